This design comes from an exercise in tuning for small area on the open sky130 flow, not from production work.
Where RTL was checked, it was by simulation tests only, not by an equivalence proof against the original.
Order is by start time. A run may have started before the one above it ended, and the first run may already hold edits.
The series may have gaps, and a smaller design here may also do less where the tests do not look.
The RTL of runs 3 and 4 was laid out without a check of its function.
Power and IR drop assume default switching activity.

==> design/flow/design.v <==
module wb_regfile #(
    parameter logic [31:0] RESET_VAL = 32'h0000_0000,
    parameter bit          BYPASS_EN = 1'b1
) (
    input  logic        clk,
    input  logic        reset,
    input  logic [31:0] IR_W,
    input  logic [31:0] PC_W,
    input  logic [31:0] PC8_W,
    input  logic [31:0] AO_W,
    input  logic [31:0] MDO_W,
    input  logic [31:0] DR_W,
    input  logic [4:0]  A1,
    input  logic [4:0]  A2,
    output logic [31:0] RD1,
    output logic [31:0] RD2,
    output logic        WE_W,
    output logic [4:0]  WA_W,
    output logic [31:0] WD_W
);
    localparam logic [5:0] OP_SPECIAL = 6'h00, OP_JAL  = 6'h03, OP_ADDIU = 6'h09,
                           OP_SLTI    = 6'h0a, OP_SLTIU = 6'h0b, OP_ANDI = 6'h0c,
                           OP_ORI     = 6'h0d, OP_XORI = 6'h0e, OP_LUI   = 6'h0f,
                           OP_LB      = 6'h20, OP_LH   = 6'h21, OP_LW    = 6'h23,
                           OP_LBU     = 6'h24, OP_LHU  = 6'h25;
    localparam logic [5:0] F_SLL  = 6'h00, F_SRL  = 6'h02, F_SRA  = 6'h03, F_SLLV = 6'h04,
                           F_SRLV = 6'h06, F_SRAV = 6'h07, F_JALR = 6'h09, F_MFHI = 6'h10,
                           F_MFLO = 6'h12, F_ADDU = 6'h21, F_SUBU = 6'h23, F_AND  = 6'h24,
                           F_OR   = 6'h25, F_XOR  = 6'h26, F_NOR  = 6'h27, F_SLT  = 6'h2a,
                           F_SLTU = 6'h2b;
    logic [31:0][31:0] r_regs;
    logic [5:0]  w_op;
    logic [5:0]  w_funct;
    logic [4:0]  w_rt;
    logic [4:0]  w_rd;
    logic        w_wr;
    logic [4:0]  w_wa;
    logic [31:0] w_wd;
    logic        w_unused;
    assign w_op     = IR_W[31:26];
    assign w_funct  = IR_W[5:0];
    assign w_rt     = IR_W[20:16];
    assign w_rd     = IR_W[15:11];
    assign w_unused = ^{PC_W, IR_W[25:21], IR_W[10:6]};
    function automatic logic [31:0] load_ext(input logic [5:0] op, input logic [31:0] word,
                                             input logic [1:0] ofs);
        logic [7:0]  b;
        logic [15:0] h;
        case (ofs)
            2'b00:   b = word[7:0];
            2'b01:   b = word[15:8];
            2'b10:   b = word[23:16];
            default: b = word[31:24];
        endcase
        h = ofs[1] ? word[31:16] : word[15:0];
        case (op)
            OP_LB:   load_ext = {{24{b[7]}}, b};
            OP_LBU:  load_ext = {24'h0, b};
            OP_LH:   load_ext = {{16{h[15]}}, h};
            OP_LHU:  load_ext = {16'h0, h};
            default: load_ext = word;
        endcase
    endfunction
    always_comb begin
        w_wr = 1'b0;
        w_wa = w_rd;
        w_wd = AO_W;
        case (w_op)
            OP_SPECIAL: begin
                case (w_funct)
                    F_SLL, F_SRL, F_SRA, F_SLLV, F_SRLV, F_SRAV, F_ADDU, F_SUBU,
                    F_AND, F_OR, F_XOR, F_NOR, F_SLT, F_SLTU: begin
                        w_wr = 1'b1;
                    end
                    F_JALR: begin
                        w_wr = 1'b1;
                        w_wd = PC8_W;
                    end
                    F_MFHI, F_MFLO: begin
                        w_wr = 1'b1;
                        w_wd = MDO_W;
                    end
                    default: w_wr = 1'b0;
                endcase
            end
            OP_ADDIU, OP_ANDI, OP_ORI, OP_XORI, OP_LUI, OP_SLTI, OP_SLTIU: begin
                w_wr = 1'b1;
                w_wa = w_rt;
            end
            OP_JAL: begin
                w_wr = 1'b1;
                w_wa = 5'd31;
                w_wd = PC8_W;
            end
            OP_LW, OP_LH, OP_LHU, OP_LB, OP_LBU: begin
                w_wr = 1'b1;
                w_wa = w_rt;
                w_wd = load_ext(w_op, DR_W, AO_W[1:0]);
            end
            default: w_wr = 1'b0;
        endcase
    end
    assign WE_W = w_wr && (w_wa != 5'd0);
    assign WA_W = w_wa;
    assign WD_W = w_wd;
    always_ff @(posedge clk) begin
        if (reset) begin
            for (int i = 0; i < 32; i++) begin
                r_regs[i[4:0]] <= (i == 0) ? 32'h0 : RESET_VAL;
            end
        end else if (WE_W) begin
            r_regs[WA_W] <= WD_W;
        end
    end
    assign RD1 = (A1 == 5'd0) ? 32'h0 :
                 (BYPASS_EN && WE_W && (A1 == WA_W)) ? WD_W : r_regs[A1];
    assign RD2 = (A2 == 5'd0) ? 32'h0 :
                 (BYPASS_EN && WE_W && (A2 == WA_W)) ? WD_W : r_regs[A2];
endmodule
==> design/flow/run.sh <==
#!/bin/bash
# synth_recipe.tcl (not shown) runs the flow's synth.tcl, then flattens the netlist and writes it again
# the make line also repeats each setting of config.mk as NAME=value (left out here)
make -C /OpenROAD-flow-scripts/flow DESIGN_CONFIG=/design/flow/config.mk WORK_HOME=/design/flow/orfs CLKGATE_MAP_FILE= SYNTH_SCRIPT=/design/flow/synth_recipe.tcl finish
==> design/flow/config.mk <==
export PLATFORM = sky130hd
export DESIGN_NAME = wb_regfile
export DESIGN_NICKNAME = wb_regfile
export VERILOG_FILES = /design/flow/design.v
export SDC_FILE = /design/flow/constraint.sdc
export NUM_CORES = 4
export LEC_CHECK = 0
export CAP_MARGIN = 20
export CORE_MARGIN = 2
export CORE_UTILIZATION = 40
export SLEW_MARGIN = 20
==> design/flow/constraint.sdc <==
create_clock -name core_clock -period 6.5 [get_ports {clk}]
set_input_delay 1.3000 -clock core_clock [delete_from_list [all_inputs] [get_ports {clk}]]
set_output_delay 1.3000 -clock core_clock [all_outputs]
set_load 0.01 [all_outputs]
==> results of run 1 <==
-- Yosys cell counts (7+ instances only) --
library cell | instances | area [um^2]
buf_4 | 17 | 127.6
a222oi_1 | 17 | 170.2
a21boi_0 | 10 | 75.07
nand2b_1 | 14 | 87.58
o221a_2 | 7 | 78.83
nand3_1 | 17 | 85.08
buf_2 | 109 | 545.5
mux4_2 | 648 | 14590
o211ai_1 | 8 | 60.06
a21oi_1 | 429 | 2147
o31ai_1 | 31 | 232.7
nor2_1 | 663 | 2489
mux2i_1 | 20 | 200.2
a211oi_2 | 66 | 825.8
nor2b_1 | 67 | 419.2
dfxtp_1 | 1024 | 20500
o32ai_1 | 10 | 87.58
nor4_4 | 12 | 255.2
nand4_1 | 7 | 43.79
clkbuf_1 | 490 | 1839
buf_6 | 13 | 146.4
mux2_2 | 64 | 720.7
and2_1 | 14 | 87.58
buf_1 | 75 | 281.5
inv_1 | 51 | 191.4
nand2_1 | 44 | 165.2
o21ai_0 | 50 | 250.2
a311oi_1 | 94 | 823.3
a211oi_1 | 849 | 6374
a22oi_1 | 33 | 247.7
o21a_1 | 8 | 60.06
-- logic make-up (layout without fill, tap and decap cells) --
| group | Yosys count | in the layout | synth area share (%) |
|---|---|---|---|
| compound gates | 1660 | 1660 | 21.49 |
| xor+xnor | 7 | 7 | 0.1112 |
| fa+ha+maj | 1 | 1 | 0.02270 |
| buf+inv | 755 | 764 | 5.683 |
| flops | 1024 | 1024 | 37.20 |
| mux | 734 | 734 | 28.19 |
| other cells | 0 | 3 | 0 |
| simple gates | 889 | 889 | 7.299 |
-- final cells by class --
cell class,instances,area [um^2],area share [%]
Tap cell,1794,2245,3.509
Sequential cell,1024,20500,32.05
Antenna cell,3,7.507,0.01174
Clock inverter,39,538.0,0.8411
Multi-Input combinational cell,3291,31910,49.89
Timing Repair Buffer,508,5270,8.239
Clock buffer,166,3304,5.166
Inverter,51,191.4,0.2993
-- per-layer routing --
layer  share of wire (%)  GRT usage (%)  up-vias  wire length (um)
li1                    -              -    19693                 -
met1                  40          38.86    22898             82160
met2                  45          44.22     2643             92510
met3                  11          6.181      450             22340
met4                 4.5          11.92        6              9188
met5               0.016              0        -                34
-- worst min path at each step --
stage / endpoint / cells after the start
2_1_floorplan: r_regs[0] / 1
3_3_place_gp: r_regs[27] / 1
3_5_place_dp: r_regs[10] / 1
4_1_cts: r_regs[12] / 1
5_1_grt: r_regs[12] / 1
6_report: r_regs[3] / 1
-- through the flow --
| stage | setup WS [ns] | setup TNS (ns) | hold slack (ns) | cells |
|---|---|---|---|---|
| 2_1_floorplan | 0.7372 | 0 | 0.4509 | 5070 |
| 3_3_place_gp | 0.08764 | 0 | 0.4634 | 6668 |
| 3_5_place_dp | 0.01462 | 0 | 0.4675 | 6668 |
| 4_1_cts | -0.001286 | -0.001286 | 0.4789 | 6873 |
| 5_1_grt | -0.008540 | -0.008540 | 0.4853 | 6875 |
| 6_report | 0.1341 | 0 | 0.4781 | 6876 |
-- power groups by stage --
| stage | Combinational, W | Sequential, W | Clock (W) |
|---|---|---|---|
| after floorplan | 0.00109 | 0.00651 | 0 |
| after global placement | 0.00189 | 0.00652 | 0 |
| after detailed placement | 0.00190 | 0.00652 | 0 |
| after CTS | 0.00190 | 0.00638 | 0.00670 |
| after global routing | 0.00201 | 0.00639 | 0.00696 |
| final | 0.00193 | 0.00639 | 0.00665 |
-- what timing repair did --
item,CTS,global route
pin swaps,0,0
resized for setup,0,13
hold endpoints to repair,0,0
setup endpoints to repair,1,64
==> run notes, run 1 <==
- Full die area: 140,800 um^2
- Hold_buf cts: 0
- Crit path launch type: input pin
- Internal power: 0.01092 W
- Finished Core Util: 46.64%
- Top delay family on crit path: buffers and inverters
- Worst Path Required: 5.20 ns
- Layout Skew: 0 ns
- Drt wl/cell: 29.99 um
- Row count: 136
- Seq pwr share: 42.7%
- Largest register FFs: 1,024
- Synth Flop Type: dfxtp_1
- Worst setup path start: IR_W[26]
- DP Area: 60,060 um^2
- Most frequent cells in the layout: dfxtp_1 (1,024), a211oi_1 (848), nor2_1 (655)
- Layout area overhead: 16.07%
- Register area share after synthesis: 37.20%
- Hold Crit Class: reg2reg
- Register bank with the most flops: r_regs
- CP Capture Type: primary output
- Largest regs: r_regs (1024)
- Initial Util: 40.18%
- Worst skew pair latency: 0.72 ns
- Max-Cap Viols: 0
- Vias in the first global route: 44,360
- Filler instances: 12,547
- LEAKAGE: 19.73 nW
- Share of post-route cells with drive strength above 1: 25.73%
- Worst Min Path Start: r_regs[3]
- Commonest non-fill, non-tap cell in the layout: dfxtp_1
- Post-DRT Antenna Nets: 0
- Ports: 306
- Core area: 137,200 um^2
- Fmax: 0.1571 GHz
- GRT Overall Usage: 28.60%
- Port buffer count: 263
- Fraction of registers with async set/reset: 0%
- Critical Path Sink: RD1[9]
- Endpoints failing setup: 0
- Power Density: 233.9 nW/um^2
- Psw: 0.004050 W
- Vias after detailed routing: 45,690
- Yosys reg bits: 1,024
- Max incr delay on CP: 0.60 ns
- Grt total ovfl: 0
- Final wirelength: 206.2 mm
- Synth Area per Inst: 10.87 um^2
- Detailed placement HPWL: 125.5 mm
- Initial antenna violation count: 7
- Mapped Area: 55,110 um^2
- Vias/cell: 6.645
- Design area: 63,970 um^2
- PnR Total Power: 0.01497 W
- Clock buffer depth: 3
- WS Path Type: in2out
- VDD IR max: 0.1992 mV
- Yosys warns: 1
- Slew HR: 19.53%
- Combinational share of power: 12.9%
- WP buf/inv: 5
- Chip height: 375.2 um
- DR pass1 iterations: 5
- Clock root buffer: clkbuf_16
- Sw Share: 27.06%
- Syn Nets: 5,275
- Clk pwr share: 44.4%
- Max-slew violations: 0
- Data arrival, critical path: 5.07 ns
- Reg2reg start: r_regs[239]
- Worst r2r path cells: 4
- Stages on the worst setup path: 14
- Tightest Pin Transition: 1.207 ns
- CP cell instances: clkdlybuf4s50_1 > or4b_4 > and3_1 > nand3_1 > and3_1 > ha_1 > o21bai_2 > a2111oi_4 > buf_12 > and2_2 > buf_12 > buf_4 > a211oi_1 > clkdlybuf4s50_1
- Fin nets: 5,192
- Largest net degree at the start of global routing: 141
- First-pass GRT wire length: 302.7 mm
- Netlist cell types: 74
- Clk pin slew, worst setup/hold paths: 0.06 ns
- Period Utilization, post-route: 97.94%
- FF-to-FF setup slack: 5.68 ns
- Worst Path Max Fanout: 14
- Reg-to-reg endpoint: r_regs[239]
- Critical path's slowest cell: clkdlybuf4s50_1
- Number of post-CTS setup repair buffers: 0
- CTS tree: built
- Post-synth EDFFs: 0
- Final Hold Viols: 0
- Mapped Cells: 5,070
- # DRC: 0
- CTS buffer count: 111
- TritonCTS Sinks: 1,024
- Crit path time final: 6.366 ns
- Status: complete, no violations
- Die span in x: 375.2 um
- Routability-driven placement congestion ratio: 0.9078
- H-tree lvl count: 3
- 1st-iter DRT viols: 5,723
==> run 2, diff against run 1 <==
--- a/design/flow/design.v
+++ b/design/flow/design.v
@@ -29,5 +29,5 @@
                            F_OR   = 6'h25, F_XOR  = 6'h26, F_NOR  = 6'h27, F_SLT  = 6'h2a,
                            F_SLTU = 6'h2b;
-    logic [31:0][31:0] r_regs;
+    logic [31:1][31:0] r_regs;
     logic [5:0]  w_op;
     logic [5:0]  w_funct;
@@ -104,16 +104,85 @@
     assign WA_W = w_wa;
     assign WD_W = w_wd;
-    always_ff @(posedge clk) begin
-        if (reset) begin
-            for (int i = 0; i < 32; i++) begin
-                r_regs[i[4:0]] <= (i == 0) ? 32'h0 : RESET_VAL;
-            end
-        end else if (WE_W) begin
-            r_regs[WA_W] <= WD_W;
+    logic [31:0] w_ld_data;
+    logic [31:1] w_ld, w_ld_n;
+    logic [31:1][31:0] w_next;
+    assign w_ld_data = reset ? RESET_VAL : WD_W;
+    always_comb begin
+        for (int i = 1; i < 32; i++) begin
+            w_ld[i]   = reset | (WE_W && (WA_W == i[4:0]));
+            w_ld_n[i] = !(reset | (WE_W && (WA_W == i[4:0])));
         end
     end
-    assign RD1 = (A1 == 5'd0) ? 32'h0 :
-                 (BYPASS_EN && WE_W && (A1 == WA_W)) ? WD_W : r_regs[A1];
-    assign RD2 = (A2 == 5'd0) ? 32'h0 :
-                 (BYPASS_EN && WE_W && (A2 == WA_W)) ? WD_W : r_regs[A2];
+    for (genvar g = 1; g < 32; g++) begin : g_row
+        wb_rf_hold u_hold (.q(r_regs[g]), .d(w_ld_data), .ld(w_ld[g]), .ld_n(w_ld_n[g]),
+                           .y(w_next[g]));
+    end
+    always_ff @(posedge clk) begin
+        r_regs <= w_next;
+    end
+    logic        w_byp1, w_byp2;
+    logic [31:0] w_sel1, w_sel2;
+    logic [31:0][31:0] w_src;
+    assign w_byp1 = BYPASS_EN && WE_W && (A1 == WA_W);
+    assign w_byp2 = BYPASS_EN && WE_W && (A2 == WA_W);
+    always_comb begin
+        w_sel1[0] = w_byp1;
+        w_sel2[0] = w_byp2;
+        w_src[0]  = WD_W;
+        for (int i = 1; i < 32; i++) begin
+            w_sel1[i] = (A1 == i[4:0]) && !w_byp1;
+            w_sel2[i] = (A2 == i[4:0]) && !w_byp2;
+            w_src[i]  = r_regs[i];
+        end
+    end
+    logic [10:0][31:0] w_t1, w_t2;
+    for (genvar g = 0; g < 10; g++) begin : g_aoi
+        wb_rf_aoi222 u_p1 (.a0(w_src[3*g]), .a1(w_src[3*g+1]), .a2(w_src[3*g+2]),
+                           .s0(w_sel1[3*g]), .s1(w_sel1[3*g+1]), .s2(w_sel1[3*g+2]),
+                           .y(w_t1[g]));
+        wb_rf_aoi222 u_p2 (.a0(w_src[3*g]), .a1(w_src[3*g+1]), .a2(w_src[3*g+2]),
+                           .s0(w_sel2[3*g]), .s1(w_sel2[3*g+1]), .s2(w_sel2[3*g+2]),
+                           .y(w_t2[g]));
+    end
+    wb_rf_aoi22 u_q1 (.a0(w_src[30]), .a1(w_src[31]), .s0(w_sel1[30]), .s1(w_sel1[31]),
+                      .y(w_t1[10]));
+    wb_rf_aoi22 u_q2 (.a0(w_src[30]), .a1(w_src[31]), .s0(w_sel2[30]), .s1(w_sel2[31]),
+                      .y(w_t2[10]));
+    always_comb begin
+        RD1 = '0;
+        RD2 = '0;
+        for (int i = 0; i < 11; i++) begin
+            RD1 = RD1 | ~w_t1[i];
+            RD2 = RD2 | ~w_t2[i];
+        end
+    end
 endmodule
+module wb_rf_hold (
+    input  logic [31:0] q,
+    input  logic [31:0] d,
+    input  logic        ld,
+    input  logic        ld_n,
+    output logic [31:0] y
+);
+    assign y = (q & {32{ld_n}}) | (d & {32{ld}});
+endmodule
+module wb_rf_aoi222 (
+    input  logic [31:0] a0,
+    input  logic [31:0] a1,
+    input  logic [31:0] a2,
+    input  logic        s0,
+    input  logic        s1,
+    input  logic        s2,
+    output logic [31:0] y
+);
+    assign y = ~((a0 & {32{s0}}) | (a1 & {32{s1}}) | (a2 & {32{s2}}));
+endmodule
+module wb_rf_aoi22 (
+    input  logic [31:0] a0,
+    input  logic [31:0] a1,
+    input  logic        s0,
+    input  logic        s1,
+    output logic [31:0] y
+);
+    assign y = ~((a0 & {32{s0}}) | (a1 & {32{s1}}));
+endmodule
--- a/design/flow/config.mk
+++ b/design/flow/config.mk
@@ -10,2 +10,4 @@
 export CORE_UTILIZATION = 40
 export SLEW_MARGIN = 20
+export SYNTH_HIERARCHICAL = 1
+export SYNTH_MINIMUM_KEEP_SIZE = 0
==> run 2 against run 1 <==
Against the previous run: the layout now fails its checks (negative setup slack); design area shrank 11%; synthesized cell count shrank 24%; critical path type unchanged; die area shrank 20%; largest cell class unchanged; clock-buffer cell count shrank 15.
==> run notes, run 2 <==
- H-tree lvl count: 3
- Port buffer count: 263
- Drt wl/cell: 33.93 um
- Crit path time final: 6.664 ns
- Final setup margin: -0.1639 ns
- CP Capture Type: primary output
- Sw Share: 27.95%
- Filler instances: 9,618
- Met2 usage: 50.34%
- 1st-iter DRT viols: 10,766
- Layout Skew: 0 ns
- Worst r2r path cells: 1
- # DRC: 0
- Worst Path Max Fanout: 12
- Slew HR: 21.70%
- Fin nets: 4,749
- Met1 Use GR: 45.78%
- Fraction of registers with async set/reset: 0%
- Vias after detailed routing: 44,562
- Register area share after synthesis: 45.06%
- Full die area: 112,800 um^2
- Chip height: 335.9 um
- Clock buffer depth: 3
- Largest net degree at the start of global routing: 60
- Post-DRT Antenna Nets: 0
- Clk pin slew, worst setup/hold paths: 0.06 ns
- Endpoints failing setup: 31
- Yosys warns: 7
- Register bank with the most flops: r_regs
- Detailed placement HPWL: 133.3 mm
- Vias in the first global route: 41,932
- First-pass GRT wire length: 290.5 mm
- Largest regs: r_regs (992)
- Period Utilization, post-route: 102.5%
- Post-synth EDFFs: 0
- DR pass1 iterations: 13
- Fmax: 0.1501 GHz
- Clock root buffer: clkbuf_16
- Worst skew pair latency: 0.68 ns
- Clk pwr share: 39.7%
- VDD IR max: 0.2534 mV
- PnR Total Power: 0.01566 W
- RSZ-0062 raised after global routing: yes
- Max-Cap Viols: 0
- Synth Area per Inst: 11.44 um^2
- Worst Path Required: 5.20 ns
- CTS tree: built
- Routability-driven placement congestion ratio: 0.9438
- Mapped Area: 44,070 um^2
- Layout area overhead: 28.68%
- Data arrival, critical path: 5.36 ns
- Row count: 121
- Power Density: 276.2 nW/um^2
- Internal power: 0.01128 W
- Top cell types by occurrence after synthesis: dfxtp_1 (992), a22o_1 (930), a222oi_1 (657), buf_6 (319), nand4_1 (201)
- Share of post-route cells with drive strength above 1: 28.30%
- TritonCTS Sinks: 992
- Largest cells by area after synthesis: dfxtp_1 (45%), a22o_1 (18%), a222oi_1 (15%)
- Ports: 306
- Mapped Cells: 3,851
- Global route hottest layer: met2
- Most frequent cells in the layout: dfxtp_1 (992), a22o_1 (930), a222oi_1 (657)
- Largest register FFs: 992
- Top-count cell post-synth: dfxtp_1
- Setup TNS: -1.780 ns
- CTS buffer count: 104
- Status: complete, but fails checks
- Crit path launch type: input pin
- Area share of the largest cell type after synthesis: 45.06%
- Die span in x: 335.9 um
- Design area: 56,710 um^2
- Final Hold Viols: 0
- DP Area: 51,830 um^2
- Seq pwr share: 45.5%
- Netlist cell types: 60
- Combinational share of power: 14.8%
- Grt total ovfl: 0
- LEAKAGE: 22.28 nW
- Failed Checks: negative setup slack
- Max-slew violations: 0
- Vias/cell: 7.369
- Synth Flop Type: dfxtp_1
- Hold Crit Class: reg2reg
- Initial Util: 40.43%
- Hold Path Stages: 1
- GRT Overall Usage: 34.44%
- Largest area contributor in the netlist: dfxtp_1
- Core area: 109,000 um^2
- Commonest non-fill, non-tap cell in the layout: dfxtp_1
- Psw: 0.004377 W
- Final wirelength: 205.2 mm
- Yosys reg bits: 992
- Tightest Pin Transition: 1.172 ns
- WS Path Type: in2out
- Met3 usage: 9.077%
- Syn Nets: 4,055
- Initial antenna violation count: 3
[run 2: cell families after synthesis]
kind of cell	after synthesis	share of synthesized area, %
AO/OA/AOI/OAI	1886	38.51
XOR/XNOR	5	0.09937
buffers and inverters	447	9.452
flip-flops	992	45.06
multiplexers	12	0.5054
AND/OR/NAND/NOR	509	6.368
[run 2: repair_timing]
item,4_1_cts,5_1_grt
setup buffers,38,21
endpoints found under the setup margin,64,64
pin swaps,193,107
cloned,13,2
gates resized for setup,421,56
hold buffers,0,0
[run 2: final timing paths]
kind | slack [ns] | endpoint | from
setup / recovery | -0.16 | RD1[13] | IR_W[5]
hold / removal | 0.51 | r_regs[340] | r_regs[340]
hold reg to reg | 0.51 | r_regs[340] | r_regs[340]
setup reg to reg | 5.76 | r_regs[991] | r_regs[991]
[run 2: cell type report]
class	count	area (um^2)	area share [%]
multi-input combinational	2416	21620	38.12
clock buffer	151	3124	5.509
inverter	11	41.29	0.07281
antenna	1	2.502	0.004413
tap	1414	1769	3.120
sequential	992	19860	35.02
clock inverter	42	427.9	0.7546
timing repair buffer	1020	9866	17.40
[run 2: per-module statistics from Yosys (local to each module, per instance)]
module / cells / area, um^2 / copies in the design
wb_regfile: 1777 / 24570 / 1
wb_rf_aoi22: 38 / 289.0 / 2
wb_rf_aoi222: 41 / 402.9 / 20
wb_rf_hold: 38 / 350.3 / 31
[run 2: routing by layer]
layer,wire (um),part of all wire [%]
met1,78680,38
met2,86290,42
met3,27510,13
met4,12580,6.1
met5,88,0.043
[run 2: worst max-delay path, stage by stage]
cell	delay (ns)
buf_6	0.09
or3b_4	0.40
a211o_1	0.28
a211o_4	0.39
o221ai_4	0.21
o21ai_2	0.11
nor4_4	0.29
buf_4	0.25
nor4_2	0.08
buf_12	0.16
buf_4	0.19
a222oi_1	0.62
nand4_1	0.34
nor2_2	0.29
nand4_1	0.15
buf_2	0.18
[run 2: stage by stage]
step / setup WS (ns) / hold slack [ns] / std cells / util, %
after CTS: -0.1025 / 0.5090 / 6027 / 51.66
after global routing: -0.2036 / 0.5153 / 6047 / 52.02
after detailed placement: -1.037 / 0.4924 / 5787 / 47.54
final: -0.1639 / 0.5093 / 6047 / 52.02
after global placement: -1.055 / 0.4876 / 5787 / 47.54
after floorplan: 0.9013 / 0.4768 / 3851 / -
[run 2: power groups by stage]
stage	clock network (W)	registers [W]	logic, W
after global placement	0	0.00720	0.00219
after CTS	0.00622	0.00709	0.00224
after floorplan	0	0.00710	0.00125
after global routing	0.00647	0.00718	0.00239
final	0.00622	0.00712	0.00232
after detailed placement	0	0.00721	0.00222
==> run 3, diff against run 2 <==
--- a/design/flow/design.v
+++ b/design/flow/design.v
@@ -34,7 +34,4 @@
     logic [4:0]  w_rt;
     logic [4:0]  w_rd;
-    logic        w_wr;
-    logic [4:0]  w_wa;
-    logic [31:0] w_wd;
     logic        w_unused;
     assign w_op     = IR_W[31:26];
@@ -43,65 +40,45 @@
     assign w_rd     = IR_W[15:11];
     assign w_unused = ^{PC_W, IR_W[25:21], IR_W[10:6]};
-    function automatic logic [31:0] load_ext(input logic [5:0] op, input logic [31:0] word,
-                                             input logic [1:0] ofs);
-        logic [7:0]  b;
-        logic [15:0] h;
-        case (ofs)
-            2'b00:   b = word[7:0];
-            2'b01:   b = word[15:8];
-            2'b10:   b = word[23:16];
-            default: b = word[31:24];
+    logic w_wr_rd, w_wr_rt, w_jal;
+    always_comb begin
+        w_wr_rd = 1'b0;
+        if (w_op == OP_SPECIAL) begin
+            case (w_funct)
+                F_SLL, F_SRL, F_SRA, F_SLLV, F_SRLV, F_SRAV, F_ADDU, F_SUBU,
+                F_AND, F_OR, F_XOR, F_NOR, F_SLT, F_SLTU, F_JALR, F_MFHI, F_MFLO:
+                    w_wr_rd = 1'b1;
+                default: w_wr_rd = 1'b0;
+            endcase
+        end
+        case (w_op)
+            OP_ADDIU, OP_ANDI, OP_ORI, OP_XORI, OP_LUI, OP_SLTI, OP_SLTIU,
+            OP_LW, OP_LH, OP_LHU, OP_LB, OP_LBU: w_wr_rt = 1'b1;
+            default:                             w_wr_rt = 1'b0;
         endcase
-        h = ofs[1] ? word[31:16] : word[15:0];
-        case (op)
-            OP_LB:   load_ext = {{24{b[7]}}, b};
-            OP_LBU:  load_ext = {24'h0, b};
-            OP_LH:   load_ext = {{16{h[15]}}, h};
-            OP_LHU:  load_ext = {16'h0, h};
-            default: load_ext = word;
+        w_jal = (w_op == OP_JAL);
+    end
+    assign WE_W = (w_wr_rd && (w_rd != 5'd0)) || (w_wr_rt && (w_rt != 5'd0)) || w_jal;
+    assign WA_W = (w_op[5] || w_op[3]) ? w_rt : (w_op[0] ? 5'd31 : w_rd);
+    logic [7:0]  w_b;
+    logic [15:0] w_h;
+    logic [31:0] w_ext;
+    always_comb begin
+        case (AO_W[1:0])
+            2'b00:   w_b = DR_W[7:0];
+            2'b01:   w_b = DR_W[15:8];
+            2'b10:   w_b = DR_W[23:16];
+            default: w_b = DR_W[31:24];
         endcase
-    endfunction
-    always_comb begin
-        w_wr = 1'b0;
-        w_wa = w_rd;
-        w_wd = AO_W;
-        case (w_op)
-            OP_SPECIAL: begin
-                case (w_funct)
-                    F_SLL, F_SRL, F_SRA, F_SLLV, F_SRLV, F_SRAV, F_ADDU, F_SUBU,
-                    F_AND, F_OR, F_XOR, F_NOR, F_SLT, F_SLTU: begin
-                        w_wr = 1'b1;
-                    end
-                    F_JALR: begin
-                        w_wr = 1'b1;
-                        w_wd = PC8_W;
-                    end
-                    F_MFHI, F_MFLO: begin
-                        w_wr = 1'b1;
-                        w_wd = MDO_W;
-                    end
-                    default: w_wr = 1'b0;
-                endcase
-            end
-            OP_ADDIU, OP_ANDI, OP_ORI, OP_XORI, OP_LUI, OP_SLTI, OP_SLTIU: begin
-                w_wr = 1'b1;
-                w_wa = w_rt;
-            end
-            OP_JAL: begin
-                w_wr = 1'b1;
-                w_wa = 5'd31;
-                w_wd = PC8_W;
-            end
-            OP_LW, OP_LH, OP_LHU, OP_LB, OP_LBU: begin
-                w_wr = 1'b1;
-                w_wa = w_rt;
-                w_wd = load_ext(w_op, DR_W, AO_W[1:0]);
-            end
-            default: w_wr = 1'b0;
-        endcase
+        w_h = AO_W[1] ? DR_W[31:16] : DR_W[15:0];
+        if (w_op[1])      w_ext = DR_W;
+        else if (w_op[0]) w_ext = {{16{w_h[15] & ~w_op[2]}}, w_h};
+        else              w_ext = {{24{w_b[7] & ~w_op[2]}}, w_b};
+        if (w_op[5])                          WD_W = w_ext;
+        else if (w_op[3])                     WD_W = AO_W;
+        else if (w_op[0])                     WD_W = PC8_W;
+        else if (w_funct[4])                  WD_W = MDO_W;
+        else if (w_funct[3] && !w_funct[5])   WD_W = PC8_W;
+        else                                  WD_W = AO_W;
     end
-    assign WE_W = w_wr && (w_wa != 5'd0);
-    assign WA_W = w_wa;
-    assign WD_W = w_wd;
     logic [31:0] w_ld_data;
     logic [31:1] w_ld, w_ld_n;
@@ -110,6 +87,7 @@
     always_comb begin
         for (int i = 1; i < 32; i++) begin
-            w_ld[i]   = reset | (WE_W && (WA_W == i[4:0]));
-            w_ld_n[i] = !(reset | (WE_W && (WA_W == i[4:0])));
+            w_ld[i]   = reset | (w_wr_rd && (w_rd == i[4:0])) || (w_wr_rt && (w_rt == i[4:0])) ||
+                        (w_jal && (i == 31));
+            w_ld_n[i] = !w_ld[i];
         end
     end
@@ -121,9 +99,15 @@
         r_regs <= w_next;
     end
+    function automatic logic byp_hit(input logic [4:0] a, input logic wr_rd, input logic wr_rt,
+                                     input logic jal, input logic [4:0] rd,
+                                     input logic [4:0] rt);
+        byp_hit = (a != 5'd0) && ((wr_rd && (a == rd)) || (wr_rt && (a == rt)) ||
+                                  (jal && (a == 5'd31)));
+    endfunction
     logic        w_byp1, w_byp2;
     logic [31:0] w_sel1, w_sel2;
     logic [31:0][31:0] w_src;
-    assign w_byp1 = BYPASS_EN && WE_W && (A1 == WA_W);
-    assign w_byp2 = BYPASS_EN && WE_W && (A2 == WA_W);
+    assign w_byp1 = BYPASS_EN && byp_hit(A1, w_wr_rd, w_wr_rt, w_jal, w_rd, w_rt);
+    assign w_byp2 = BYPASS_EN && byp_hit(A2, w_wr_rd, w_wr_rt, w_jal, w_rd, w_rt);
     always_comb begin
         w_sel1[0] = w_byp1;
==> run 3 against run 2 <==
Against the previous run: the layout still fails its checks (negative setup slack); routed wire length increased by 13%; clock skew unchanged; non-clock buffer count decreased by 141; hold slack got worse by 0.0018 ns; via count increased by 4.9%; synthesized cell count increased by 4.7%; global-route usage increased by 3.3 points; total power increased by 4.5%; utilization decreased by 1.9 points; sequential power increased by 3%; critical endpoint is now RD2[28].
==> run notes, run 3 <==
- Hold_ws: 0.5075 ns
- Post-synth EDFFs: 0
- Power Density: 291.4 nW/um^2
- Fin nets: 4,784
- Worst skew pair latency: 0.69 ns
- Grt total ovfl: 0
- Clock buffer depth: 3
- 1st-iter DRT viols: 12,063
- Commonest non-fill, non-tap cell in the layout: dfxtp_1
- Largest cells by area after synthesis: dfxtp_1 (44%), a22o_1 (18%), a222oi_1 (14%)
- Synth Area per Inst: 11.18 um^2
- Status: complete, but fails checks
- Hold Path End: r_regs[730]
- Yosys warns: 7
- Clock root buffer: clkbuf_16
- Largest net degree at the start of global routing: 55
- Final wirelength: 231.0 mm
- Drt wl/cell: 37.48 um
- Yosys reg bits: 992
- Fmax: 0.1488 GHz
- PnR Total Power: 0.01637 W
- CTS tree: built
- Layout area overhead: 24.62%
- Syn Nets: 4,237
- WS Path Type: in2out
- Area share of the largest cell type after synthesis: 44.05%
- TritonCTS Sinks: 992
- Most frequent cells in the layout: dfxtp_1 (992), a22o_1 (930), a222oi_1 (640)
- Largest register FFs: 992
- Failed Checks: negative setup slack
- H-tree lvl count: 3
- Layout Skew: 0 ns
- Max-slew violations: 0
- Filler-free cell count of the finished design: 6,163
- Reg2reg start: r_regs[548]
- Max-Cap Viols: 0
- CTS buffer count: 102
- Share of post-route cells with drive strength above 1: 23.87%
- Routability-driven placement congestion ratio: 0.9769
- Largest area contributor in the netlist: dfxtp_1
- Largest regs: r_regs (992)
- DR pass1 iterations: 15
- Fraction of registers with async set/reset: 0%
- Placed insts: 5,907
- Register area share after synthesis: 44.05%
- Row count: 123
- GRT Overall Usage: 37.73%
- Final setup margin: -0.2206 ns
- Initial antenna violation count: 11
- LEAKAGE: 21.68 nW
- Synth Flop Type: dfxtp_1
- Vias/cell: 7.586
- Combinational share of power: 17.2%
- Crit path time final: 6.721 ns
- Setup TNS: -0.9141 ns
- Hold Path Stages: 1
- Worst Min Path Start: r_regs[730]
- Clk pwr share: 38.2%
- Crit path launch type: input pin
- Vias after detailed routing: 46,755
- Register bank with the most flops: r_regs
- # DRC: 0
- Data arrival, critical path: 5.42 ns
- Mapped Cells: 4,033
- Detailed placement HPWL: 138.7 mm
- Reg-to-reg endpoint: r_regs[548]
- Seq pwr share: 44.6%
- Full die area: 115,400 um^2
- Chip height: 339.7 um
- Internal power: 0.01156 W
- Mapped Area: 45,080 um^2
- Die span in x: 339.7 um
- Worst Path Max Fanout: 13
- VDD IR max: 0.2370 mV
- Worst r2r path cells: 1
- Top-count cell post-synth: dfxtp_1
- Top cell types by occurrence after synthesis: dfxtp_1 (992), a22o_1 (930), a222oi_1 (640), buf_6 (312), nand4_1 (194)
- Vias in the first global route: 43,803
- Place WS: -0.4313 ns
- Hold Crit Class: reg2reg
- Ports: 306
- Psw: 0.004809 W
- Tightest Pin Transition: 1.228 ns
- Final Hold Viols: 0
- Slew HR: 18.10%
- Period Utilization, post-route: 103.4%
- Port buffer count: 263
- Clk pin slew, worst setup/hold paths: 0.06 ns
- First-pass GRT wire length: 320.8 mm
- Sw Share: 29.38%
- Worst Path Required: 5.20 ns
- Post-DRT Antenna Nets: 0
- Netlist cell types: 63
- Initial Util: 40.18%
- Endpoints failing setup: 11
- CP Capture Type: primary output
- Core area: 112,200 um^2
- FF-to-FF setup slack: 5.79 ns
run 3: changes by cell type after synthesis, sizes merged, moves of 26 or more:
cell / change
nand2b: +27
nor2b: +29
clkbuf: +31
nand2: -26
a21o: -26
a211oi: +29
nor3: +39
nor2: +55
run 3: how the worst max path moves through the flow:
stage,from,endpoint,slack [ns],depth (start not counted)
final,IR_W[14],RD2[28],-0.22,15
after global routing,A2[2],RD2[11],-0.16,19
after CTS,IR_W[27],RD2[28],0.0002,14
after detailed placement,IR_W[28],RD1[23],-0.43,17
after global placement,IR_W[28],RD1[23],-0.45,18
after floorplan,IR_W[15],RD2[15],1.41,11
run 3: final cells by class:
class	instances	area, um^2
well taps	1500	1877
inverters	8	30.03
flip-flops and latches	992	19860
clock buffers	140	2915
multi-input cells	2597	22790
diodes	4	10.01
repair buffers	879	8100
fillers	10105	56010
clock inverters	43	603.1
run 3: routing by layer:
layer  up-vias  GRT usage [%]  share of wire, %  wire length, um
li1      18666              -                 -                -
met1     22759          47.29                36            84020
met2      4266          53.33                40            93470
met3      1054          14.42                15            34770
met4        10          25.46               8.0            18490
met5         -         0.8170             0.097              224
run 3: power groups by stage:
stage | registers, W | logic, W | clock network, W
after detailed placement | 0.00738 | 0.00266 | 0
after CTS | 0.00726 | 0.00268 | 0.00622
after global placement | 0.00736 | 0.00263 | 0
after floorplan | 0.00725 | 0.00145 | 0
final | 0.00730 | 0.00282 | 0.00625
after global routing | 0.00736 | 0.00288 | 0.00648
run 3: metrics by stage:
step	cell area, um^2	utilization, %
floorplan	45080	-
global placement	51640	46.03
detailed placement	51750	46.12
CTS	55850	49.79
global route	56170	50.07
finish	56180	50.08
run 3: worst max-delay path, stage by stage:
cell and delay (ns):
clkdlybuf4s50_1 0.58, xor2_1 0.24, nor4_1 0.38, nand4_1 0.18, buf_6 0.18, o221ai_2 0.22, buf_12 0.19, buf_8 0.22
nor2_4 0.19, a222oi_1 0.42, nand4_1 0.29, nor2_2 0.21, buf_4 0.18, nand4_1 0.11, clkdlybuf4s50_1 0.52
run 3: logic make-up (layout without fill, tap and decap cells):
family	count (synthesis)	after routing	share of synthesized area, %
muxes	3	3	0.09436
buffers and inverters	472	1070	9.325
other	0	4	0
DFF	992	992	44.05
AOI/OAI and AO/OA	1956	1956	38.99
xor gates and xnor gates	20	20	0.3886
and+or+nand+nor	590	618	7.155
run 3: Yosys stat by module, one instance, submodules excluded:
module	cells	area, um^2
wb_regfile	1959	25590
wb_rf_aoi222	41	402.9
wb_rf_hold	38	350.3
wb_rf_aoi22	38	289.0
run 3: repair_timing:
| action | in CTS | in global routing |
|---|---|---|
| hold buffers | 0 | 0 |
| setup buffers | 28 | 12 |
| resized for setup | 112 | 46 |
| endpoints found under the setup margin | 64 | 60 |
| cloned | 27 | 1 |
| pin swaps | 70 | 26 |
==> run 4, diff against run 3 <==
==> design/flow/flow/run.sh (new file) <==
#!/bin/bash
# Standard ORFS layout, except that the port buffers are plain buffers instead of the
# delay cells buffer_ports picks by default. Each step's full log stays in orfs/logs/.
set -euo pipefail
bash standard.sh "BUFFER_PORTS_ARGS=-buffer_cell sky130_fd_sc_hd__buf_1" finish > make_finish.log 2>&1
==> design/flow/standard.sh (new file) <==
#!/bin/bash
# synth_recipe.tcl (not shown) runs the flow's synth.tcl, then flattens the netlist and writes it again
# the make line also repeats each setting of config.mk as NAME=value (left out here)
make -C /OpenROAD-flow-scripts/flow DESIGN_CONFIG=/design/flow/config.mk WORK_HOME=/design/flow/orfs CLKGATE_MAP_FILE= SYNTH_SCRIPT=/design/flow/synth_recipe.tcl "${@:-finish}"
removed: design/flow/run.sh
==> run 4 against run 3 <==
Against the previous run: still fails the layout checks on negative setup slack; synthesized cell count stayed put; fmax rose by 3.3%; critical endpoint is now RD1[20]; register-to-register slack is essentially flat; synthesized area stayed put; clock power decreased by 3.2%; critical path type unchanged; final cell count decreased by 5.9%; via count fell by 4.9%; sequential cell count did not move; global-route usage is 2.6 points lower.
==> run notes, run 4 <==
- Layout Skew: 0 ns
- Core area: 112,200 um^2
- Register bank with the most flops: r_regs
- Crit path launch type: input pin
- Full die area: 115,400 um^2
- VDD IR max: 0.2488 mV
- Psw: 0.004688 W
- Seq pwr share: 46.1%
- Top-count cell post-synth: dfxtp_1
- Drt wl/cell: 37.16 um
- PnR Total Power: 0.01580 W
- Power Density: 308.8 nW/um^2
- Clock root buffer: clkbuf_16
- CP Capture Type: primary output
- Worst Path Max Fanout: 27
- Internal power: 0.01112 W
- DR pass1 iterations: 14
- Area of the multi-input gates: 22,360 um^2
- Hold_ws: 0.5092 ns
- Vias/cell: 7.662
- Worst skew pair latency: 0.69 ns
- CTS tree: built
- Largest net degree at the start of global routing: 45
- Row count: 123
- Ports: 306
- Slew HR: 13.03%
- Mapped Area: 45,080 um^2
- FF-to-FF setup slack: 5.79 ns
- Period Utilization, post-route: 100.1%
- Share of post-route cells with drive strength above 1: 16.76%
- 1st-iter DRT viols: 11,929
- DP Area: 47,300 um^2
- FF/Latch Area: 19,860 um^2
- Reg2reg start: r_regs[736]
- Fin nets: 4,420
- Max-slew violations: 0
- Final wirelength: 215.6 mm
- CP cell instances: buf_1 > xor2_1 > nor3_1 > nand3_1 > o221ai_2 > buf_4 > nor2_4 > buf_4 > a222oi_1 > nand4_1 > nor2_1 > nand4_1 > buf_1
- Final Hold Viols: 0
- Clock buffer depth: 3
- Routability-driven placement congestion ratio: 0.9559
- First-pass GRT wire length: 300.0 mm
- LEAKAGE: 18.73 nW
- Syn Nets: 4,237
- Tightest Pin Transition: 1.303 ns
- Yosys reg bits: 992
- CTS buffer count: 100
- Fraction of registers with async set/reset: 0%
- Hold Crit Class: reg2reg
- Reg-to-reg endpoint: r_regs[736]
- Failed Checks: negative setup slack
- GRT Overall Usage: 35.11%
- H-tree lvl count: 3
- Register area share after synthesis: 44.05%
- Worst setup path start: IR_W[18]
- Top cell types by occurrence after synthesis: dfxtp_1 (992), a22o_1 (930), a222oi_1 (640), buf_6 (312), nand4_1 (194)
- TritonCTS Sinks: 992
- Largest area contributor in the netlist: dfxtp_1
- Post-DRT Antenna Nets: 0
- Fmax: 0.1537 GHz
- Data arrival, critical path: 5.21 ns
- Max-Cap Viols: 0
- Detailed placement HPWL: 129.9 mm
- Combinational share of power: 15.6%
- Vias in the first global route: 40,880
- Worst r2r path cells: 1
- Grt total ovfl: 0
- Endpoints failing setup: 1
- Max incr delay on CP: 0.52 ns
- Sw Share: 29.66%
- Critical path's slowest cell: a222oi_1
- Mapped Cells: 4,033
- Layout area overhead: 13.52%
- Hold_buf cts: 0
- Clk pwr share: 38.3%
- Filler instances: 10,445
- Largest cells by area after synthesis: dfxtp_1 (44%), a22o_1 (18%), a222oi_1 (14%)
- Design area: 51,180 um^2
- Worst Min Path Start: r_regs[333]
- Largest register FFs: 992
- Area share of the largest cell type after synthesis: 44.05%
- Chip height: 339.7 um
- Crit path time final: 6.507 ns
- Yosys warns: 7
- Critical Path Sink: RD1[20]
- Largest regs: r_regs (992)
- Netlist cell types: 63
- Die span in x: 339.7 um
- Port buffer count: 263
- Worst Path Required: 5.20 ns
- Post-synth EDFFs: 0
- Initial Util: 40.18%
- Commonest non-fill, non-tap cell in the layout: dfxtp_1
- Most frequent cells in the layout: dfxtp_1 (992), a22o_1 (930), a222oi_1 (640)
- WS Path Type: in2out
- # DRC: 0
- Initial antenna violation count: 21
- Vias after detailed routing: 44,454
- Status: complete, but fails checks
- Synth Flop Type: dfxtp_1
- Synth Area per Inst: 11.18 um^2
- Final setup margin: -0.007401 ns
- Clk pin slew, worst setup/hold paths: 0.06 ns
-- run 4: cell counts after synthesis --
No cell type changed its count.
-- run 4: power by group through the flow --
| stage | Combinational [W] | Sequential (W) | Clock, W |
|---|---|---|---|
| 2_1_floorplan | 0.00145 | 0.00725 | 0 |
| 3_3_place_gp | 0.00231 | 0.00735 | 0 |
| 3_5_place_dp | 0.00234 | 0.00737 | 0 |
| 4_1_cts | 0.00234 | 0.00725 | 0.00604 |
| 5_1_grt | 0.00252 | 0.00735 | 0.00630 |
| 6_report | 0.00247 | 0.00729 | 0.00605 |
-- run 4: Yosys stat by module (local to each module, per instance) --
module	flops+latches	area, um^2	cells	copies in the design
wb_regfile	992	25590	1959	1
wb_rf_aoi22	0	289.0	38	2
wb_rf_aoi222	0	402.9	41	20
wb_rf_hold	0	350.3	38	31
-- run 4: layout make-up --
class                   instances  share of cell area (%)
clock buffers                 150                   5.882
inverters                       8                 0.05868
clock inverters                32                  0.8068
repair buffers                544                   7.053
well taps                    1500                   3.667
flip-flops and latches        992                   38.80
diodes                          6                 0.02934
multi-input cells            2570                   43.70
-- run 4: critical path: cells and delay by family --
kind | cells | cell delay [ns]
XOR/XNOR | 1 | 0.14
AO/OA/AOI/OAI | 2 | 0.76
AND/OR/NAND/NOR | 6 | 1.78
buffers and inverters | 4 | 1.15
-- run 4: timing repair --
action | 4_1_cts | 5_1_grt
setup endpoints to repair | 0 | 38
gates resized for setup | 0 | 11
setup buffers | 0 | 1
-- run 4: through the flow --
stage	util (%)	worst slack, ns	std cells	setup TNS (ns)
floorplan	-	1.411	4033	0
global placement	42.09	0.1082	5594	0
detailed placement	42.16	0.06441	5597	0
CTS	45.22	0.06213	5779	0
global route	45.60	-0.01374	5796	-0.01374
finish	45.62	-0.007401	5802	-0.007401
-- run 4: kinds of logic (layout without fill, tap and decap cells) --
logic type / count (synthesis) / after routing / share of synthesized area [%]
xor+xnor: 20 / 20 / 0.3886
buf+inv: 472 / 734 / 9.325
compound gates: 1956 / 1956 / 38.99
mux: 3 / 3 / 0.09436
flops: 992 / 992 / 44.05
simple gates: 590 / 591 / 7.155
other cells: 0 / 6 / 0
-- run 4: how the worst min path moves through the flow --
stage,to,slack (ns),cells past startpoint
global route,r_regs[120],0.52,1
detailed placement,r_regs[856],0.49,1
finish,r_regs[333],0.51,1
global placement,r_regs[27],0.49,1
floorplan,r_regs[100],0.48,1
CTS,r_regs[435],0.51,1
-- run 4: metal layers --
layer,wire length [um],part of all wire (%),global-route usage [%],up-vias
li1,-,-,-,17917
met1,79290,37,44.65,21830
met2,88130,41,49.37,3839
met3,33390,15,14.14,842
met4,14450,6.7,21.30,26
met5,336,0.16,1.103,-
==> run 5, diff against run 4 <==
--- a/design/flow/design.v
+++ b/design/flow/design.v
@@ -106,39 +106,35 @@
     endfunction
     logic        w_byp1, w_byp2;
-    logic [31:0] w_sel1, w_sel2;
-    logic [31:0][31:0] w_src;
+    logic [31:1] w_sel1, w_sel2;
     assign w_byp1 = BYPASS_EN && byp_hit(A1, w_wr_rd, w_wr_rt, w_jal, w_rd, w_rt);
     assign w_byp2 = BYPASS_EN && byp_hit(A2, w_wr_rd, w_wr_rt, w_jal, w_rd, w_rt);
     always_comb begin
-        w_sel1[0] = w_byp1;
-        w_sel2[0] = w_byp2;
-        w_src[0]  = WD_W;
         for (int i = 1; i < 32; i++) begin
-            w_sel1[i] = (A1 == i[4:0]) && !w_byp1;
-            w_sel2[i] = (A2 == i[4:0]) && !w_byp2;
-            w_src[i]  = r_regs[i];
+            w_sel1[i] = (A1 == i[4:0]);
+            w_sel2[i] = (A2 == i[4:0]);
         end
     end
     logic [10:0][31:0] w_t1, w_t2;
     for (genvar g = 0; g < 10; g++) begin : g_aoi
-        wb_rf_aoi222 u_p1 (.a0(w_src[3*g]), .a1(w_src[3*g+1]), .a2(w_src[3*g+2]),
-                           .s0(w_sel1[3*g]), .s1(w_sel1[3*g+1]), .s2(w_sel1[3*g+2]),
+        wb_rf_aoi222 u_p1 (.a0(r_regs[3*g+1]), .a1(r_regs[3*g+2]), .a2(r_regs[3*g+3]),
+                           .s0(w_sel1[3*g+1]), .s1(w_sel1[3*g+2]), .s2(w_sel1[3*g+3]),
                            .y(w_t1[g]));
-        wb_rf_aoi222 u_p2 (.a0(w_src[3*g]), .a1(w_src[3*g+1]), .a2(w_src[3*g+2]),
-                           .s0(w_sel2[3*g]), .s1(w_sel2[3*g+1]), .s2(w_sel2[3*g+2]),
+        wb_rf_aoi222 u_p2 (.a0(r_regs[3*g+1]), .a1(r_regs[3*g+2]), .a2(r_regs[3*g+3]),
+                           .s0(w_sel2[3*g+1]), .s1(w_sel2[3*g+2]), .s2(w_sel2[3*g+3]),
                            .y(w_t2[g]));
     end
-    wb_rf_aoi22 u_q1 (.a0(w_src[30]), .a1(w_src[31]), .s0(w_sel1[30]), .s1(w_sel1[31]),
-                      .y(w_t1[10]));
-    wb_rf_aoi22 u_q2 (.a0(w_src[30]), .a1(w_src[31]), .s0(w_sel2[30]), .s1(w_sel2[31]),
-                      .y(w_t2[10]));
+    assign w_t1[10] = ~(r_regs[31] & {32{w_sel1[31]}});
+    assign w_t2[10] = ~(r_regs[31] & {32{w_sel2[31]}});
+    logic [31:0] w_rf1, w_rf2;
     always_comb begin
-        RD1 = '0;
-        RD2 = '0;
+        w_rf1 = '0;
+        w_rf2 = '0;
         for (int i = 0; i < 11; i++) begin
-            RD1 = RD1 | ~w_t1[i];
-            RD2 = RD2 | ~w_t2[i];
+            w_rf1 = w_rf1 | ~w_t1[i];
+            w_rf2 = w_rf2 | ~w_t2[i];
         end
     end
+    assign RD1 = w_byp1 ? WD_W : w_rf1;
+    assign RD2 = w_byp2 ? WD_W : w_rf2;
 endmodule
 module wb_rf_hold (
@@ -162,11 +158,2 @@
     assign y = ~((a0 & {32{s0}}) | (a1 & {32{s1}}) | (a2 & {32{s2}}));
 endmodule
-module wb_rf_aoi22 (
-    input  logic [31:0] a0,
-    input  logic [31:0] a1,
-    input  logic        s0,
-    input  logic        s1,
-    output logic [31:0] y
-);
-    assign y = ~((a0 & {32{s0}}) | (a1 & {32{s1}}));
-endmodule
==> design/flow/flow/run.sh (replaced) <==
#!/bin/bash
# Standard ORFS layout with plain port buffers (not delay cells) and a clock tree of
# smaller buffers without dummy loads. Each step's full log stays in orfs/logs/.
set -euo pipefail
bash standard.sh \
  "BUFFER_PORTS_ARGS=-buffer_cell sky130_fd_sc_hd__buf_1" \
  "CTS_ARGS=-sink_clustering_enable -repair_clock_nets -dont_use_dummy_load -buf_list sky130_fd_sc_hd__clkbuf_8 -sink_clustering_size 24 -sink_clustering_max_diameter 60" \
  finish > make_finish.log 2>&1
--- a/design/flow/config.mk
+++ b/design/flow/config.mk
@@ -9,4 +9,5 @@
 export CORE_MARGIN = 2
 export CORE_UTILIZATION = 40
+export SETUP_SLACK_MARGIN = 0.2
 export SLEW_MARGIN = 20
 export SYNTH_HIERARCHICAL = 1
==> run 5 against run 4 <==
Against the previous run: the run now finishes clean; final cell count is 3.4% lower; clock power down 46%; via count down 4.3%; combinational power decreased by 8.1%; total power is 19% lower; synthesized cell count down 1.3%; non-clock buffer count decreased by 53; utilization down 2.7 points; hold slack got worse by 0.00095 ns; die area shrank 0.27%; clock-buffer cell count is 64 lower; critical endpoint is now RD2[16]; largest cell class unchanged; highest routed layer unchanged.
==> run notes, run 5 <==
- Core area: 111,100 um^2
- Final Hold Viols: 0
- CTS tree: built
- Endpoints failing setup: 0
- Fraction of registers with async set/reset: 0%
- Slew HR: 11.34%
- Combinational share of power: 17.8%
- Largest register FFs: 992
- DP Area: 46,460 um^2
- Layout area overhead: 6.039%
- Fmax: 0.1591 GHz
- H-tree lvl count: 3
- Fin nets: 4,315
- PostCTS Resize Cnt: 0
- Chip height: 339.3 um
- Reg-to-reg endpoint: r_regs[799]
- Area share of the largest cell type after synthesis: 44.17%
- Hold Path End: r_regs[365]
- Worst Path Required: 5.20 ns
- First-pass GRT wire length: 286.3 mm
- Hold_ws: 0.5082 ns
- Seq pwr share: 56.5%
- Post-synth EDFFs: 0
- Routability-driven placement congestion ratio: 0.9791
- Crit path time final: 6.284 ns
- Initial antenna violation count: 20
- PnR Total Power: 0.01278 W
- Register bank with the most flops: r_regs
- Largest net degree at the start of global routing: 49
- Sw Share: 31.63%
- Register area share after synthesis: 44.17%
- Largest regs: r_regs (992)
- Hold_buf cts: 0
- Finished Core Util: 42.90%
- Clk pwr share: 25.7%
- Drt wl/cell: 36.73 um
- Vias/cell: 7.586
- Synth Flop Type: dfxtp_1
- VDD IR max: 0.1369 mV
- Yosys warns: 7
- Mapped Cells: 3,979
- Row count: 122
- Filler instances: 10,658
- Top-count cell post-synth: dfxtp_1
- Period Utilization, post-route: 96.68%
- Netlist cell types: 63
- Worst skew pair latency: 0.74 ns
- Setup TNS: 0 ns
- Mapped Area: 44,960 um^2
- Full die area: 115,100 um^2
- Crit path launch type: input pin
- Status: complete, no violations
- Worst Path Max Fanout: 13
- Design area: 47,670 um^2
- Commonest non-fill, non-tap cell in the layout: dfxtp_1
- WS Path Type: in2out
- Largest cells by area after synthesis: dfxtp_1 (44%), a22o_1 (18%), a222oi_1 (14%)
- Clock root buffer: clkbuf_8
- Top cell types by occurrence after synthesis: dfxtp_1 (992), a22o_1 (934), a222oi_1 (640), buf_6 (310), nand4_1 (130)
- Port buffer count: 263
- TritonCTS Sinks: 992
- # DRC: 0
- Internal power: 0.008736 W
- Clk pin slew, worst setup/hold paths: 0.05 ns
- CTS buffer count: 86
- Vias in the first global route: 39,057
- Worst r2r path cells: 1
- Final wirelength: 205.9 mm
- Hold Crit Class: reg2reg
- DR pass1 iterations: 14
- Detailed placement HPWL: 129.5 mm
- Yosys reg bits: 992
- Clock buffer depth: 3
- Data arrival, critical path: 4.98 ns
- Synth Area per Inst: 11.30 um^2
- Layout Skew: 0 ns
- Reg2reg start: r_regs[799]
- Power Density: 268.1 nW/um^2
- CP Capture Type: primary output
- Largest area contributor in the netlist: dfxtp_1
- LEAKAGE: 17.68 nW
- Worst Min Path Start: r_regs[365]
- FF-to-FF setup slack: 5.79 ns
- Hold Path Stages: 1
- Grt total ovfl: 0
- Tightest Pin Transition: 1.327 ns
- 1st-iter DRT viols: 10,884
- Psw: 0.004043 W
- Number of post-CTS setup repair buffers: 0
- Most frequent cells in the layout: dfxtp_1 (992), a22o_1 (934), a222oi_1 (640)
- Die span in x: 339.3 um
- Max-Cap Viols: 0
- RSZ-0062 raised after global routing: no
- GRT Overall Usage: 33.41%
- Initial Util: 40.46%
- Ports: 306
- Max-slew violations: 0
- Post-DRT Antenna Nets: 0
- Vias after detailed routing: 42,521
- Syn Nets: 4,183
- Share of post-route cells with drive strength above 1: 13.41%
## run 5: cell count changes after synthesis, moves of 31 or more
cell / before / now
a2111oi_0: 1 / 55
a22oi_1: 65 / 13
inv_1: 7 / 60
mux2i_1: 2 / 74
nand2_1: 47 / 119
nand4_1: 194 / 130
nor2_1: 163 / 110
nor3_1: 53 / 18
o21ai_0: 49 / 18
## run 5: worst max-delay path by stage
stage,from,to,slack [ns],cells after the start
2_1_floorplan,IR_W[31],RD1[4],1.81,9
3_3_place_gp,A1[1],RD1[15],0.57,10
3_5_place_dp,A1[1],RD1[15],0.51,10
4_1_cts,A1[1],RD1[15],0.51,10
5_1_grt,A2[3],RD2[11],0.29,10
6_report,A2[0],RD2[16],0.22,11
## run 5: modules after synthesis (local to each module, per instance)
module        cells inside  cell area [um^2]  flops+latches  times used
wb_rf_hold              38             350.3              0          31
wb_regfile            1981             26040            992           1
wb_rf_aoi222            41             402.9              0          20
## run 5: cells by family (layout without fill, tap and decap cells)
| group | count (synthesis) | in the layout | synth area share [%] |
|---|---|---|---|
| AND/OR/NAND/NOR | 487 | 487 | 5.544 |
| buffers and inverters | 508 | 638 | 9.616 |
| other | 0 | 8 | 0 |
| XOR/XNOR | 20 | 20 | 0.3896 |
| flip-flops | 992 | 992 | 44.17 |
| multiplexers | 93 | 93 | 2.149 |
| AO/OA/AOI/OAI | 1879 | 1879 | 38.13 |
## run 5: cell type report
type / count / area, um^2 / share of cell area, %
repair buffers: 491 / 2893 / 6.068
flip-flops and latches: 992 / 19860 / 41.66
clock buffers: 86 / 1184 / 2.483
inverters: 61 / 229.0 / 0.4803
well taps: 1488 / 1862 / 3.905
diodes: 8 / 20.02 / 0.04199
multi-input cells: 2479 / 21630 / 45.36
## run 5: metrics by stage
stage                     instances  worst slack, ns
after floorplan                3979            1.807
after global placement         5506           0.5733
after detailed placement       5511           0.5105
after CTS                      5597           0.5053
after global routing           5600           0.2936
final                          5605           0.2156
## run 5: per-layer routing
| metal | up-vias | part of all wire (%) | GRT usage, % |
|---|---|---|---|
| met5 | - | 0.11 | 0.7353 |
| met4 | 22 | 4.6 | 13.28 |
| met3 | 679 | 16 | 12.67 |
| met2 | 3695 | 42 | 49.95 |
| met1 | 20750 | 37 | 43.24 |
| li1 | 17375 | - | - |
## run 5: power by group through the flow
stage | registers, W | clock network (W) | logic [W]
finish | 0.00722 | 0.00329 | 0.00227
global route | 0.00729 | 0.00349 | 0.00233
CTS | 0.00719 | 0.00328 | 0.00218
detailed placement | 0.00732 | 0 | 0.00217
global placement | 0.00730 | 0 | 0.00214
floorplan | 0.00720 | 0 | 0.00140
## run 5: worst max-delay path, stage by stage
cell and delay (ns):
buf_1 0.30, nand2b_1 0.48, buf_4 0.26, nor2_4 0.11, buf_16 0.21, buf_16 0.16
a222oi_1 0.35, nand4_1 0.29, a2111oi_0 0.85, mux2i_1 0.42, buf_1 0.23
==> run 6, diff against run 5 <==
==> design/flow/flow/run.sh (replaced) <==
#!/bin/bash
# Standard ORFS layout with plain port buffers (not delay cells) and a clock tree of
# smaller buffers without dummy loads. Each step's full log stays in orfs/logs/.
set -euo pipefail
bash standard.sh \
  "BUFFER_PORTS_ARGS=-buffer_cell sky130_fd_sc_hd__buf_1" \
  "CTS_ARGS=-sink_clustering_enable -repair_clock_nets -dont_use_dummy_load -buf_list sky130_fd_sc_hd__clkbuf_8 -sink_clustering_size 20 -sink_clustering_max_diameter 45" \
  finish > make_finish.log 2>&1
==> run 6 against run 5 <==
Against the previous run: synthesized area is the same; sequential share of layout area shrank 0.56 points; clock skew is the same; total power grew 6.0%; clock-buffer cell count grew 47; design area grew 1.4%; register-to-register slack is essentially flat; sequential cell count is the same; first-iteration DRC count shrank 2.3%; die area is the same; global-route usage grew 0.21 points.
==> run notes, run 6 <==
- Die span in x: 339.3 um
- Core area: 111,100 um^2
- Vias in the first global route: 39,556
- Worst Path Max Fanout: 25
- Register area share after synthesis: 44.17%
- H-tree lvl count: 4
- Netlist cell types: 63
- Endpoints failing setup: 0
- GRT Overall Usage: 33.63%
- Met1 Use GR: 43.15%
- WS Path Type: in2out
- Number of post-CTS setup repair buffers: 0
- Initial antenna violation count: 24
- Detailed placement HPWL: 129.5 mm
- TritonCTS Sinks: 992
- PostCTS Resize Cnt: 0
- Synth Area per Inst: 11.30 um^2
- Met2 usage: 49.36%
- Row count: 122
- Largest cells by area after synthesis: dfxtp_1 (44%), a22o_1 (18%), a222oi_1 (14%)
- VDD IR max: 0.1251 mV
- CP Capture Type: primary output
- FF-to-FF setup slack: 5.80 ns
- Drt wl/cell: 36.48 um
- Fmax: 0.1585 GHz
- Clock buffer depth: 3
- Chip height: 339.3 um
- Global route hottest layer: met2
- Crit path time final: 6.311 ns
- Largest register FFs: 992
- Top cell types by occurrence after synthesis: dfxtp_1 (992), a22o_1 (934), a222oi_1 (640), buf_6 (310), nand4_1 (130)
- Share of post-route cells with drive strength above 1: 14.39%
- Grt total ovfl: 0
- Commonest non-fill, non-tap cell in the layout: dfxtp_1
- Yosys warns: 7
- Setup TNS: 0 ns
- Ports: 306
- Post-DRT Antenna Nets: 0
- Place WS: 0.5105 ns
- Slew HR: 16.60%
- Final setup margin: 0.1894 ns
- Largest regs: r_regs (992)
- CTS buffer count: 133
- Power Density: 280.4 nW/um^2
- Largest area contributor in the netlist: dfxtp_1
- Layout area overhead: 7.489%
- Largest net degree at the start of global routing: 49
- Layout Skew: 0 ns
- Hold Crit Class: reg2reg
- Worst Path Required: 5.20 ns
- Final Hold Viols: 0
- Final wirelength: 206.2 mm
- LEAKAGE: 18.02 nW
- Period Utilization, post-route: 97.09%
- Post-synth EDFFs: 0
- Register bank with the most flops: r_regs
- Port buffer count: 263
- Syn Nets: 4,183
- Vias/cell: 7.560
- Met3 usage: 13.14%
- DP Area: 46,460 um^2
- Routability-driven placement congestion ratio: 0.9791
- Full die area: 115,100 um^2
- Mapped Cells: 3,979
- First-pass GRT wire length: 287.3 mm
- 1st-iter DRT viols: 10,633
- CTS tree: built
- Most frequent cells in the layout: dfxtp_1 (992), a22o_1 (934), a222oi_1 (640)
- Design area: 48,320 um^2
- Synth Flop Type: dfxtp_1
- Tightest Pin Transition: 1.248 ns
- Worst skew pair latency: 0.80 ns
- Clk pin slew, worst setup/hold paths: 0.06 ns
- Hold_buf cts: 0
- Crit path launch type: input pin
- Area share of the largest cell type after synthesis: 44.17%
- Data arrival, critical path: 5.01 ns
- Fraction of registers with async set/reset: 0%
- Clock root buffer: clkbuf_8
- Fin nets: 4,362
- DR pass1 iterations: 14
- Max-slew violations: 0
- Max-Cap Viols: 0
- Mapped Area: 44,960 um^2
- Vias after detailed routing: 42,743
- Yosys reg bits: 992
- Top-count cell post-synth: dfxtp_1
- # DRC: 0
- Status: complete, no violations
- Initial Util: 40.46%
- RSZ-0062 raised after global routing: no
run 6: cell types whose count changed in the layout (fill, tap and decap cells not counted), sizes merged:
cell	previous run	this run
diode	8	10
clkbuf	89	136
run 6: worst paths after layout:
path,start,endpoint,cells past startpoint
hold / removal,r_regs[379],r_regs[379],1
setup / recovery,A1[1],RD1[15],10
hold reg to reg,r_regs[379],r_regs[379],1
setup reg to reg,r_regs[799],r_regs[799],1
run 6: area by class of cell:
class                           count  area [um^2]
Antenna cell                       10        25.02
Clock buffer                      133         1831
Fill cell                       10622        62800
Inverter                           61        229.0
Multi-Input combinational cell   2479        21630
Sequential cell                   992        19860
Tap cell                         1488         1862
Timing Repair Buffer              491         2893
run 6: cell families (layout without fill, tap and decap cells):
logic type	count (synthesis)	count (layout)	share of synthesized area, %
flops	992	992	44.17
buf+inv	508	685	9.616
other cells	0	10	0
mux	93	93	2.149
simple gates	487	487	5.544
compound gates	1879	1879	38.13
xor+xnor	20	20	0.3896
run 6: stage by stage:
stage,power (W),utilization (%),hold WS (ns),instances
2_1_floorplan,0.008601,-,0.4693,3979
3_3_place_gp,0.009442,41.68,0.4801,5506
3_5_place_dp,0.009493,41.81,0.4865,5511
4_1_cts,0.01344,43.46,0.5027,5644
5_1_grt,0.01393,43.47,0.5172,5648
6_report,0.01355,43.49,0.5086,5654
run 6: critical path, stage by stage:
cell,delay (ns)
buf_1,0.30
nand2b_1,0.53
buf_4,0.26
nor2_4,0.19
buf_4,0.28
a222oi_1,0.31
nand4_1,0.29
a2111oi_0,0.84
mux2i_1,0.44
buf_1,0.24
run 6: report_power, final:
part / leakage [nW] / internal (W) / switching, W
logic: 8.85 / 0.000835 / 0.00143
clock network: 0.956 / 0.00181 / 0.00225
registers: 8.22 / 0.00673 / 0.000501
run 6: metal layers:
metal  part of all wire [%]  vias up
li1                       -    17468
met4                    4.9       24
met1                     37    20889
met5                   0.12        -
met2                     42     3664
met3                     15      698
run 6: Yosys stat by module, one instance, submodules excluded:
module	cells	area (um^2)	flops+latches
wb_rf_aoi222	41	402.9	0
wb_regfile	1981	26040	992
wb_rf_hold	38	350.3	0
==> run 7, diff against run 6 <==
==> design/flow/flow/run.sh (replaced) <==
#!/bin/bash
# Standard ORFS layout with plain port buffers (not delay cells) and a clock tree of
# smaller buffers without dummy loads. Each step's full log stays in orfs/logs/.
set -euo pipefail
bash standard.sh \
  "BUFFER_PORTS_ARGS=-buffer_cell sky130_fd_sc_hd__buf_1" \
  "CTS_ARGS=-sink_clustering_enable -repair_clock_nets -dont_use_dummy_load -buf_list sky130_fd_sc_hd__clkbuf_16 -sink_clustering_size 30 -sink_clustering_max_diameter 55" \
  finish > make_finish.log 2>&1
--- a/design/flow/config.mk
+++ b/design/flow/config.mk
@@ -6,9 +6,10 @@
 export NUM_CORES = 4
 export LEC_CHECK = 0
-export CAP_MARGIN = 20
+export CAP_MARGIN = 10
 export CORE_MARGIN = 2
 export CORE_UTILIZATION = 40
+export PLACE_DENSITY = 0.75
 export SETUP_SLACK_MARGIN = 0.2
-export SLEW_MARGIN = 20
+export SLEW_MARGIN = 10
 export SYNTH_HIERARCHICAL = 1
 export SYNTH_MINIMUM_KEEP_SIZE = 0
==> run 7 against run 6 <==
Against the previous run: still clean on timing, DRC and antenna; clock skew did not move; final cell count shrank 0.73%; register-to-register slack lost 0.02 ns; sequential cell count did not move.
==> run notes, run 7 <==
- Met1 Use GR: 39.19%
- Critical Path Most Common Cell: buf_1
- Synth Flop Type: dfxtp_1
- H-tree lvl count: 3
- Mapped Area: 44,960 um^2
- Reg-to-reg endpoint: r_regs[38]
- Row count: 122
- Status: complete, no violations
- CTS tree: built
- PnR Total Power: 0.01376 W
- Synth Area per Inst: 11.30 um^2
- CP Capture Type: primary output
- Number of post-CTS setup repair buffers: 0
- Chip height: 339.3 um
- Combinational share of power: 16.6%
- Layout Skew: 0 ns
- Yosys reg bits: 992
- Clk pwr share: 30.8%
- Sw Share: 29.79%
- Post-synth EDFFs: 0
- Register bank with the most flops: r_regs
- Seq pwr share: 52.6%
- Grt total ovfl: 0
- 1st-iter DRT viols: 12,210
- Share of post-route cells with drive strength above 1: 13.10%
- Hold Crit Class: reg2reg
- Commonest non-fill, non-tap cell in the layout: dfxtp_1
- RSZ-0062 raised after global routing: no
- Largest regs: r_regs (992)
- Final Hold Viols: 0
- Reg2reg start: r_regs[38]
- Worst Path Required: 5.20 ns
- Period Utilization, post-route: 96.69%
- Routability-driven placement congestion ratio: 1.029
- Largest net degree at the start of global routing: 47
- Finished Core Util: 43.49%
- Layout area overhead: 7.501%
- Max-Cap Viols: 0
- Area share of the largest cell type after synthesis: 44.17%
- Vias after detailed routing: 43,605
- Post-DRT Antenna Nets: 0
- Most frequent cells in the layout: dfxtp_1 (992), a22o_1 (934), a222oi_1 (640)
- Clk pin slew, worst setup/hold paths: 0.05 ns
- Slew HR: 8.750%
- Netlist cell types: 63
- Fin nets: 4,321
- Fraction of registers with async set/reset: 0%
- DR pass1 iterations: 17
- Mapped Cells: 3,979
- Worst Min Path Start: r_regs[587]
- Data arrival, critical path: 4.98 ns
- Worst skew pair latency: 0.62 ns
- Top-count cell post-synth: dfxtp_1
- VDD IR max: 0.1910 mV
- Filler instances: 10,491
- Hold_buf cts: 0
- Register area share after synthesis: 44.17%
- Setup TNS: 0 ns
- WS Path Type: in2out
- Top cell types by occurrence after synthesis: dfxtp_1 (992), a22o_1 (934), a222oi_1 (640), buf_6 (310), nand4_1 (130)
- Tightest Pin Transition: 1.367 ns
- Crit path time final: 6.285 ns
- Initial Util: 40.46%
- CTS buffer count: 77
- Final wirelength: 196.8 mm
- Max incr delay on CP: 1.12 ns
- Endpoints failing setup: 0
- Global route hottest layer: met2
- TritonCTS Sinks: 992
- Yosys warns: 7
- Worst r2r path cells: 1
- GRT Overall Usage: 31.60%
- Largest register FFs: 992
- Clock buffer depth: 3
- Full die area: 115,100 um^2
- Power Density: 284.7 nW/um^2
- First-pass GRT wire length: 275.6 mm
- Internal power: 0.009662 W
- CP cell instances: buf_1 > nand3_1 > nor2_4 > a222oi_1 > nand4_1 > a2111oi_0 > mux2i_1 > buf_1
- Die span in x: 339.3 um
- FF-to-FF setup slack: 5.78 ns
- # DRC: 0
- Hold Path Stages: 1
- Fmax: 0.1591 GHz
- Ports: 306
- Worst Path Max Fanout: 29
- Hold Path End: r_regs[587]
- Vias in the first global route: 39,972
- PostCTS Resize Cnt: 0
- Met2 usage: 46.22%
- Worst setup path start: A1[3]
- Largest cells by area after synthesis: dfxtp_1 (44%), a22o_1 (18%), a222oi_1 (14%)
- Critical path's slowest cell: nor2_4
- Vias/cell: 7.769
- Core area: 111,100 um^2
- Detailed placement HPWL: 124.3 mm
- Port buffer count: 263
- Crit path launch type: input pin
- Psw: 0.004099 W
- Max-slew violations: 0
- Drt wl/cell: 35.07 um
- Clock root buffer: clkbuf_16
- Largest area contributor in the netlist: dfxtp_1
- LEAKAGE: 18.06 nW
- Syn Nets: 4,183
- Met3 usage: 14.33%
- Initial antenna violation count: 19
run 7: cell counts after synthesis:
No cell type changed its count.
run 7: area by class of cell:
cell class              count  area [um^2]  area share [%]
well taps                1488         1862           3.852
multi-input cells        2479        21490           44.48
flip-flops and latches    992        19860           41.09
clock buffers              77         1927           3.987
repair buffers            506         2933           6.068
diodes                     10        25.02         0.05178
inverters                  61        229.0          0.4738
run 7: worst max-delay path by stage:
| stage | to | cells after the start | slack (ns) |
|---|---|---|---|
| 2_1_floorplan | RD1[4] | 9 | 1.81 |
| 3_3_place_gp | RD2[29] | 9 | 0.50 |
| 3_5_place_dp | RD2[29] | 9 | 0.47 |
| 4_1_cts | RD2[29] | 9 | 0.48 |
| 5_1_grt | RD2[29] | 9 | 0.34 |
| 6_report | RD1[27] | 8 | 0.22 |
run 7: cell families after synthesis:
group / share of synthesized area (%)
AO/OA/AOI/OAI: 38.13
flip-flops: 44.17
buffers and inverters: 9.616
AND/OR/NAND/NOR: 5.544
multiplexers: 2.149
XOR/XNOR: 0.3896
run 7: through the flow:
stage	worst slack [ns]	hold slack [ns]	cell area [um^2]	std cells
final	0.2153	0.5077	48330	5613
after global routing	0.3396	0.5219	48310	5606
after CTS	0.4814	0.5089	48300	5603
after detailed placement	0.4711	0.4922	46380	5526
after floorplan	1.807	0.4693	44960	3979
after global placement	0.5037	0.4799	46380	5526
run 7: routing by layer:
| metal | share of wire, % | vias to the layer above |
|---|---|---|
| met3 | 18 | 885 |
| met5 | 0.094 | - |
| li1 | - | 17386 |
| met1 | 35 | 20970 |
| met2 | 41 | 4346 |
| met4 | 5.9 | 18 |
run 7: Yosys stat by module, one instance, submodules excluded:
module / cells inside / cell area [um^2] / copies in the design / flip-flops and latches
wb_regfile: 1981 / 26040 / 1 / 992
wb_rf_aoi222: 41 / 402.9 / 20 / 0
wb_rf_hold: 38 / 350.3 / 31 / 0
run 7: critical path, delay by kind of cell:
family | cells | cell delay, ns
multiplexers | 1 | 0.49
buffers and inverters | 2 | 0.83
AND/OR/NAND/NOR | 3 | 1.94
AO/OA/AOI/OAI | 2 | 0.42
run 7: power by group through the flow:
stage | Clock [W] | Sequential [W] | Combinational, W
2_1_floorplan | 0 | 0.00720 | 0.00140
3_3_place_gp | 0 | 0.00729 | 0.00212
3_5_place_dp | 0 | 0.00733 | 0.00216
4_1_cts | 0.00420 | 0.00720 | 0.00216
5_1_grt | 0.00444 | 0.00729 | 0.00233
6_report | 0.00424 | 0.00724 | 0.00228
==> run 8, diff against run 7 <==
==> design/flow/flow/run.sh (replaced) <==
#!/bin/bash
# Standard ORFS layout with plain port buffers (not delay cells) and a clock tree of
# smaller buffers without dummy loads. Each step's full log stays in orfs/logs/.
set -euo pipefail
bash standard.sh \
  "BUFFER_PORTS_ARGS=-buffer_cell sky130_fd_sc_hd__buf_1" \
  "CTS_ARGS=-sink_clustering_enable -repair_clock_nets -dont_use_dummy_load -buf_list sky130_fd_sc_hd__clkbuf_8 -sink_clustering_size 16 -sink_clustering_max_diameter 80" \
  finish > make_finish.log 2>&1
--- a/design/flow/config.mk
+++ b/design/flow/config.mk
@@ -6,10 +6,9 @@
 export NUM_CORES = 4
 export LEC_CHECK = 0
-export CAP_MARGIN = 10
+export CAP_MARGIN = 20
 export CORE_MARGIN = 2
 export CORE_UTILIZATION = 40
-export PLACE_DENSITY = 0.75
 export SETUP_SLACK_MARGIN = 0.2
-export SLEW_MARGIN = 10
+export SLEW_MARGIN = 20
 export SYNTH_HIERARCHICAL = 1
 export SYNTH_MINIMUM_KEEP_SIZE = 0
==> run 8 against run 7 <==
Against the previous run: first-iteration DRC count shrank 8.6%; global-route usage increased by 1.7 points; final cell count fell by 0.34%; critical path depth is 2 higher; die area unchanged; synthesized area unchanged; sequential power is essentially flat; total power shrank 8.8%; clock skew is the same; non-clock buffer count decreased by 15; utilization fell by 0.76 points; largest power group unchanged.
==> run notes, run 8 <==
- Status: complete, no violations
- Initial antenna violation count: 18
- Post-DRT Antenna Nets: 0
- Area share of the largest cell type after synthesis: 44.17%
- Clk pwr share: 24.4%
- Crit path launch type: input pin
- LEAKAGE: 17.58 nW
- Worst Min Path Start: r_regs[988]
- Drt wl/cell: 36.78 um
- Largest net degree at the start of global routing: 49
- Layout Skew: 0 ns
- Core area: 111,100 um^2
- Row count: 122
- TritonCTS Sinks: 992
- Sw Share: 31.81%
- Chip height: 339.3 um
- Data arrival, critical path: 5.01 ns
- Hold Crit Class: reg2reg
- Top cell types by occurrence after synthesis: dfxtp_1 (992), a22o_1 (934), a222oi_1 (640), buf_6 (310), nand4_1 (130)
- Reg-to-reg endpoint: r_regs[799]
- Internal power: 0.008555 W
- 1st-iter DRT viols: 11,165
- Worst Path Max Fanout: 25
- # DRC: 0
- Clk pin slew, worst setup/hold paths: 0.10 ns
- Power Density: 264.2 nW/um^2
- Fraction of registers with async set/reset: 0%
- Worst r2r path cells: 1
- CTS tree: built
- Final wirelength: 205.8 mm
- Hold Path End: r_regs[988]
- Netlist cell types: 63
- Clock root buffer: clkbuf_8
- Register area share after synthesis: 44.17%
- Combinational share of power: 18.1%
- Die span in x: 339.3 um
- First-pass GRT wire length: 285.7 mm
- Final setup margin: 0.1902 ns
- Grt total ovfl: 0
- Place WS: 0.5105 ns
- Port buffer count: 263
- Number of post-CTS setup repair buffers: 0
- Endpoints failing setup: 0
- Largest register FFs: 992
- Period Utilization, post-route: 97.07%
- VDD IR max: 0.1234 mV
- Fin nets: 4,301
- Worst skew pair latency: 0.69 ns
- GRT Overall Usage: 33.34%
- Mapped Area: 44,960 um^2
- CP Capture Type: primary output
- Ports: 306
- Vias after detailed routing: 42,670
- Routability-driven placement congestion ratio: 0.9791
- Psw: 0.003992 W
- Share of post-route cells with drive strength above 1: 13.11%
- DR pass1 iterations: 14
- Seq pwr share: 57.6%
- PostCTS Resize Cnt: 0
- Final Hold Viols: 0
- Tightest Pin Transition: 1.301 ns
- Hold_buf cts: 0
- Slew HR: 13.08%
- Commonest non-fill, non-tap cell in the layout: dfxtp_1
- CTS buffer count: 72
- Vias/cell: 7.628
- RSZ-0062 raised after global routing: no
- Clock buffer depth: 3
- Top-count cell post-synth: dfxtp_1
- Initial Util: 40.46%
- Worst Path Required: 5.20 ns
- Syn Nets: 4,183
- Yosys reg bits: 992
- Vias in the first global route: 38,887
- Setup TNS: 0 ns
- Fmax: 0.1585 GHz
- FF-to-FF setup slack: 5.80 ns
- Synth Area per Inst: 11.30 um^2
- WS Path Type: in2out
- Detailed placement HPWL: 129.5 mm
- Largest cells by area after synthesis: dfxtp_1 (44%), a22o_1 (18%), a222oi_1 (14%)
- Mapped Cells: 3,979
- Post-synth EDFFs: 0
- H-tree lvl count: 3
- Largest regs: r_regs (992)
- Layout area overhead: 5.627%
- Max-Cap Viols: 0
- Full die area: 115,100 um^2
- Crit path time final: 6.310 ns
- Most frequent cells in the layout: dfxtp_1 (992), a22o_1 (934), a222oi_1 (640)
- Reg2reg start: r_regs[799]
- Hold Path Stages: 1
- Synth Flop Type: dfxtp_1
- Yosys warns: 7
- Register bank with the most flops: r_regs
- Max-slew violations: 0
- Largest area contributor in the netlist: dfxtp_1
[run 8: cell counts after synthesis]
Identical to the previous run, type by type.
[run 8: area by class of cell]
type	count	area (um^2)
Timing Repair Buffer	491	2893
Multi-Input combinational cell	2479	21630
Inverter	61	229.0
Tap cell	1488	1862
Clock buffer	72	991.0
Sequential cell	992	19860
Fill cell	10652	63640
Antenna cell	11	27.53
[run 8: Yosys stat by module, one instance, submodules excluded]
module / cell area (um^2) / flops+latches / copies in the design / cells
wb_rf_hold: 350.3 / 0 / 31 / 38
wb_rf_aoi222: 402.9 / 0 / 20 / 41
wb_regfile: 26040 / 992 / 1 / 1981
[run 8: routing by layer]
metal	up-vias	wire length, um	global-route usage, %
li1	17337	-	-
met1	20944	77520	43.45
met2	3718	86700	49.43
met3	651	31880	12.42
met4	20	9553	13.89
met5	-	124	0
[run 8: cells by family after synthesis]
family,after synthesis,synth area share (%)
AO/OA/AOI/OAI,1879,38.13
XOR/XNOR,20,0.3896
buffers and inverters,508,9.616
flip-flops,992,44.17
multiplexers,93,2.149
AND/OR/NAND/NOR,487,5.544
[run 8: metrics by stage]
| step | hold WS [ns] | util, % | power [W] | cell area, um^2 | cells |
|---|---|---|---|---|---|
| after global placement | 0.4801 | 41.68 | 0.009442 | 46320 | 5506 |
| after floorplan | 0.4693 | - | 0.008601 | 44960 | 3979 |
| after CTS | 0.5134 | 42.70 | 0.01242 | 47450 | 5583 |
| after global routing | 0.5261 | 42.72 | 0.01288 | 47470 | 5587 |
| after detailed placement | 0.4865 | 41.81 | 0.009493 | 46460 | 5511 |
| final | 0.5155 | 42.73 | 0.01255 | 47490 | 5594 |
[run 8: power groups by stage]
stage          logic [W]  clock network, W  registers (W)
2_1_floorplan    0.00140                 0        0.00720
3_3_place_gp     0.00214                 0        0.00730
3_5_place_dp     0.00217                 0        0.00732
4_1_cts          0.00218           0.00306        0.00719
5_1_grt          0.00233           0.00326        0.00729
6_report         0.00227           0.00306        0.00722
[run 8: worst max-delay path by stage]
stage / from / endpoint / slack, ns / depth (start not counted)
2_1_floorplan: IR_W[31] / RD1[4] / 1.81 / 9
3_3_place_gp: A1[1] / RD1[15] / 0.57 / 10
4_1_cts: A1[1] / RD1[15] / 0.51 / 10
6_report: A1[1] / RD1[15] / 0.19 / 10
5_1_grt: A2[3] / RD2[11] / 0.29 / 10
3_5_place_dp: A1[1] / RD1[15] / 0.51 / 10
[run 8: critical path: stages]
cell and delay (ns):
buf_1 0.30, nand2b_1 0.54, buf_4 0.27, nor2_4 0.19, buf_4 0.28, a222oi_1 0.30
nand4_1 0.29, a2111oi_0 0.85, mux2i_1 0.43, buf_1 0.23
==> run 9, diff against run 8 <==
==> design/flow/flow/run.sh (replaced) <==
#!/bin/bash
# Standard ORFS layout with plain port buffers (not delay cells) and a clock tree of
# smaller buffers without dummy loads. Each step's full log stays in orfs/logs/.
set -euo pipefail
bash standard.sh \
  "BUFFER_PORTS_ARGS=-buffer_cell sky130_fd_sc_hd__buf_1" \
  "CTS_ARGS=-sink_clustering_enable -repair_clock_nets -dont_use_dummy_load -buf_list sky130_fd_sc_hd__clkbuf_16 -sink_clustering_size 24 -sink_clustering_max_diameter 100" \
  finish > make_finish.log 2>&1
==> run 9 against run 8 <==
Against the previous run: non-clock buffer count unchanged; sequential cell count is the same; routed wire length down 0.37%; clock power grew 9.8%; clock-buffer cell count fell by 24; global-route usage shrank 0.16 points.
==> run notes, run 9 <==
- Register bank with the most flops: r_regs
- Die span in x: 339.3 um
- Post-DRT Antenna Nets: 0
- Max-slew violations: 0
- DP Area: 46,460 um^2
- Clk pin slew, worst setup/hold paths: 0.10 ns
- Vias/cell: 7.621
- Yosys warns: 7
- Initial antenna violation count: 18
- Commonest non-fill, non-tap cell in the layout: dfxtp_1
- Port buffer count: 263
- Largest area contributor in the netlist: dfxtp_1
- Combinational family with the most area after synthesis: compound AO/OA/AOI/OAI gates
- Status: complete, no violations
- CP Capture Type: primary output
- DR pass1 iterations: 14
- H-tree lvl count: 2
- Setup TNS: 0 ns
- Period Utilization, post-route: 96.37%
- Xor and xnor area share after synthesis: 0.3896%
- Vias in the first global route: 38,626
- PnR Total Power: 0.01285 W
- Final Hold Viols: 0
- Simple-gate share of the synthesized area: 5.544%
- CTS buffer count: 48
- Clock buffer depth: 3
- Hold Crit Class: reg2reg
- Chip height: 339.3 um
- Fin nets: 4,277
- Worst Path Required: 5.20 ns
- Reg-to-reg endpoint: r_regs[512]
- Yosys reg bits: 992
- Post-synth EDFFs: 0
- Mapped Cells: 3,979
- Layout area overhead: 6.089%
- FF-to-FF setup slack: 5.80 ns
- Area share of the largest cell type after synthesis: 44.17%
- Grt total ovfl: 0
- Worst Path Max Fanout: 21
- WS Path Type: in2out
- RSZ-0062 raised after global routing: no
- GRT Overall Usage: 33.18%
- Power Density: 269.4 nW/um^2
- Top cell types by occurrence after synthesis: dfxtp_1 (992), a22o_1 (934), a222oi_1 (640), buf_6 (310), nand4_1 (130)
- Fmax: 0.1596 GHz
- Reg2reg start: r_regs[512]
- Hold_ws: 0.5151 ns
- PostCTS Resize Cnt: 0
- Routability-driven placement congestion ratio: 0.9791
- Clock root buffer: clkbuf_16
- Worst Min Path Start: r_regs[988]
- Register area share after synthesis: 44.17%
- Crit path launch type: input pin
- Most frequent cells in the layout: dfxtp_1 (992), a22o_1 (934), a222oi_1 (640)
- Detailed placement HPWL: 129.5 mm
- Ports: 306
- Core area: 111,100 um^2
- Final wirelength: 205.0 mm
- Full die area: 115,100 um^2
- Hold_buf cts: 0
- Vias after detailed routing: 42,441
- Mapped Area: 44,960 um^2
- Endpoints failing setup: 0
- 1st-iter DRT viols: 10,748
- Hold Path End: r_regs[988]
- Max-Cap Viols: 0
- Share of post-route cells with drive strength above 1: 12.60%
- Syn Nets: 4,183
- CTS tree: built
- Worst skew pair latency: 0.64 ns
- Tightest Pin Transition: 1.291 ns
- Number of post-CTS setup repair buffers: 0
- Mux contribution to synthesized area: 2.149%
- Placed insts: 5,511
- Largest regs: r_regs (992)
- TritonCTS Sinks: 992
- Largest register FFs: 992
- Row count: 122
- Top-count cell post-synth: dfxtp_1
- Slew HR: 13.72%
- Largest net degree at the start of global routing: 49
- Worst r2r path cells: 1
- Drt wl/cell: 36.81 um
- Complex-gate fraction of the synthesized area: 38.13%
- VDD IR max: 0.2564 mV
- Largest cells by area after synthesis: dfxtp_1 (44%), a22o_1 (18%), a222oi_1 (14%)
- Synth Area per Inst: 11.30 um^2
- Adder-Cell Fraction of Synth Area: 0%
- LEAKAGE: 17.66 nW
- Netlist cell types: 63
- First-pass GRT wire length: 285.0 mm
- Design area: 47,690 um^2
- Hold Path Stages: 1
- Filler-free cell count of the finished design: 5,569
- # DRC: 0
- Data arrival, critical path: 4.96 ns
- Layout Skew: 0 ns
- Fraction of registers with async set/reset: 0%
- Synth Flop Type: dfxtp_1
- Initial Util: 40.46%
- Crit path time final: 6.264 ns
==> run 9: metrics by stage <==
step,utilization (%),worst slack [ns]
floorplan,-,1.807
global placement,41.68,0.5733
detailed placement,41.81,0.5105
CTS,42.89,0.5059
global route,42.90,0.2748
finish,42.92,0.2359
==> run 9: power breakdown <==
part | total [W] | switching [W] | internal, W
logic | 0.00227 | 0.00143 | 0.000835
registers | 0.00722 | 0.000502 | 0.00672
clock network | 0.00336 | 0.00204 | 0.00132
==> run 9: Yosys stat by module, one instance, submodules excluded <==
module,cell area (um^2),times used,cells inside,flip-flops and latches
wb_regfile,26040,1,1981,992
wb_rf_hold,350.3,31,38,0
wb_rf_aoi222,402.9,20,41,0
==> run 9: worst max path at each step <==
stage | cells past startpoint | from | slack, ns | to
after global placement | 10 | A1[1] | 0.57 | RD1[15]
after detailed placement | 10 | A1[1] | 0.51 | RD1[15]
after floorplan | 9 | IR_W[31] | 1.81 | RD1[4]
after global routing | 8 | A2[3] | 0.27 | RD2[29]
after CTS | 10 | A1[1] | 0.51 | RD1[15]
final | 10 | A1[0] | 0.24 | RD1[16]
==> run 9: worst max-delay path: stages <==
cell and delay (ns):
buf_1 0.29, nand2b_1 0.36, buf_4 0.30, nor2_4 0.22, buf_4 0.30, a222oi_1 0.41
nand4_1 0.27, a2111oi_0 0.83, mux2i_1 0.42, buf_1 0.23
==> run 9: layer usage <==
metal  part of all wire, %  GRT usage (%)
met4                   4.6          13.16
met1                    38          43.55
met2                    42          49.58
met5                 0.060              0
met3                    15          11.75
==> run 9: area by class of cell <==
class	instances	area, um^2
fillers	10603	63430
multi-input cells	2479	21630
flip-flops and latches	992	19860
repair buffers	491	2893
well taps	1488	1862
clock buffers	48	1201
inverters	61	229.0
diodes	10	25.02
==> run 9: cell families after synthesis <==
logic type | count (synthesis)
mux | 93
compound gates | 1879
simple gates | 487
buf+inv | 508
xor+xnor | 20
flops | 992
==> run 10, diff against run 9 <==
--- a/design/flow/design.v
+++ b/design/flow/design.v
@@ -81,8 +81,11 @@
         else                                  WD_W = AO_W;
     end
+    logic        r_phase;
     logic [31:0] w_ld_data;
+    logic [31:0] w_wx;
     logic [31:1] w_ld, w_ld_n;
     logic [31:1][31:0] w_next;
     assign w_ld_data = reset ? RESET_VAL : WD_W;
+    assign w_wx      = w_ld_data ^ {32{r_phase}};
     always_comb begin
         for (int i = 1; i < 32; i++) begin
@@ -93,9 +96,10 @@
     end
     for (genvar g = 1; g < 32; g++) begin : g_row
-        wb_rf_hold u_hold (.q(r_regs[g]), .d(w_ld_data), .ld(w_ld[g]), .ld_n(w_ld_n[g]),
+        wb_rf_hold u_hold (.q(r_regs[g]), .d(w_wx), .ld(w_ld[g]), .ld_n(w_ld_n[g]),
                            .y(w_next[g]));
     end
     always_ff @(posedge clk) begin
-        r_regs <= w_next;
+        r_phase <= !r_phase;
+        r_regs  <= w_next;
     end
     function automatic logic byp_hit(input logic [4:0] a, input logic wr_rd, input logic wr_rt,
@@ -135,6 +139,9 @@
         end
     end
-    assign RD1 = w_byp1 ? WD_W : w_rf1;
-    assign RD2 = w_byp2 ? WD_W : w_rf2;
+    logic w_ph1, w_ph2;
+    assign w_ph1 = r_phase && (A1 != 5'd0);
+    assign w_ph2 = r_phase && (A2 != 5'd0);
+    assign RD1 = w_byp1 ? WD_W : (w_rf1 ^ {32{w_ph1}});
+    assign RD2 = w_byp2 ? WD_W : (w_rf2 ^ {32{w_ph2}});
 endmodule
 module wb_rf_hold (
@@ -145,5 +152,5 @@
     output logic [31:0] y
 );
-    assign y = (q & {32{ld_n}}) | (d & {32{ld}});
+    assign y = ~((q | {32{ld}}) & (d | {32{ld_n}}));
 endmodule
 module wb_rf_aoi222 (
==> run 10 against run 9 <==
Against the previous run: first-iteration DRC count increased by 14%; routed wire length up 4.7%; sequential share of layout area grew 0.57 points; design area fell by 1.2%; sequential cell count up 1; clock skew up 0.054 ns; clock-buffer cell count grew 1; hold slack got worse by 0.043 ns; via count is 4.8% higher; clock power hardly changed; synthesized cell count increased by 3.4%.
==> run notes, run 10 <==
- Hold_buf cts: 0
- LEAKAGE: 16.46 nW
- Clock buffer depth: 3
- Ports: 306
- Initial antenna violation count: 16
- Core area: 106,800 um^2
- CTS buffer count: 49
- Adder-Cell Fraction of Synth Area: 0%
- Layout area overhead: 9.749%
- Seq pwr share: 55.3%
- Clk pwr share: 25.1%
- Slew HR: 18.32%
- RSZ-0062 raised after global routing: no
- Register area share after synthesis: 46.32%
- Mux contribution to synthesized area: 2.108%
- Largest net degree at the start of global routing: 33
- Max-Cap Viols: 0
- Hold Crit Class: reg2reg
- Full die area: 109,900 um^2
- Initial Util: 40.20%
- # DRC: 0
- Top delay family on crit path: simple AND/OR/NAND/NOR gates
- Number of post-CTS setup repair buffers: 0
- Psw: 0.004315 W
- Top cell types by occurrence after synthesis: o22ai_1 (1,000), dfxtp_1 (993), a222oi_1 (640), buf_6 (219), buf_2 (136)
- Worst Path Max Fanout: 17
- Critical path's slowest cell: a2111oi_0
- Synth Flop Type: dfxtp_1
- Final setup margin: 0.1604 ns
- Crit path launch type: input pin
- Register bank with the most flops: r_regs
- Commonest non-fill, non-tap cell in the layout: o22ai_1
- Netlist cell types: 71
- Vias in the first global route: 40,607
- TritonCTS Sinks: 993
- Fin nets: 4,491
- Worst r2r path cells: 5
- Power Density: 284.7 nW/um^2
- Reg2reg start: r_phase
- Post-DRT Antenna Nets: 0
- CP cell instances: buf_1 > or3b_2 > nor2_4 > buf_4 > a222oi_1 > nand4_1 > a2111oi_0 > xnor2_1 > mux2i_1 > buf_1
- Clk pin slew, worst setup/hold paths: 0.10 ns
- Internal power: 0.009094 W
- Period Utilization, post-route: 97.53%
- Critical Path Most Common Cell: buf_1
- Row count: 120
- Hold Path Stages: 1
- Complex-gate fraction of the synthesized area: 34.82%
- Max incr delay on CP: 0.72 ns
- Share of post-route cells with drive strength above 1: 12.70%
- Vias/cell: 7.802
- Top-count cell post-synth: o22ai_1
- Post-synth EDFFs: 0
- Placed insts: 5,638
- Most frequent cells in the layout: o22ai_1 (1,000), dfxtp_1 (993), a222oi_1 (640)
- Mapped Area: 42,920 um^2
- Largest register FFs: 992
- H-tree lvl count: 2
- Final wirelength: 214.7 mm
- Die span in x: 331.6 um
- DR pass1 iterations: 14
- 1st-iter DRT viols: 12,239
- Largest regs: r_regs (992), r_phase (1)
- Layout Skew: 0.05439 ns
- CTS tree: built
- Endpoints failing setup: 0
- WS Path Type: in2out
- Grt total ovfl: 0
- Yosys warns: 7
- Status: complete, no violations
- Mapped Cells: 4,114
- First-pass GRT wire length: 297.5 mm
- Detailed placement HPWL: 140.0 mm
- Largest area contributor in the netlist: dfxtp_1
- Sw Share: 32.18%
- Fraction of registers with async set/reset: 0%
- Port buffer count: 263
- CP Capture Type: primary output
- Combinational family with the most area after synthesis: compound AO/OA/AOI/OAI gates
- Simple-gate share of the synthesized area: 5.568%
- Setup TNS: 0 ns
- VDD IR max: 0.2122 mV
- Combinational share of power: 19.6%
- Final Hold Viols: 0
- Worst Min Path Start: r_regs[985]
- Synth Area per Inst: 10.43 um^2
- Drt wl/cell: 37.67 um
- Syn Nets: 4,318
- Area share of the largest cell type after synthesis: 46.32%
- Hold Path End: r_regs[985]
- Clock root buffer: clkbuf_16
- FF-to-FF setup slack: 3.17 ns
- Tightest Pin Transition: 1.221 ns
- Worst Path Required: 5.20 ns
- Crit path time final: 6.340 ns
- Vias after detailed routing: 44,479
- Largest cells by area after synthesis: dfxtp_1 (46%), a222oi_1 (15%), o22ai_1 (15%)
- Data arrival, critical path: 5.04 ns
- Fmax: 0.1577 GHz
- Chip height: 331.6 um
- Max-slew violations: 0
- GRT Overall Usage: 36.63%
- WP buf/inv: 3
- PostCTS Resize Cnt: 0
- Reg-to-reg endpoint: r_regs[814]
- Routability-driven placement congestion ratio: 1.022
- Place WS: 0.2478 ns
- Xor and xnor area share after synthesis: 2.326%
- Yosys reg bits: 993
- Worst skew pair latency: 0.66 ns
- Filler-free cell count of the finished design: 5,701
run 10: cell types whose count changed in the layout (fill, tap and decap cells not counted), moves of 17 or more:
| cell | change |
|---|---|
| nand2_1 | -17 |
| a22o_1 | -934 |
| o21ai_4 | +27 |
| buf_4 | +78 |
| a22o_2 | -62 |
| a221o_2 | -24 |
| a21oi_1 | +23 |
| inv_1 | -20 |
| xnor2_2 | +31 |
| o22ai_1 | +994 |
| xnor2_1 | +62 |
| nor2_1 | +38 |
run 10: per-module statistics from Yosys, one instance, submodules excluded:
module        cells inside  area [um^2]
wb_rf_hold              38        251.5
wb_rf_aoi222            41        402.9
wb_regfile            2116        27060
run 10: power by group through the flow:
stage	Clock [W]	Combinational, W	Sequential, W
after floorplan	0	0.00143	0.00738
after global placement	0	0.00244	0.00748
after detailed placement	0	0.00248	0.00751
after CTS	0.00335	0.00248	0.00737
after global routing	0.00356	0.00269	0.00749
final	0.00336	0.00263	0.00741
run 10: cell families after synthesis:
family	Yosys count
AO/OA/AOI/OAI	1957
XOR/XNOR	114
buffers and inverters	497
flip-flops	993
multiplexers	88
AND/OR/NAND/NOR	465
run 10: worst max path at each step:
stage / from / slack (ns) / cells after the start / endpoint
2_1_floorplan: A1[4] / 1.92 / 11 / RD1[0]
3_3_place_gp: A1[0] / 0.26 / 11 / RD1[9]
3_5_place_dp: A1[4] / 0.25 / 9 / RD1[12]
4_1_cts: A1[4] / 0.25 / 9 / RD1[12]
5_1_grt: A1[2] / 0.24 / 13 / RD1[27]
6_report: A1[4] / 0.16 / 10 / RD1[14]
run 10: stage by stage:
step	utilization, %	area (um^2)	total power [W]	hold slack (ns)
CTS	44.05	47020	0.01321	0.4667
detailed placement	42.90	45790	0.009994	0.4554
global placement	42.82	45710	0.009920	0.4436
finish	44.12	47100	0.01341	0.4722
global route	44.09	47070	0.01374	0.4826
floorplan	-	42920	0.008808	0.4354
run 10: routing by layer:
layer  track usage (%)  wire length (um)  vias to the layer above
li1                  -                 -                    17952
met1             46.15             76450                    21583
met2             51.97             86450                     4108
met3             13.08             33810                      818
met4             25.34             17880                       18
met5            0.3040               153                        -
run 10: cell type report:
cell class              count  area (um^2)
clock buffers              49         1226
well taps                1403         1755
repair buffers            576         3610
inverters                  43        162.7
flip-flops and latches    993        19880
diodes                     13        32.53
multi-input cells        2624        20440
fillers                 10236        59650
run 10: worst reg2reg max path, stage by stage (launching register included):
cell,delay [ns]
dfxtp_1,0.50
clkinv_2,0.53
buf_4,0.57
xnor2_2,1.01
buf_4,0.42
o22ai_1,0.16
==> run 11, diff against run 10 <==
--- a/design/flow/config.mk
+++ b/design/flow/config.mk
@@ -9,5 +9,5 @@
 export CORE_MARGIN = 2
 export CORE_UTILIZATION = 40
-export SETUP_SLACK_MARGIN = 0.2
+export SETUP_SLACK_MARGIN = 0.35
 export SLEW_MARGIN = 20
 export SYNTH_HIERARCHICAL = 1
==> run 11 against run 10 <==
Against the previous run: still clean on timing, DRC and antenna; final cell count decreased by 0.18%; hold slack worse by 0.00069 ns; routed wire length fell by 0.16%; fmax up 3.7%; clock power about the same.
==> run notes, run 11 <==
- Vias after detailed routing: 44,305
- CTS tree: built
- Chip height: 331.6 um
- Synth Area per Inst: 10.43 um^2
- Share of post-route cells with drive strength above 1: 12.84%
- FF/Latch Area: 19,880 um^2
- Finished Core Util: 44.14%
- Vias in the first global route: 40,671
- 1st-iter DRT viols: 11,879
- Largest net degree at the start of global routing: 33
- Yosys reg bits: 993
- TritonCTS Sinks: 993
- Post-DRT Antenna Nets: 0
- Mux contribution to synthesized area: 2.108%
- Met2 usage: 51.76%
- Detailed placement HPWL: 140.0 mm
- VDD IR max: 0.2125 mV
- Mapped Cells: 4,114
- GRT Overall Usage: 36.57%
- Drt wl/cell: 37.67 um
- Crit path time final: 6.116 ns
- Fraction of registers with async set/reset: 0%
- Power Density: 284.8 nW/um^2
- Max-Cap Viols: 0
- Worst Path Required: 5.20 ns
- Simple-gate share of the synthesized area: 5.568%
- WS Path Type: in2out
- Register bank with the most flops: r_regs
- Global route hottest layer: met2
- Filler instances: 10,225
- First-pass GRT wire length: 297.0 mm
- Netlist cell types: 71
- Final Hold Viols: 0
- Commonest non-fill, non-tap cell in the layout: o22ai_1
- CP Capture Type: primary output
- Xor and xnor area share after synthesis: 2.326%
- Post-synth EDFFs: 0
- Largest regs: r_regs (992), r_phase (1)
- Vias/cell: 7.785
- Setup TNS: 0 ns
- Yosys warns: 7
- Most frequent cells in the layout: o22ai_1 (1,000), dfxtp_1 (993), a222oi_1 (640)
- Tightest Pin Transition: 1.262 ns
- Full die area: 109,900 um^2
- Routability-driven placement congestion ratio: 1.022
- DP Area: 45,790 um^2
- Largest register FFs: 992
- # DRC: 0
- H-tree lvl count: 2
- Critical path's slowest cell: nand4_1
- Syn Nets: 4,318
- LEAKAGE: 16.48 nW
- Area of the multi-input gates: 20,480 um^2
- Row count: 120
- Clock buffer depth: 3
- Mapped Area: 42,920 um^2
- Design area: 47,130 um^2
- Ports: 306
- Layout area overhead: 9.804%
- Max incr delay on CP: 0.72 ns
- Largest cells by area after synthesis: dfxtp_1 (46%), a222oi_1 (15%), o22ai_1 (15%)
- Initial Util: 40.20%
- Initial antenna violation count: 15
- Combinational family with the most area after synthesis: compound AO/OA/AOI/OAI gates
- Grt total ovfl: 0
- Hold Crit Class: reg2reg
- Complex-gate fraction of the synthesized area: 34.82%
- Fin nets: 4,491
- Final setup margin: 0.3837 ns
- Top cell types by occurrence after synthesis: o22ai_1 (1,000), dfxtp_1 (993), a222oi_1 (640), buf_6 (219), buf_2 (136)
- Worst skew pair latency: 0.66 ns
- WP buf/inv: 4
- Clk pin slew, worst setup/hold paths: 0.10 ns
- Met1 Use GR: 45.95%
- Largest area contributor in the netlist: dfxtp_1
- Synth Flop Type: dfxtp_1
- Data arrival, critical path: 4.82 ns
- Area share of the largest cell type after synthesis: 46.32%
- Critical Path Most Common Cell: buf_1
- Period Utilization, post-route: 94.10%
- Final wirelength: 214.4 mm
- Met3 usage: 12.97%
- CTS buffer count: 49
- Register area share after synthesis: 46.32%
- Endpoints failing setup: 0
- Fmax: 0.1635 GHz
- Worst Path Max Fanout: 12
- Layout Skew: 0.05649 ns
- Adder-Cell Fraction of Synth Area: 0%
- Number of post-CTS setup repair buffers: 0
- DR pass1 iterations: 13
- Core area: 106,800 um^2
- Die span in x: 331.6 um
- Place WS: 0.2478 ns
- Slew HR: 15.55%
- CP cell instances: buf_1 > or2_4 > nor2_2 > buf_12 > a222oi_1 > nand4_1 > a2111oi_2 > buf_4 > xnor2_1 > mux2i_1 > buf_1
- Clock root buffer: clkbuf_16
- Crit path launch type: input pin
- RSZ-0062 raised after global routing: yes
- Top-count cell post-synth: o22ai_1
- Status: complete, no violations
- Top delay family on crit path: simple AND/OR/NAND/NOR gates
- Max-slew violations: 0
- Port buffer count: 263
-- run 11: cell counts after synthesis --
Identical to the previous run, type by type.
-- run 11: worst reg2reg max path: cells and delay by family, from the launching register on --
family                 cells  cell delay [ns]
buffers and inverters      3             1.51
flip-flops                 1             0.49
XOR/XNOR                   1             1.00
AO/OA/AOI/OAI              1             0.13
-- run 11: worst paths after layout --
path,start,to,slack [ns],cells after the start
worst max-delay path,A1[0],RD1[6],0.38,11
worst min-delay path,r_regs[985],r_regs[985],0.47,1
worst max register to register,r_phase,r_regs[46],3.21,5
worst min register to register,r_regs[985],r_regs[985],0.47,1
-- run 11: layer usage --
metal,share of wire (%),up-vias
met2,41,3929
met4,8.1,24
li1,-,17931
met3,15,751
met5,0.16,-
met1,36,21670
-- run 11: per-stage QoR --
step,hold slack (ns),cells,total power [W]
4_1_cts,0.4667,5687,0.01321
5_1_grt,0.4826,5688,0.01374
2_1_floorplan,0.4354,4114,0.008808
3_5_place_dp,0.4554,5638,0.009994
3_3_place_gp,0.4436,5635,0.009920
6_report,0.4715,5691,0.01342
-- run 11: cell type report --
| type | instances | share of cell area, % |
|---|---|---|
| Multi-Input combinational cell | 2624 | 43.46 |
| Sequential cell | 993 | 42.18 |
| Timing Repair Buffer | 576 | 7.665 |
| Tap cell | 1403 | 3.725 |
| Clock buffer | 49 | 2.602 |
| Inverter | 43 | 0.3452 |
| Antenna cell | 3 | 0.01593 |
-- run 11: cell families after synthesis --
group                     after synthesis
xor gates and xnor gates              114
DFF                                   993
muxes                                  88
and+or+nand+nor                       465
AOI/OAI and AO/OA                    1957
buffers and inverters                 497
-- run 11: per-module statistics from Yosys, one instance, submodules excluded --
module	cell area, um^2	times used
wb_rf_hold	251.5	31
wb_rf_aoi222	402.9	20
wb_regfile	27060	1
-- run 11: power breakdown --
group	internal, W	switching, W
Clock	0.00135	0.00202
Sequential	0.00684	0.000576
Combinational	0.000914	0.00173
Total	0.00910	0.00432
-- run 11: timing repair --
action	4_1_cts	5_1_grt
resized for setup	3	21
hold buffers	0	0
pin swaps	0	6
endpoints found under the setup margin	3	29
==> run 12, diff against run 11 <==
--- a/design/flow/design.v
+++ b/design/flow/design.v
@@ -58,4 +58,6 @@
         w_jal = (w_op == OP_JAL);
     end
+    logic w_wr;
+    assign w_wr = w_wr_rd || w_wr_rt || w_jal;
     assign WE_W = (w_wr_rd && (w_rd != 5'd0)) || (w_wr_rt && (w_rt != 5'd0)) || w_jal;
     assign WA_W = (w_op[5] || w_op[3]) ? w_rt : (w_op[0] ? 5'd31 : w_rd);
@@ -90,6 +92,5 @@
     always_comb begin
         for (int i = 1; i < 32; i++) begin
-            w_ld[i]   = reset | (w_wr_rd && (w_rd == i[4:0])) || (w_wr_rt && (w_rt == i[4:0])) ||
-                        (w_jal && (i == 31));
+            w_ld[i]   = reset || (w_wr && (WA_W == i[4:0]));
             w_ld_n[i] = !w_ld[i];
         end
--- a/design/flow/config.mk
+++ b/design/flow/config.mk
@@ -9,5 +9,5 @@
 export CORE_MARGIN = 2
 export CORE_UTILIZATION = 40
-export SETUP_SLACK_MARGIN = 0.35
+export SETUP_SLACK_MARGIN = 0.2
 export SLEW_MARGIN = 20
 export SYNTH_HIERARCHICAL = 1
==> run 12 against run 11 <==
Against the previous run: register-to-register slack gained 0.42 ns; utilization grew 0.090 points; non-clock buffer count shrank 12; first-iteration DRC count grew 0.78%; critical path type unchanged.
==> run notes, run 12 <==
- Status: complete, no violations
- Initial Util: 40.43%
- Vias after detailed routing: 44,202
- Crit path time final: 6.231 ns
- Internal power: 0.009047 W
- Post-DRT Antenna Nets: 0
- Hold Crit Class: reg2reg
- Fin nets: 4,425
- Register area share after synthesis: 46.57%
- Critical path's slowest cell: a2111oi_0
- Data arrival, critical path: 4.93 ns
- Worst Path Required: 5.20 ns
- Synth Flop Type: dfxtp_1
- Largest register FFs: 992
- GRT Overall Usage: 36.71%
- Max incr delay on CP: 0.88 ns
- Commonest non-fill, non-tap cell in the layout: o22ai_1
- 1st-iter DRT viols: 11,972
- Mapped Area: 42,680 um^2
- Largest regs: r_regs (992), r_phase (1)
- WS Path Type: in2out
- DR pass1 iterations: 14
- Netlist cell types: 67
- TritonCTS Sinks: 993
- H-tree lvl count: 2
- Share of post-route cells with drive strength above 1: 12.66%
- Max-Cap Viols: 0
- Slew HR: 17.53%
- Most frequent cells in the layout: o22ai_1 (999), dfxtp_1 (993), a222oi_1 (640)
- Filler instances: 10,175
- Core area: 105,600 um^2
- Yosys warns: 7
- Hold_buf cts: 0
- VDD IR max: 0.2213 mV
- Syn Nets: 4,267
- Clk pwr share: 24.8%
- Initial antenna violation count: 28
- Largest cells by area after synthesis: dfxtp_1 (47%), a222oi_1 (15%), o22ai_1 (15%)
- Top cell types by occurrence after synthesis: o22ai_1 (999), dfxtp_1 (993), a222oi_1 (640), buf_6 (215), buf_2 (141)
- Largest net degree at the start of global routing: 73
- Row count: 119
- Grt total ovfl: 0
- Yosys reg bits: 993
- Psw: 0.004344 W
- Layout Skew: 0.06626 ns
- Drt wl/cell: 37.74 um
- # DRC: 0
- Clk pin slew, worst setup/hold paths: 0.09 ns
- Placed insts: 5,558
- LEAKAGE: 16.28 nW
- Mapped Cells: 4,063
- Vias/cell: 7.860
- Clock buffer depth: 3
- Endpoints failing setup: 0
- Largest area contributor in the netlist: dfxtp_1
- Seq pwr share: 55.5%
- Worst Path Max Fanout: 29
- CP cell instances: buf_1 > buf_4 > nand2b_1 > buf_4 > nor2_4 > a222oi_1 > nand4_1 > a2111oi_0 > xnor2_1 > mux2i_1 > buf_1
- Number of post-CTS setup repair buffers: 0
- Routability-driven placement congestion ratio: 0.9840
- Port buffer count: 263
- CTS tree: built
- Worst skew pair latency: 0.67 ns
- Die span in x: 330.7 um
- Fraction of registers with async set/reset: 0%
- Power Density: 286.8 nW/um^2
- Post-synth EDFFs: 0
- Vias in the first global route: 40,129
- Chip height: 330.7 um
- Final wirelength: 212.3 mm
- Detailed placement HPWL: 139.0 mm
- Setup TNS: 0 ns
- Synth Area per Inst: 10.51 um^2
- Full die area: 109,300 um^2
- Top-count cell post-synth: o22ai_1
- Sw Share: 32.44%
- Top delay family on crit path: compound AO/OA/AOI/OAI gates
- PostCTS Resize Cnt: 0
- Crit path launch type: input pin
- RSZ-0062 raised after global routing: no
- Max-slew violations: 0
- Register bank with the most flops: r_regs
- Combinational share of power: 19.7%
- WP buf/inv: 4
- Tightest Pin Transition: 1.234 ns
- Clock root buffer: clkbuf_16
- Period Utilization, post-route: 95.86%
- Ports: 306
- First-pass GRT wire length: 293.1 mm
- CTS buffer count: 47
- Final Hold Viols: 0
- Layout area overhead: 9.404%
- Area share of the largest cell type after synthesis: 46.57%
- Filler-free cell count of the finished design: 5,624
- Fmax: 0.1605 GHz
- CP Capture Type: primary output
-- run 12: cell type report --
cell class | instances | area, um^2 | area share [%]
inverters | 35 | 132.6 | 0.2840
multi-input cells | 2580 | 20120 | 43.10
well taps | 1391 | 1740 | 3.727
clock buffers | 47 | 1176 | 2.519
flip-flops and latches | 993 | 19880 | 42.57
diodes | 14 | 35.03 | 0.07502
repair buffers | 564 | 3608 | 7.728
-- run 12: cell families after synthesis --
group | count (synthesis) | synth area share, %
AO/OA/AOI/OAI | 1933 | 34.76
flip-flops | 993 | 46.57
buffers and inverters | 490 | 8.873
AND/OR/NAND/NOR | 451 | 5.458
XOR/XNOR | 112 | 2.298
multiplexers | 84 | 2.037
-- run 12: stage by stage --
step / instance area, um^2 / worst slack [ns] / power (W) / util, % / hold WS (ns)
2_1_floorplan: 42680 / 1.718 / 0.008851 / - / 0.4354
3_3_place_gp: 45340 / 0.4133 / 0.009952 / 42.95 / 0.4429
3_5_place_dp: 45340 / 0.3905 / 0.01002 / 42.95 / 0.4517
4_1_cts: 46510 / 0.3758 / 0.01317 / 44.06 / 0.4685
5_1_grt: 46670 / 0.2013 / 0.01371 / 44.21 / 0.4842
6_report: 46700 / 0.2688 / 0.01339 / 44.23 / 0.4673
-- run 12: power groups by stage --
stage | Combinational [W] | Clock [W] | Sequential (W)
final | 0.00264 | 0.00332 | 0.00743
after global routing | 0.00270 | 0.00349 | 0.00752
after CTS | 0.00249 | 0.00329 | 0.00740
after detailed placement | 0.00249 | 0 | 0.00753
after global placement | 0.00245 | 0 | 0.00750
after floorplan | 0.00145 | 0 | 0.00740
-- run 12: metal layers --
metal  share of wire [%]  wire, um  vias up  global-route usage [%]
met1                  36     76650    21504                   46.54
li1                    -         -    17755                       -
met2                  40     84760     4061                   50.72
met3                  16     34560      844                   15.50
met4                 7.6     16040       38                   23.71
met5                0.12       257        -                       0
-- run 12: worst paths after layout --
kind         depth (start not counted)         from  slack (ns)           to
max                                 11        A1[0]        0.27       RD1[7]
min                                  1  r_regs[991]        0.47  r_regs[991]
max reg2reg                          6      r_phase        3.63  r_regs[183]
min reg2reg                          1  r_regs[991]        0.47  r_regs[991]
-- run 12: modules after synthesis (local to each module, per instance) --
| module | flip-flops and latches | area [um^2] |
|---|---|---|
| wb_regfile | 993 | 26830 |
| wb_rf_aoi222 | 0 | 402.9 |
| wb_rf_hold | 0 | 251.5 |
==> run 13, diff against run 12 <==
--- a/design/flow/config.mk
+++ b/design/flow/config.mk
@@ -8,6 +8,6 @@
 export CAP_MARGIN = 20
 export CORE_MARGIN = 2
-export CORE_UTILIZATION = 40
-export SETUP_SLACK_MARGIN = 0.2
+export CORE_UTILIZATION = 55
+export SETUP_SLACK_MARGIN = 0.4
 export SLEW_MARGIN = 20
 export SYNTH_HIERARCHICAL = 1
==> run 13 against run 12 <==
Against the previous run: fmax grew 0.30%; clock-buffer cell count is the same; non-clock buffer count shrank 14; global-route usage grew 12 points; synthesized cell count is the same; largest cell class unchanged; largest power group unchanged.
==> run notes, run 13 <==
- Status: complete, no violations
- Endpoints failing setup: 0
- Met3 wire length: 34.42 mm
- Layout Skew: 0.08688 ns
- Detailed placement HPWL: 128.6 mm
- # DRC: 0
- Final Hold Viols: 0
- GRT Overall Usage: 48.31%
- Syn Nets: 4,267
- Largest net degree at the start of global routing: 49
- Slew HR: 8.511%
- Initial Util: 55.37%
- Commonest non-fill, non-tap cell in the layout: o22ai_1
- Clock buffer depth: 3
- Largest regs: r_regs (992), r_phase (1)
- Chip height: 282.6 um
- Tightest Pin Transition: 1.369 ns
- Core area: 77,080 um^2
- Crit path launch type: input pin
- CP Capture Type: primary output
- Full die area: 79,850 um^2
- Max-Cap Viols: 0
- TritonCTS Sinks: 993
- Yosys reg bits: 993
- Fraction of registers with async set/reset: 0%
- Hold Crit Class: reg2reg
- Hold_ws: 0.4736 ns
- Mapped Area: 42,680 um^2
- Ports: 306
- Period Utilization, post-route: 95.57%
- Worst Path Required: 5.20 ns
- Netlist cell types: 67
- Routed wl met2: 85.02 mm
- LEAKAGE: 16.18 nW
- Power Density: 289.0 nW/um^2
- Clk pin slew, worst setup/hold paths: 0.09 ns
- Yosys warns: 7
- Largest register FFs: 992
- Initial antenna violation count: 14
- Vias after detailed routing: 44,724
- Xor and xnor area share after synthesis: 2.298%
- Top cell types by occurrence after synthesis: o22ai_1 (999), dfxtp_1 (993), a222oi_1 (640), buf_6 (215), buf_2 (141)
- Synth Flop Type: dfxtp_1
- Mux contribution to synthesized area: 2.037%
- Grt total ovfl: 0
- Hold_buf cts: 0
- Post-DRT Antenna Nets: 0
- Final setup margin: 0.2878 ns
- WS Path Type: in2out
- RSZ-0062 raised after global routing: no
- Most frequent cells in the layout: o22ai_1 (999), dfxtp_1 (993), a222oi_1 (640)
- Post-synth EDFFs: 0
- Register area share after synthesis: 46.57%
- Adder-Cell Fraction of Synth Area: 0%
- Register bank with the most flops: r_regs
- CTS buffer count: 47
- Clock root buffer: clkbuf_16
- Share of post-route cells with drive strength above 1: 12.69%
- Row count: 102
- Worst Path Max Fanout: 11
- VDD IR max: 0.2670 mV
- Crit path time final: 6.212 ns
- Fmax: 0.1610 GHz
- DR pass1 iterations: 23
- Metal-1 WL: 70.28 mm
- Worst skew pair latency: 0.68 ns
- Layout area overhead: 7.543%
- Largest area contributor in the netlist: dfxtp_1
- Drt wl/cell: 39.02 um
- Complex-gate fraction of the synthesized area: 34.76%
- Combinational family with the most area after synthesis: compound AO/OA/AOI/OAI gates
- Top-count cell post-synth: o22ai_1
- Area share of the largest cell type after synthesis: 46.57%
- Top layer in use: met5
- FF-to-FF setup slack: 4.14 ns
- CTS tree: built
- H-tree lvl count: 2
- Mapped Cells: 4,063
- Max-slew violations: 0
- Vias/cell: 8.503
- Synth Area per Inst: 10.51 um^2
- Setup TNS: 0 ns
- 1st-iter DRT viols: 12,023
- First-pass GRT wire length: 283.7 mm
- Data arrival, critical path: 4.91 ns
- Simple-gate share of the synthesized area: 5.458%
- Place WS: 0.1212 ns
- Vias in the first global route: 41,778
- Routability-driven placement congestion ratio: 0.9852
- Fin nets: 4,414
- Port buffer count: 263
- Largest cells by area after synthesis: dfxtp_1 (47%), a222oi_1 (15%), o22ai_1 (15%)
- Die span in x: 282.6 um
- Final wirelength: 205.2 mm
-- run 13: area by class of cell --
class	count	area (um^2)
flip-flops and latches	993	19880
diodes	12	30.03
inverters	35	131.4
well taps	1040	1301
multi-input cells	2583	20000
fillers	6569	31180
clock buffers	47	1176
repair buffers	550	3385
-- run 13: cells by family (layout without fill, tap and decap cells) --
logic type / after synthesis / count (layout)
other cells: 0 / 12
xor+xnor: 112 / 112
simple gates: 451 / 454
mux: 84 / 84
flops: 993 / 993
buf+inv: 490 / 632
compound gates: 1933 / 1933
-- run 13: repair_timing --
item	CTS	global route
cloned	0	3
resized for setup	12	24
setup endpoints to repair	16	38
setup buffers	0	2
pin swaps	0	3
-- run 13: worst paths after layout --
kind / startpoint / end / depth (start not counted)
worst max-delay path: A2[4] / RD2[19] / 11
worst min-delay path: r_regs[263] / r_regs[263] / 1
worst max register to register: r_phase / r_regs[595] / 5
worst min register to register: r_regs[263] / r_regs[263] / 1
-- run 13: layer usage --
layer  up-vias  global-route usage, %
li1      17697                      -
met1     21492                  58.33
met3      1088                  20.48
met4        18                  31.95
met2      4429                  69.88
met5         -                  1.343
-- run 13: stage by stage --
stage	std cells	util [%]	instance area (um^2)	total power, W
2_1_floorplan	4063	-	42680	0.008851
3_3_place_gp	5194	57.75	44510	0.009756
3_5_place_dp	5195	57.77	44530	0.009902
4_1_cts	5242	59.32	45730	0.01301
5_1_grt	5250	59.51	45880	0.01355
6_report	5260	59.55	45900	0.01326
-- run 13: per-module statistics from Yosys (local to each module, per instance) --
module / cells inside / cell area (um^2)
wb_regfile: 2065 / 26830
wb_rf_aoi222: 41 / 402.9
wb_rf_hold: 38 / 251.5
-- run 13: report_power, final --
group          switching [W]  leakage [nW]  internal [W]
Sequential          0.000606          8.36       0.00685
Combinational        0.00164          7.24      0.000884
Clock                0.00199         0.579       0.00130
-- run 13: worst max-delay path, cell delays in order --
cell       delay, ns
buf_1           0.41
nand3b_1        0.41
nor2_2          0.30
buf_4           0.26
a222oi_1        0.33
nand4_1         0.52
a2111oi_1       0.76
buf_4           0.23
xnor2_1         0.06
mux2i_1         0.14
buf_1           0.17
==> run 14, diff against run 13 <==
--- a/design/flow/config.mk
+++ b/design/flow/config.mk
@@ -8,5 +8,5 @@
 export CAP_MARGIN = 20
 export CORE_MARGIN = 2
-export CORE_UTILIZATION = 55
+export CORE_UTILIZATION = 62
 export SETUP_SLACK_MARGIN = 0.4
 export SLEW_MARGIN = 20
==> run 14 against run 13 <==
Against the previous run: worst setup slack worse by 0.083 ns; global-route usage grew 3.1 points; synthesized cell count unchanged; die area down 11%; sequential power barely moved; critical path depth unchanged; sequential cell count unchanged; non-clock buffer count is 23 lower; register-to-register slack worse by 0.14 ns; total power fell by 0.61%; combinational power shrank 3%.
==> run notes, run 14 <==
- Top layer in use: met5
- Register bank with the most flops: r_regs
- CP cell instances: buf_1 > nand2b_1 > nor2_2 > buf_4 > buf_4 > a222oi_1 > nand4_1 > a2111oi_1 > xnor2_1 > mux2i_1 > buf_1
- Netlist cell types: 67
- Commonest non-fill, non-tap cell in the layout: o22ai_1
- Drt wl/cell: 38.16 um
- Max incr delay on CP: 0.83 ns
- Crit path time final: 6.295 ns
- Power Density: 290.4 nW/um^2
- Detailed placement HPWL: 124.0 mm
- CTS tree: built
- Combinational share of power: 18.7%
- Status: complete, no violations
- Hold_buf cts: 0
- 1st-iter DRT viols: 13,614
- Core area: 68,350 um^2
- FF/Latch Area: 19,880 um^2
- Initial antenna violation count: 15
- Routed wl met2: 79.38 mm
- Critical path's slowest cell: a2111oi_1
- Clock root buffer: clkbuf_16
- RSZ-0062 raised after global routing: yes
- Place WS: 0.2231 ns
- Period Utilization, post-route: 96.85%
- Synth Area per Inst: 10.51 um^2
- Top-count cell post-synth: o22ai_1
- Fmax: 0.1588 GHz
- Register area share after synthesis: 46.57%
- Chip height: 266.4 um
- Ports: 306
- Largest net degree at the start of global routing: 59
- Share of post-route cells with drive strength above 1: 11.81%
- Vias in the first global route: 42,597
- Tightest Pin Transition: 1.329 ns
- Seq pwr share: 56.6%
- Data arrival, critical path: 5.00 ns
- Vias after detailed routing: 44,955
- CP Capture Type: primary output
- Clock buffer depth: 3
- Final setup margin: 0.2046 ns
- Initial Util: 62.45%
- Largest cells by area after synthesis: dfxtp_1 (47%), a222oi_1 (15%), o22ai_1 (15%)
- Setup TNS: 0 ns
- Final Hold Viols: 0
- Slew HR: 11.22%
- Yosys reg bits: 993
- LEAKAGE: 16.06 nW
- Clk pwr share: 24.7%
- VDD IR max: 0.2543 mV
- Top cell types by occurrence after synthesis: o22ai_1 (999), dfxtp_1 (993), a222oi_1 (640), buf_6 (215), buf_2 (141)
- Filler instances: 5,399
- Number of post-CTS setup repair buffers: 0
- Largest area contributor in the netlist: dfxtp_1
- Sw Share: 31.68%
- CTS buffer count: 47
- Largest regs: r_regs (992), r_phase (1)
- Fraction of registers with async set/reset: 0%
- Vias/cell: 8.862
- Full die area: 70,960 um^2
- Port buffer count: 263
- Internal power: 0.009008 W
- Area of the multi-input gates: 19,840 um^2
- Worst skew pair latency: 0.67 ns
- H-tree lvl count: 2
- Routability-driven placement congestion ratio: 1.024
- Layout Skew: 0.05141 ns
- Yosys warns: 7
- WS Path Type: in2out
- Worst Path Required: 5.20 ns
- Most frequent cells in the layout: o22ai_1 (999), dfxtp_1 (993), a222oi_1 (640)
- Layout area overhead: 6.355%
- Endpoints failing setup: 0
- GRT Overall Usage: 51.39%
- Row count: 96
- Fin nets: 4,388
- Post-synth EDFFs: 0
- Max-slew violations: 0
- Worst Path Max Fanout: 14
- Max-Cap Viols: 0
- Final wirelength: 193.6 mm
- Post-DRT Antenna Nets: 0
- TritonCTS Sinks: 993
- Mapped Cells: 4,063
- Crit path launch type: input pin
- Hold Crit Class: reg2reg
- Die span in x: 266.4 um
- Largest register FFs: 992
- # DRC: 0
- Grt total ovfl: 0
- Metal-1 WL: 64.03 mm
- Mapped Area: 42,680 um^2
- Finished Core Util: 66.42%
- Synth Flop Type: dfxtp_1
- Clk pin slew, worst setup/hold paths: 0.09 ns
- Syn Nets: 4,267
- Psw: 0.004176 W
- First-pass GRT wire length: 274.6 mm
- Met3 wire length: 34.26 mm
- DR pass1 iterations: 15
- Area share of the largest cell type after synthesis: 46.57%
[run 14: cell counts after synthesis]
Identical to the previous run, type by type.
[run 14: metal layers]
layer	up-vias	global-route usage [%]
met5	-	0
met4	12	35.10
met3	1287	23.54
met2	4701	74.54
met1	21268	60.52
li1	17687	-
[run 14: Yosys stat by module, one instance, submodules excluded]
module	cell area, um^2	times used
wb_regfile	26830	1
wb_rf_aoi222	402.9	20
wb_rf_hold	251.5	31
[run 14: final cells by class]
class / instances / share of cell area (%)
diodes: 9 / 0.04961
clock buffers: 47 / 2.591
inverters: 35 / 0.2894
multi-input cells: 2580 / 43.71
flip-flops and latches: 993 / 43.79
well taps: 882 / 2.431
repair buffers: 527 / 7.141
[run 14: logic make-up after synthesis]
| family | count (synthesis) | share of synthesized area [%] |
|---|---|---|
| mux | 84 | 2.037 |
| compound gates | 1933 | 34.76 |
| buf+inv | 490 | 8.873 |
| simple gates | 451 | 5.458 |
| flops | 993 | 46.57 |
| xor+xnor | 112 | 2.298 |
[run 14: power by group through the flow]
stage	clock, W	combinational (W)	sequential [W]
floorplan	0	0.00145	0.00740
global placement	0	0.00221	0.00747
detailed placement	0	0.00228	0.00755
finish	0.00325	0.00246	0.00747
CTS	0.00319	0.00228	0.00742
global route	0.00342	0.00251	0.00753
[run 14: timing repair]
item / CTS / global route
gates cloned: 0 / 0
gates resized for setup: 4 / 25
setup endpoints to repair: 3 / 22
pin swaps: 0 / 3
[run 14: final timing paths]
path	end	startpoint	cells past startpoint	slack (ns)
max	RD1[7]	A1[0]	11	0.20
min	r_regs[284]	r_regs[284]	1	0.48
max reg2reg	r_regs[200]	r_phase	5	4.00
min reg2reg	r_regs[284]	r_regs[284]	1	0.48
[run 14: through the flow]
stage          instances  hold slack (ns)  cell area [um^2]  power, W
4_1_cts             5058           0.4681             45160   0.01289
5_1_grt             5064           0.4866             45370   0.01346
3_3_place_gp        5011           0.4434             43960  0.009676
6_report            5073           0.4755             45390   0.01318
2_1_floorplan       4063           0.4354             42680  0.008851
3_5_place_dp        5011           0.4556             43970  0.009831
[run 14: critical path, delay by kind of cell]
kind | cells | cell delay [ns]
buf+inv | 4 | 0.88
compound gates | 2 | 1.17
mux | 1 | 0.17
xor+xnor | 1 | 0.12
simple gates | 3 | 1.33

-- static timing again, ports no longer ideal --
The results above use ideal ports. As a check the final layouts listed here were re-extracted and re-timed, cells and wires unchanged. Step 1 (the two cells are an assumption about what drives the block):
set clk [get_ports {clk}]
set_driving_cell -lib_cell sky130_fd_sc_hd__clkbuf_16 $clk
set_driving_cell -lib_cell sky130_fd_sc_hd__buf_2 [delete_from_list [all_inputs] $clk]
Step 2 moves the port delays by t, midway between the first and last clock arrival at a register: inputs arrive t later, outputs are due t later. That takes back most of the time a late clock gives input paths. Three values: no drivers, after step 1, after step 2; two values: the first two.
run | shift t [ns] | setup WS [ns] | worst setup path at the end | latest minus earliest clock arrival (ns) | worst slew at a driven data input, ns
run 1 | 0.780 | 0.134 / 0.107 / 0.107 | input to output | 0.040 / 0.041 | 0.09
run 2 | 0.758 | -0.164 / -0.201 / -0.201 | input to output | 0.022 / 0.023 | 0.11
run 3 | 0.772 | -0.221 / -0.254 / -0.254 | input to output | 0.047 / 0.047 | 0.08
run 4 | 0.760 | -0.007 / -0.031 / -0.031 | input to output | 0.045 / 0.045 | 0.15
run 5 | 0.819 | 0.216 / 0.082 / 0.082 | input to output | 0.108 / 0.109 | 0.17
run 6 | 0.880 | 0.189 / 0.075 / 0.075 | input to output | 0.076 / 0.076 | 0.16
run 7 | 0.703 | 0.215 / 0.089 / 0.089 | input to output | 0.108 / 0.107 | 0.17
run 8 | 0.768 | 0.190 / 0.073 / 0.073 | input to output | 0.073 / 0.073 | 0.16
run 9 | 0.713 | 0.236 / 0.120 / 0.120 | input to output | 0.045 / 0.044 | 0.18
run 10 | 0.736 | 0.160 / 0.010 / 0.010 | input to output | 0.102 / 0.102 | 0.17
run 11 | 0.734 | 0.384 / 0.255 / 0.255 | input to output | 0.105 / 0.104 | 0.17
run 12 | 0.718 | 0.269 / 0.184 / 0.184 | input to output | 0.072 / 0.071 | 0.16
run 13 | 0.711 | 0.288 / 0.260 / 0.260 | input to output | 0.094 / 0.094 | 0.17
run 14 | 0.710 | 0.205 / 0.174 / 0.174 | input to output | 0.067 / 0.067 | 0.09
For run 10, which loses most, drivers alone change the setup slack by -0.150 ns; drivers and shift together by -0.150 ns.
